What follows belongs to an exercise in optimizing a design on an open flow for small area, a short achievable clock period and few clock cycles per item; a production flow would make more cautious choices.
Function was checked by simulation only, so behaviour that the tests miss may differ from the original.
Runs are listed by start time; runs that overlapped did not see each other's results, and the first one shown may already differ from the original design.
The series may have gaps, and a smaller design here may also do less where the tests do not look.
Power figures rest on the tool's default switching activity, not on a simulated workload.

--- design.v ---
module trace_ring_repository #(
  parameter int ADDR_WIDTH      = 16,
  parameter int DATA_WIDTH      = 32,
  parameter int TRACE_ENTRIES   = 64,
  parameter int READ_LATENCY    = 1,
  parameter int MAX_OUTSTANDING = 8,
  parameter int DEDUP           = 1,
  parameter int SEQ_WIDTH       = 16
) (
  input  logic                                 clk,
  input  logic                                 rst_n,
  input  logic                                 lock,
  input  logic                                 cap_valid,
  input  logic [ADDR_WIDTH-1:0]                cap_addr,
  input  logic [DATA_WIDTH-1:0]                cap_instr,
  output logic                                 cap_ready,
  input  logic                                 req,
  input  logic                                 cancel,
  output logic                                 out_valid,
  output logic [ADDR_WIDTH-1:0]                out_addr,
  output logic [DATA_WIDTH-1:0]                out_instr,
  output logic [SEQ_WIDTH-1:0]                 out_seq,
  input  logic                                 out_ack,
  output logic                                 cancelled,
  input  logic                                 retire,
  output logic                                 retire_err,
  output logic [$clog2(TRACE_ENTRIES):0]       level,
  output logic [$clog2(MAX_OUTSTANDING):0]     outstanding,
  output logic                                 full,
  output logic                                 empty,
  output logic                                 exhausted,
  output logic [15:0]                          overflow_count
);
  localparam int IDX_W = $clog2(TRACE_ENTRIES);
  localparam int PTR_W = IDX_W + 1;
  localparam int OUT_W = $clog2(MAX_OUTSTANDING) + 1;
  localparam int ENT_W = ADDR_WIDTH + DATA_WIDTH;
  typedef enum logic [1:0] {IDLE, FETCH, PRESENT} state_t;
  state_t             state_q, state_d;
  logic [PTR_W-1:0]   wr_ptr_q, wr_ptr_d;
  logic [PTR_W-1:0]   iss_ptr_q, iss_ptr_d;
  logic [PTR_W-1:0]   ret_ptr_q, ret_ptr_d;
  logic [SEQ_WIDTH-1:0] seq_q, seq_d;
  logic [15:0]        ovf_q, ovf_d;
  logic [ENT_W-1:0]   last_q, last_d;
  logic [2:0]         cnt_q, cnt_d;
  logic               out_valid_q, out_valid_d;
  logic [ENT_W-1:0]   out_data_q, out_data_d;
  logic               cancelled_q, cancelled_d;
  logic               retire_err_q, retire_err_d;
  logic               exhausted_q, exhausted_d;
  logic [ENT_W-1:0]   rd_data_q, rd_data_d;
  logic [ENT_W-1:0]   mem [TRACE_ENTRIES];
  logic [PTR_W-1:0]   level_w, outst_w;
  logic [ENT_W-1:0]   cap_entry;
  logic               full_w, is_dup, cap_ok, wr_en, can_issue;
  assign level_w   = wr_ptr_q - ret_ptr_q;
  assign outst_w   = iss_ptr_q - ret_ptr_q;
  assign full_w    = (level_w == PTR_W'(TRACE_ENTRIES));
  assign cap_entry = {cap_addr, cap_instr};
  assign is_dup    = (DEDUP != 0) && (cap_entry == last_q);
  assign cap_ok    = !lock && cap_valid && !is_dup;
  assign wr_en     = cap_ok && !full_w;
  assign can_issue = lock && req && (iss_ptr_q != wr_ptr_q) &&
                     (32'(outst_w) < 32'(MAX_OUTSTANDING));
  always_comb begin
    state_d      = state_q;
    wr_ptr_d     = wr_ptr_q;
    iss_ptr_d    = iss_ptr_q;
    ret_ptr_d    = ret_ptr_q;
    seq_d        = seq_q;
    ovf_d        = ovf_q;
    last_d       = last_q;
    cnt_d        = cnt_q;
    out_valid_d  = out_valid_q;
    out_data_d   = out_data_q;
    cancelled_d  = 1'b0;
    retire_err_d = 1'b0;
    rd_data_d    = mem[iss_ptr_q[IDX_W-1:0]];
    if (wr_en) begin
      wr_ptr_d = wr_ptr_q + PTR_W'(1);
      last_d   = cap_entry;
    end
    if (cap_ok && full_w && (ovf_q != '1)) ovf_d = ovf_q + 16'd1;
    case (state_q)
      IDLE: begin
        if (can_issue) begin
          state_d = FETCH;
          cnt_d   = 3'(READ_LATENCY);
        end
      end
      FETCH, PRESENT: begin
        if (!lock) begin
          state_d     = IDLE;
          out_valid_d = 1'b0;
        end else if (cancel) begin
          state_d     = IDLE;
          out_valid_d = 1'b0;
          cancelled_d = 1'b1;
        end else if (state_q == FETCH) begin
          if (cnt_q == 3'd0) begin
            out_data_d  = rd_data_q;
            out_valid_d = 1'b1;
            state_d     = PRESENT;
          end else begin
            cnt_d = cnt_q - 3'd1;
          end
        end else if (out_ack) begin
          out_valid_d = 1'b0;
          iss_ptr_d   = iss_ptr_q + PTR_W'(1);
          seq_d       = seq_q + SEQ_WIDTH'(1);
          state_d     = IDLE;
        end
      end
      default: state_d = IDLE;
    endcase
    if (retire) begin
      if (outst_w != '0) ret_ptr_d = ret_ptr_q + PTR_W'(1);
      else               retire_err_d = 1'b1;
    end
    exhausted_d = lock && (iss_ptr_d == wr_ptr_d);
  end
  always_ff @(posedge clk) begin
    if (wr_en) mem[wr_ptr_q[IDX_W-1:0]] <= cap_entry;
  end
  always_ff @(posedge clk) begin
    if (!rst_n) begin
      state_q      <= IDLE;
      wr_ptr_q     <= '0;
      iss_ptr_q    <= '0;
      ret_ptr_q    <= '0;
      seq_q        <= '0;
      ovf_q        <= '0;
      last_q       <= '0;
      cnt_q        <= '0;
      out_valid_q  <= 1'b0;
      out_data_q   <= '0;
      cancelled_q  <= 1'b0;
      retire_err_q <= 1'b0;
      exhausted_q  <= 1'b0;
      rd_data_q    <= '0;
    end else begin
      state_q      <= state_d;
      wr_ptr_q     <= wr_ptr_d;
      iss_ptr_q    <= iss_ptr_d;
      ret_ptr_q    <= ret_ptr_d;
      seq_q        <= seq_d;
      ovf_q        <= ovf_d;
      last_q       <= last_d;
      cnt_q        <= cnt_d;
      out_valid_q  <= out_valid_d;
      out_data_q   <= out_data_d;
      cancelled_q  <= cancelled_d;
      retire_err_q <= retire_err_d;
      exhausted_q  <= exhausted_d;
      rd_data_q    <= rd_data_d;
    end
  end
  assign cap_ready      = !lock && !full_w;
  assign out_valid      = out_valid_q;
  assign out_addr       = out_data_q[ENT_W-1:DATA_WIDTH];
  assign out_instr      = out_data_q[DATA_WIDTH-1:0];
  assign out_seq        = seq_q;
  assign cancelled      = cancelled_q;
  assign retire_err     = retire_err_q;
  assign level          = level_w;
  assign outstanding    = OUT_W'(outst_w);
  assign full           = full_w;
  assign empty          = (level_w == '0);
  assign exhausted      = exhausted_q;
  assign overflow_count = ovf_q;
endmodule
--- config.mk ---
export PLATFORM = sky130hd
export DESIGN_NAME = trace_ring_repository
export DESIGN_NICKNAME = trace_ring_repository
export VERILOG_FILES = /design/flow/design.v
export SDC_FILE = /design/flow/constraint.sdc
export NUM_CORES = 4
export LEC_CHECK = 0
export CAP_MARGIN = 20
export CORE_MARGIN = 2
export CORE_UTILIZATION = 40
export SLEW_MARGIN = 20
--- run.sh ---
#!/bin/bash
# synth_recipe.tcl (not shown) runs the flow's synth.tcl, then flattens the netlist and writes it again
# the make line also repeats each setting of config.mk as NAME=value (left out here)
make -C /OpenROAD-flow-scripts/flow DESIGN_CONFIG=/design/flow/config.mk WORK_HOME=/design/flow/orfs CLKGATE_MAP_FILE= SYNTH_SCRIPT=/design/flow/synth_recipe.tcl finish
--- constraint.sdc ---
create_clock -name core_clock -period 5.5 [get_ports {clk}]
set_input_delay 1.1000 -clock core_clock [delete_from_list [all_inputs] [get_ports {clk}]]
set_output_delay 1.1000 -clock core_clock [all_outputs]
set_load 0.01 [all_outputs]
==> summary.md, run 1 <==
| Metric | Value |
|---|---|
| Skew-Pair Late Insertion Delay | 0.94 ns |
| Hold Buf Count CTS | 0 |
| Period utilization | 0.967 |
| DR iter-0 viols | 7,791 |
| Internal power | 40.6 mW |
| P_leak | 43.9 nW |
| WL final | 344,000 um |
| Clock power frac | 0.440 |
| IO Port Bufs | 153 |
| WP data required | 4.40 ns |
| Total Power | 51.2 mW |
| Post-route ant nets | 0 |
| Worst setup slack after layout | 0.184 ns |
| CTS tree | done |
| Top cells by count, synth | edfxtp_1 (3,072), mux4_2 (999), dfxtp_1 (206), nor2_1 (173), clkbuf_1 (158) |
| Cells after synthesis | 5,393 |
| RSZ-0062 raised after global routing | false |
| TritonCTS buffer count | 337 |
| Row cnt | 205 |
| H-Tree Depth | 5 |
| Top FF cell, synth | edfxtp_1 |
| Top-count cell post-synth | edfxtp_1 |
| Finished Cell Area | 145,000 um2 |
| Worst Path Arrival | 4.22 ns |
| Critical path startpoint category | flip-flop |
| Crit Path Max Fanout | 14 |
| Post-CTS Resized | 0 |
| DP Wirelength | 208,000 um |
| Synth cell types | 61 |
| Setup bufs post-CTS | 0 |
| Syn Std Cell Area | 125,000 um2 |
| Clock Pin Slew Worst Setup and Hold Paths | 0.06 ns |
| Top cells by area, synth | edfxtp_1 (74%), mux4_2 (18%), dfxtp_1 (3.3%) |
| Post-synth net total | 5,473 |
| Gr usage total | 0.216 |
| Final min period | 5.32 ns |
| Setup Slack @ Placement | 0.115 ns |
| Root Buffer | clkbuf_16 |
| Worst r2r src | wr_ptr_q[0]$_SDFF_PN0_ |
| PwrDens | 352 nW/um2 |
| Initial Util | 0.402 |
| Critical path class | reg2out |
| Worst vdd ir | 0.276 mV |
| Clk_skew | 0.0701 ns |
| Slew HR | 0.238 |
| Area grow syn2layout | 16.1% |
| CTS max path bufs | 4 |
| Setup crit end kind | primary output |
| Post-synth ARST share | 0 |
| Drt first pass iters | 6 |
| Post-synthesis sequential area ratio | 0.770 |
| Core area | 312,000 um2 |
| Fillers | 25,300 |
| Pins Over Slew Limit | 0 |
| Area after DPL | 134,000 um2 |
| Highest clock rate | 0.188 GHz |
| Setup Viol. Count Final | 0 |
| Die X | 563 um |
| Avg WL per Cell | 33.4 um |
| Die height | 563 um |
| Maximum Capacitance Violations | 0 |
| Number of hold violations in the final report | 0 |
| Yosys warns | 1 |
| Routability cong. | 0.826 |
| Initial antenna violation count | 49 |
| Clk sinks | 3,278 |
| Vias per Instance | 5.80 |
| Worst Min Path Start | rd_data_q[29]$_SDFF_PN0_ |
| Vias in the first global route | 59,600 |
| Combinational share of power | 0.025 |
| Sequential power share | 0.535 |
| Yosys reg bits | 3,278 |
| Worst setup path startpoint | wr_ptr_q[4]$_SDFF_PN0_ |
| Post-synth EDFFs | 3,072 |
| Share of the synthesized area in the top cell type | 0.737 |
| P_sw | 10.6 mW |
| Pin count of the biggest net entering global routing | 74 |
| Sw Share | 0.207 |
| Total number of vias | 59,800 |
| Worst hold path type | reg2reg |
| Slew @ Worst Pin | 1.14 ns |
| Proportion of layout cells with a drive suffix above 1 | 0.307 |
| Final net count | 5,960 |
| Outcome | no timing/DRC/antenna violations |
| DIE AREA | 317,000 um2 |
| Avg Inst Size Synth | 23.2 um2 |
| Drt drc | 0 |
| First-pass GRT wire length | 480,000 um |
| Overflow after GRT | 0 |
| Hold WS | 0.423 ns |
| # IOs | 154 |
| Biggest area consumer among synthesized cells | edfxtp_1 |
-- power by group through the flow --
stage | clock [mW] | combinational (mW) | sequential, mW
finish | 22.5 | 1.26 | 27.4
floorplan | 0 | 0.376 | 27.9
global route | 23.8 | 1.32 | 27.4
global placement | 0 | 1.22 | 27.9
CTS | 22.9 | 1.26 | 27.4
detailed placement | 0 | 1.26 | 27.9
-- per-layer routing --
| metal | track usage | vias up | routed length (um) |
|---|---|---|---|
| li1 | - | 23800 | - |
| met1 | 0.314 | 32800 | 143000 |
| met2 | 0.340 | 2772 | 163000 |
| met3 | 0.0373 | 399 | 29600 |
| met4 | 0.0560 | 6 | 8760 |
| met5 | 0 | - | 36 |
-- kinds of logic (layout without fill, tap and decap cells) --
group           after synthesis  count (layout)  share of synthesized area
xor+xnor                    104             104                    0.00728
compound gates              124             124                    0.00614
simple gates                477             477                     0.0181
buf+inv                     317            1082                     0.0106
fa+ha+maj                    24              24                    0.00252
flops                      3278            3278                      0.770
mux                        1069            1069                      0.185
other cells                   0              19                          0
-- layout make-up --
cell class	count	area (um2)	area share
Sequential cell	3278	96400	0.664
Multi-Input combinational cell	1798	28000	0.193
Inverter	32	125	0.000861
Clock buffer	442	9100	0.0627
Timing Repair Buffer	433	4680	0.0322
Clock inverter	175	1750	0.0120
Antenna cell	19	47.5	0.000327
Tap cell	4140	5180	0.0357
-- per-stage QoR --
stage                     instances  setup TNS [ns]  utilization
after floorplan                5393               0            -
after global placement         9676        -2469.71        0.431
after detailed placement       9680               0        0.431
after CTS                     10300               0        0.466
after global routing          10300               0        0.466
final                         10300               0        0.466
-- worst max-delay path, cell delays in order (launching register included) --
cell and delay (ns):
dfxtp_1 0.78, ha_1 0.38, nor2b_1 0.14, a221oi_1 0.32, o311ai_1 0.20, or4b_4 0.70
nor2_1 0.25, clkdlybuf4s50_1 0.58
-- sequential cells by signal (all words and copies together), names as in the netlist --
| signal | count |
|---|---|
| state_q | 2 |
| last_q | 48 |
| retire_err_q | 1 |
| wr_ptr_q | 7 |
| out_valid_q | 1 |
| rd_data_q | 48 |
| out_data_q | 48 |
| exhausted_q | 1 |
| seq_q | 16 |
| cnt_q | 3 |
| iss_ptr_q | 7 |
| mem | 3072 |
| ovf_q | 16 |
| cancelled_q | 1 |
| ret_ptr_q | 7 |
-- final timing paths --
path	endpoint	slack [ns]	cells after the start
worst max-delay path	full	0.18	7
worst min-delay path	out_data_q[29]$_SDFFE_PN0P_	0.42	2
worst max register to register	mem[62][8]$_DFFE_PP_	0.91	14
worst min register to register	out_data_q[29]$_SDFFE_PN0P_	0.42	2
-- layout by cell type (no fill, tap or decap), drive strengths merged, types with 16 or more instances in the layout --
cell and n:
mux4 999, nor2b 16, nand3 19, and2 46, clkbuf 442, ha 22, nand2 134, buf 329
xor2 76, bufinv 25, a211oi 21, dfxtp 206, nor4 17, a21oi 66, edfxtp 3072, inv 42
mux2i 70, clkinv 135, nor2 173, clkdlybuf4s50 104, diode 19, xnor2 28
Testbench counts, summed over its fixed seeds: cycles 8,224, items 2,048.
==> inputs of run 2 (changes only) <==
==> design.v (replaced) <==
module trace_ring_repository #(
  parameter int ADDR_WIDTH      = 16,
  parameter int DATA_WIDTH      = 32,
  parameter int TRACE_ENTRIES   = 64,
  parameter int READ_LATENCY    = 1,
  parameter int MAX_OUTSTANDING = 8,
  parameter int DEDUP           = 1,
  parameter int SEQ_WIDTH       = 16
) (
  input  logic                                 clk,
  input  logic                                 rst_n,
  input  logic                                 lock,
  input  logic                                 cap_valid,
  input  logic [ADDR_WIDTH-1:0]                cap_addr,
  input  logic [DATA_WIDTH-1:0]                cap_instr,
  output logic                                 cap_ready,
  input  logic                                 req,
  input  logic                                 cancel,
  output logic                                 out_valid,
  output logic [ADDR_WIDTH-1:0]                out_addr,
  output logic [DATA_WIDTH-1:0]                out_instr,
  output logic [SEQ_WIDTH-1:0]                 out_seq,
  input  logic                                 out_ack,
  output logic                                 cancelled,
  input  logic                                 retire,
  output logic                                 retire_err,
  output logic [$clog2(TRACE_ENTRIES):0]       level,
  output logic [$clog2(MAX_OUTSTANDING):0]     outstanding,
  output logic                                 full,
  output logic                                 empty,
  output logic                                 exhausted,
  output logic [15:0]                          overflow_count
);
  localparam int IDX_W = $clog2(TRACE_ENTRIES);
  localparam int LVL_W = IDX_W + 1;
  localparam int OUT_W = $clog2(MAX_OUTSTANDING) + 1;
  localparam int ENT_W = ADDR_WIDTH + DATA_WIDTH;
  logic [LVL_W-1:0]     level_q;      
  logic [OUT_W-1:0]     outst_q;      
  logic [IDX_W-1:0]     wslot_q;      
  logic [IDX_W-1:0]     islot_q;      
  logic                 busy_q;       
  logic [SEQ_WIDTH-1:0] seq_q;
  logic [15:0]          ovf_q;
  logic [ENT_W-1:0]     last_q;
  logic [ENT_W-1:0]     out_data_q;
  logic                 cancelled_q, retire_err_q, exhausted_q;
  logic [ENT_W-1:0]     mem [TRACE_ENTRIES];
  logic [ENT_W-1:0]     cap_entry;
  logic [LVL_W-1:0]     avail;        
  logic                 full_w, is_dup, cap_ok, wr_en, issue, ret_ok, start;
  assign cap_entry = {cap_addr, cap_instr};
  assign full_w    = level_q[LVL_W-1];
  assign avail     = level_q - LVL_W'(outst_q);
  assign is_dup    = (DEDUP != 0) && (cap_entry == last_q);
  assign cap_ok    = !lock && cap_valid && !is_dup;
  assign wr_en     = cap_ok && !full_w;
  assign issue     = busy_q && lock && !cancel && out_ack;
  assign ret_ok    = retire && (outst_q != '0);
  assign start     = !busy_q && lock && req && (avail != '0) && !outst_q[OUT_W-1];
  always_ff @(posedge clk) begin
    if (!full_w) mem[wslot_q] <= cap_entry;
  end
  always_ff @(posedge clk) begin
    out_data_q <= mem[islot_q];
  end
  always_ff @(posedge clk) begin
    if (!rst_n) begin
      level_q      <= '0;
      outst_q      <= '0;
      wslot_q      <= '0;
      islot_q      <= '0;
      busy_q       <= 1'b0;
      seq_q        <= '0;
      ovf_q        <= '0;
      last_q       <= '0;
      cancelled_q  <= 1'b0;
      retire_err_q <= 1'b0;
      exhausted_q  <= 1'b0;
    end else begin
      level_q      <= level_q + LVL_W'(wr_en) - LVL_W'(ret_ok);
      outst_q      <= outst_q + OUT_W'(issue) - OUT_W'(ret_ok);
      wslot_q      <= wslot_q + IDX_W'(wr_en);
      islot_q      <= islot_q + IDX_W'(issue);
      busy_q       <= busy_q ? (lock && !cancel && !out_ack) : start;
      seq_q        <= seq_q + SEQ_WIDTH'(issue);
      if (cap_ok && full_w && (ovf_q != '1)) ovf_q <= ovf_q + 16'd1;
      if (!lock && cap_valid && !full_w) last_q <= cap_entry;
      cancelled_q  <= busy_q && lock && cancel;
      retire_err_q <= retire && (outst_q == '0);
      exhausted_q  <= lock && (issue ? (avail == LVL_W'(1)) : (avail == '0));
    end
  end
  assign cap_ready      = !lock && !full_w;
  assign out_valid      = busy_q;
  assign out_addr       = out_data_q[ENT_W-1:DATA_WIDTH];
  assign out_instr      = out_data_q[DATA_WIDTH-1:0];
  assign out_seq        = seq_q;
  assign cancelled      = cancelled_q;
  assign retire_err     = retire_err_q;
  assign level          = level_q;
  assign outstanding    = outst_q;
  assign full           = full_w;
  assign empty          = (level_q == '0);
  assign exhausted      = exhausted_q;
  assign overflow_count = ovf_q;
endmodule
==> run 2 against run 1 <==
Against the previous run: still clean on timing, DRC and antenna; area after synthesis shrank 2.2%; via count is 2.2% lower; first-iteration DRC count rose by 13%; synthesized cell count is 6.1% lower; clock skew down 0.0037 ns; global-route usage is 0.20 points higher.
==> summary.md, run 2 <==
| Metric | Value |
|---|---|
| Outcome | no timing/DRC/antenna violations |
| DP Wirelength | 182,000 um (-12%) |
| Crit Path Max Fanout | 3 (-11) |
| Proportion of layout cells with a drive suffix above 1 | 0.317 (+0.0103) |
| Final net count | 5,613 (-5.8%) |
| Top FF cell, synth | edfxtp_1 |
| Worst setup path startpoint | cap_instr[3] |
| Multi-input combinational cell area | 26,400 um2 (-5.8%) |
| Routability cong. | 0.771 (-6.6%) |
| Critical path startpoint category | input pin |
| CP endpoint | level_q[6]$_SDFF_PN0_ |
| Overflow after GRT | 0 (unchanged) |
| Initial antenna violation count | 26 (-47%) |
| Hold Buf Count CTS | 0 (unchanged) |
| Register-to-Register Setup Slack | 1.53 ns (+0.62 ns) |
| TritonCTS buffer count | 335 (-0.59%) |
| Core area | 305,000 um2 (-2.0%) |
| Slew HR | 0.238 (-0.000421) |
| Initial Util | 0.401 (-0.000615) |
| Worst Path Arrival | 4.75 ns (+0.53 ns) |
| Total number of vias | 58,500 (-2.2%) |
| Critical path class | in2reg |
| Row cnt | 203 (-0.98%) |
| Drt first pass iters | 5 (-1) |
| Vias in the first global route | 58,600 (-1.6%) |
| Worst hold path type | in2reg |
| Hold path depth | 1 (-1) |
| Final min period | 3.99 ns (-1.33 ns) |
| Post-route ant nets | 0 (unchanged) |
| Root Buffer | clkbuf_16 |
| RR Endpoint | level_q[6]$_SDFF_PN0_ |
| Util after Layout | 0.464 (-0.00183) |
| Setup crit end kind | flip-flop |
| Most frequent cells in the layout | edfxtp_1 (3,072), mux4_2 (1,008), clkbuf_16 (337) |
| Clk sinks | 3,227 (-1.6%) |
| Post-synth EDFFs | 3,072 (unchanged) |
| Clock Pin Slew Worst Setup and Hold Paths | 0.06 ns (about the same) |
| Die height | 557 um (-1.1%) |
| Top-count cell post-synth | edfxtp_1 |
| Vias per Instance | 5.90 (+1.8%) |
| Cells after synthesis | 5,064 (-6.1%) |
| IO Port Bufs | 153 (unchanged) |
| Clk_skew | 0.0664 ns (-0.00371 ns) |
| Biggest area consumer among synthesized cells | edfxtp_1 |
| DIE AREA | 311,000 um2 (-2.2%) |
| Pins Over Slew Limit | 0 (unchanged) |
| Share of the synthesized area in the top cell type | 0.753 (+0.0165) |
| # IOs | 154 (unchanged) |
| CTS max path bufs | 4 (unchanged) |
| H-Tree Depth | 5 (unchanged) |
| Slew @ Worst Pin | 1.14 ns (-0.00207 ns) |
| PwrDens | 369 nW/um2 (+4.7%) |
| Die X | 557 um (-1.1%) |
| Top cells by area, synth | edfxtp_1 (75%), mux4_2 (19%), dfxtp_1 (2.5%) |
| Skew-Pair Late Insertion Delay | 0.93 ns (about the same) |
| WP data required | 6.26 ns (+1.86 ns) |
| Fillers | 24,900 (-1.9%) |
| Yosys reg bits | 3,227 (-1.6%) |
| Area grow syn2layout | 15.8% |
| Worst r2r src | last_q[3]$_SDFFE_PN0P_ |
| Yosys warns | 1 (unchanged) |
| Worst vdd ir | 0.275 mV (-0.16%) |
| RSZ-0062 raised after global routing | false |
| Maximum Capacitance Violations | 0 (unchanged) |
| Gr usage total | 0.218 (+0.00203) |
| Post-CTS Resized | 0 (unchanged) |
| Top cells by count, synth | edfxtp_1 (3,072), mux4_2 (1,008), clkbuf_1 (169), dfxtp_1 (155), nand2_1 (122) |
| Drt drc | 0 (unchanged) |
| Commonest non-fill, non-tap cell in the layout | edfxtp_1 |
| P_leak | 42.4 nW (-3.3%) |
| Max reg flops | 3,072 (unchanged) |
| Post-synthesis sequential area ratio | 0.779 (+0.00886) |
| First-pass GRT wire length | 472,000 um (-1.6%) |
| Highest clock rate | 0.251 GHz (+33%) |
| Top Registers | mem (3072), last_q (48), out_data_q (48) |
| Post-synth net total | 5,148 (-5.9%) |
| DR iter-0 viols | 8,838 (+13%) |
| Period utilization | 0.725 (-0.241) |
| Pin count of the biggest net entering global routing | 92 (+24%) |
| Syn Std Cell Area | 122,000 um2 (-2.2%) |
| Setup Viol. Count Final | 0 (unchanged) |
| CTS tree | done |
| R2R cell count | 17 (+3) |
| Avg Inst Size Synth | 24.2 um2 (+4.2%) |
| WL final | 341,000 um (-1.1%) |
| Setup bufs post-CTS | 0 (unchanged) |
| Post-synth ARST share | 0 (unchanged) |
| Synth cell types | 46 (-25%) |
| Avg WL per Cell | 34.4 um (+3.0%) |
| Number of hold violations in the final report | 0 (unchanged) |
| Reg area | 95,400 um2 (-1.1%) |
| Setup Total Neg Slack | 0 ns (unchanged) |
==> run 2: cell types whose count changed in the layout (fill, tap and decap cells not counted), moves of 11 or more <==
cell,delta
buf_12,-24
buf_4,-15
dfxtp_1,-51
clkbuf_1,+11
xor2_1,-15
nand2_1,-13
a211oi_1,-21
and2_1,-36
xnor2_1,-13
nor2_1,-68
mux2i_1,-69
clkinv_1,-13
==> run 2: logic make-up (layout without fill, tap and decap cells) <==
kind of cell	count (synthesis)	after routing	share of synthesized area
compound gates	101	101	0.00467
fa+ha+maj	28	28	0.00305
buf+inv	286	1028	0.00989
other cells	0	9	0
simple gates	335	335	0.0125
mux	1010	1010	0.186
xor+xnor	77	77	0.00551
flops	3227	3227	0.779
==> run 2: worst min path at each step <==
stage / slack (ns) / endpoint / start
after floorplan: 0.45 / last_q[0]$_SDFFE_PN0P_ / last_q[0]$_SDFFE_PN0P_
after global placement: 0.45 / last_q[13]$_SDFFE_PN0P_ / last_q[13]$_SDFFE_PN0P_
after detailed placement: 0.46 / last_q[36]$_SDFFE_PN0P_ / last_q[36]$_SDFFE_PN0P_
after CTS: 0.39 / mem[32][7]$_DFFE_PP_ / cap_instr[7]
after global routing: 0.41 / mem[32][7]$_DFFE_PP_ / cap_instr[7]
final: 0.46 / mem[32][7]$_DFFE_PP_ / cap_instr[7]
==> run 2: per-stage QoR <==
stage               instances  hold slack [ns]  power (mW)  setup slack, ns  area, um2
finish                   9915            0.456        52.3             1.51     142000
global route             9908            0.407        53.8             1.36     142000
CTS                      9906            0.391        52.7             1.58     142000
detailed placement       9292            0.458        30.6            0.673     131000
global placement         9290            0.453        30.6            0.607     131000
floorplan                5064            0.448        29.1             1.59     122000
==> run 2: per-layer routing <==
layer,GRT usage,share of wire,up-vias
met5,0,0.00035,-
met4,0.0620,0.031,18
met3,0.0382,0.091,597
met2,0.343,0.47,3002
met1,0.314,0.40,32200
li1,-,-,22700
==> run 2: worst max-delay path, stage by stage <==
cell	delay, ns
buf_2	0.14
xor2_1	0.14
buf_4	0.19
nor4_1	0.52
nand4_1	0.29
nor3_2	0.39
buf_4	0.23
nand2b_1	0.15
ha_1	0.15
inv_1	0.04
ha_1	0.21
fa_1	0.42
a21oi_1	0.16
o21bai_1	0.10
a21oi_1	0.17
o21bai_1	0.10
xnor2_1	0.17
nor2_1	0.05
==> run 2: final cells by class <==
| cell class | instances | share of cell area |
|---|---|---|
| sequential | 3227 | 0.673 |
| multi-input combinational | 1551 | 0.186 |
| clock buffer | 454 | 0.0642 |
| tap | 4100 | 0.0362 |
| timing repair buffer | 392 | 0.0286 |
| clock inverter | 160 | 0.0114 |
| inverter | 22 | 0.000591 |
| antenna | 9 | 0.000159 |
==> run 2: report_power, final <==
group	switching [mW]	leakage, nW	internal [mW]
clock	9.52	5.21	12.7
combinational	1.58	8.28	1.07
sequential	0.183	28.9	27.3
total	11.3	42.4	41.0
Testbench counts for the RTL of run 2, summed over its fixed seeds: cycles 4,128, items 2,048.
==> inputs of run 3 (changes only) <==
--- a/design.v
+++ b/design.v
@@ -35,16 +35,34 @@
   localparam int LVL_W = IDX_W + 1;
   localparam int OUT_W = $clog2(MAX_OUTSTANDING) + 1;
   localparam int ENT_W = ADDR_WIDTH + DATA_WIDTH;
+  localparam int LO_N  = 8;
+  localparam int HI_N  = TRACE_ENTRIES / LO_N;
+  function automatic logic [15:0] incr16(input logic [15:0] v);
+    logic c;
+    c = 1'b1;
+    for (int i = 0; i < 16; i++) begin
+      incr16[i] = v[i] ^ c;
+      c = c & v[i];
+    end
+  endfunction
+  function automatic logic [15:0] decr16(input logic [15:0] v);
+    logic b;
+    b = 1'b1;
+    for (int i = 0; i < 16; i++) begin
+      decr16[i] = v[i] ^ b;
+      b = b & !v[i];
+    end
+  endfunction
   logic [LVL_W-1:0]     level_q;      
   logic [OUT_W-1:0]     outst_q;      
-  logic [IDX_W-1:0]     wslot_q;      
-  logic [IDX_W-1:0]     islot_q;      
+  logic [LO_N-1:0]      wlo_q, ilo_q;   
+  logic [HI_N-1:0]      whi_q, ihi_q;   
   logic                 busy_q;       
   logic [SEQ_WIDTH-1:0] seq_q;
   logic [15:0]          ovf_q;
   logic [ENT_W-1:0]     last_q;
   logic [ENT_W-1:0]     out_data_q;
-  logic                 cancelled_q, retire_err_q, exhausted_q;
+  logic                 cancelled_q, retire_err_q, exhausted_q, empty_q;
   logic [ENT_W-1:0]     mem [TRACE_ENTRIES];
   logic [ENT_W-1:0]     cap_entry;
   logic [LVL_W-1:0]     avail;        
@@ -59,17 +77,43 @@
   assign ret_ok    = retire && (outst_q != '0);
   assign start     = !busy_q && lock && req && (avail != '0) && !outst_q[OUT_W-1];
   always_ff @(posedge clk) begin
-    if (!full_w) mem[wslot_q] <= cap_entry;
+    for (int i = 0; i < TRACE_ENTRIES; i++)
+      if (!full_w && whi_q[i / LO_N] && wlo_q[i % LO_N]) mem[i] <= cap_entry;
+  end
+  logic [ENT_W-1:0] rd_data;
+  always_comb begin
+    rd_data = '0;
+    for (int i = 0; i < TRACE_ENTRIES; i++)
+      rd_data = rd_data | ({ENT_W{ihi_q[i / LO_N] && ilo_q[i % LO_N]}} & mem[i]);
   end
   always_ff @(posedge clk) begin
-    out_data_q <= mem[islot_q];
+    out_data_q <= rd_data;
   end
+  logic [15:0] level_inc, level_dec, outst_inc, outst_dec, seq_inc, ovf_inc;
+  logic        avail0, avail1, ovf_room, lvl_is0, lvl_is1;
+  logic [LVL_W-1:0] lvl_if_wr, lvl_if_nowr;
+  assign level_inc = incr16(16'(level_q));
+  assign level_dec = decr16(16'(level_q));
+  assign outst_inc = incr16(16'(outst_q));
+  assign outst_dec = decr16(16'(outst_q));
+  assign seq_inc   = incr16(16'(seq_q));
+  assign ovf_inc   = incr16(ovf_q);
+  assign ovf_room  = (ovf_q != '1);
+  assign avail0    = (avail == '0);
+  assign lvl_is0   = (level_q == '0);
+  assign lvl_is1   = (level_q == LVL_W'(1));
+  assign lvl_if_wr   = ret_ok ? level_q : level_inc[LVL_W-1:0];
+  assign lvl_if_nowr = ret_ok ? level_dec[LVL_W-1:0] : level_q;
+  assign avail1    = (avail == LVL_W'(1));
   always_ff @(posedge clk) begin
     if (!rst_n) begin
       level_q      <= '0;
+      empty_q      <= 1'b1;
       outst_q      <= '0;
-      wslot_q      <= '0;
-      islot_q      <= '0;
+      wlo_q        <= LO_N'(1);
+      whi_q        <= HI_N'(1);
+      ilo_q        <= LO_N'(1);
+      ihi_q        <= HI_N'(1);
       busy_q       <= 1'b0;
       seq_q        <= '0;
       ovf_q        <= '0;
@@ -78,17 +122,25 @@
       retire_err_q <= 1'b0;
       exhausted_q  <= 1'b0;
     end else begin
-      level_q      <= level_q + LVL_W'(wr_en) - LVL_W'(ret_ok);
-      outst_q      <= outst_q + OUT_W'(issue) - OUT_W'(ret_ok);
-      wslot_q      <= wslot_q + IDX_W'(wr_en);
-      islot_q      <= islot_q + IDX_W'(issue);
+      level_q      <= wr_en ? lvl_if_wr : lvl_if_nowr;
+      empty_q      <= !wr_en && (ret_ok ? lvl_is1 : lvl_is0);
+      if (issue && !ret_ok)      outst_q <= outst_inc[OUT_W-1:0];
+      else if (ret_ok && !issue) outst_q <= outst_dec[OUT_W-1:0];
+      if (wr_en) begin
+        wlo_q <= {wlo_q[LO_N-2:0], wlo_q[LO_N-1]};
+        if (wlo_q[LO_N-1]) whi_q <= {whi_q[HI_N-2:0], whi_q[HI_N-1]};
+      end
+      if (issue) begin
+        ilo_q <= {ilo_q[LO_N-2:0], ilo_q[LO_N-1]};
+        if (ilo_q[LO_N-1]) ihi_q <= {ihi_q[HI_N-2:0], ihi_q[HI_N-1]};
+        seq_q <= seq_inc[SEQ_WIDTH-1:0];
+      end
       busy_q       <= busy_q ? (lock && !cancel && !out_ack) : start;
-      seq_q        <= seq_q + SEQ_WIDTH'(issue);
-      if (cap_ok && full_w && (ovf_q != '1)) ovf_q <= ovf_q + 16'd1;
+      if (cap_ok && full_w && ovf_room) ovf_q <= ovf_inc;
       if (!lock && cap_valid && !full_w) last_q <= cap_entry;
       cancelled_q  <= busy_q && lock && cancel;
       retire_err_q <= retire && (outst_q == '0);
-      exhausted_q  <= lock && (issue ? (avail == LVL_W'(1)) : (avail == '0));
+      exhausted_q  <= lock && (issue ? avail1 : avail0);
     end
   end
   assign cap_ready      = !lock && !full_w;
@@ -101,7 +153,7 @@
   assign level          = level_q;
   assign outstanding    = outst_q;
   assign full           = full_w;
-  assign empty          = (level_q == '0);
+  assign empty          = empty_q;
   assign exhausted      = exhausted_q;
   assign overflow_count = ovf_q;
 endmodule
--- a/config.mk
+++ b/config.mk
@@ -7,5 +7,6 @@
 export LEC_CHECK = 0
 export CAP_MARGIN = 20
 export CORE_MARGIN = 2
-export CORE_UTILIZATION = 40
+export CORE_UTILIZATION = 55
+export SETUP_SLACK_MARGIN = 2.5
 export SLEW_MARGIN = 20
==> run 3 against run 2 <==
Against the previous run: still clean; count of clock-buffer cells in the layout down 6; sequential power barely moved; register-to-register slack improved by 0.39 ns; design area decreased by 4.1%; setup slack better by 0.40 ns; die area fell by 31%; maximum frequency up 11%; critical endpoint is now ovf_q[8]$_SDFFE_PN0P_.
==> summary.md, run 3 <==
| Metric | Value |
|---|---|
| Vias per Instance | 8.07 (+37%) |
| P_sw | 11.6 mW (+2.7%) |
| Clock power frac | 0.425 (about the same) |
| Setup Viol. Count Final | 0 (unchanged) |
| Yosys warns | 2 (+1) |
| Skew-Pair Late Insertion Delay | 1.04 ns (+0.11 ns) |
| DRT met1 WL | 167,000 um (+22%) |
| Top cells by count, synth | edfxtp_1 (3,072), a22oi_1 (661), a22o_1 (386), a221oi_1 (324), clkbuf_1 (215) |
| Initial antenna violation count | 59 (+130%) |
| Crit Path Max Fanout | 8 (+5) |
| Area grow syn2layout | 16.7% |
| Top cells by area, synth | edfxtp_1 (79%), a22oi_1 (4.3%), dfxtp_1 (3.0%) |
| First-pass GRT wire length | 687,000 um (+46%) |
| Worst setup slack after layout | 1.92 ns (+0.405 ns) |
| Slew @ Worst Pin | 1.30 ns (+0.159 ns) |
| Share of the synthesized area in the top cell type | 0.792 (+0.0384) |
| DR WL met2 | 217,000 um (+34%) |
| Yosys reg bits | 3,248 (+0.65%) |
| Slew HR | 0.133 (-0.104) |
| Max stage delay cell, worst path | nand4_1 |
| Core area | 210,000 um2 (-31%) |
| Final min period | 3.58 ns (-0.405 ns) |
| Synth cell types | 56 (+22%) |
| Proportion of layout cells with a drive suffix above 1 | 0.180 (-0.137) |
| WL final | 537,000 um (+58%) |
| Fillers | 14,400 (-42%) |
| Period utilization | 0.652 (-0.0736) |
| Pins Over Slew Limit | 0 (unchanged) |
| Row cnt | 168 (-17%) |
| Setup Total Neg Slack | 0 ns (unchanged) |
| Clk sinks | 3,248 (+0.65%) |
| IO Port Bufs | 153 (unchanged) |
| Setup crit end kind | flip-flop |
| Combinational share of power | 0.046 (-0.005) |
| Max reg flops | 3,072 (unchanged) |
| Setup Slack @ Placement | 1.03 ns (+0.357 ns) |
| P_leak | 43.4 nW (+2.4%) |
| # IOs | 154 (unchanged) |
| RSZ-0062 raised after global routing | true |
| Final net count | 6,946 (+24%) |
| Pin count of the biggest net entering global routing | 66 (-28%) |
| Routed wl met3 | 103,000 um (+230%) |
| CTS max path bufs | 4 (unchanged) |
| Critical path class | reg2reg |
| Root Buffer | clkbuf_16 |
| Initial Util | 0.555 (+0.154) |
| Post-route ant nets | 0 (unchanged) |
| Die height | 464 um (-17%) |
| Commonest non-fill, non-tap cell in the layout | edfxtp_1 |
| Top Layer Used | met5 |
| Vias in the first global route | 70,800 (+21%) |
| Cells after synthesis | 6,269 (+24%) |
| Overflow after GRT | 0 (unchanged) |
| Internal power | 40.8 mW (-0.39%) |
| Drt drc | 0 (unchanged) |
| TritonCTS buffer count | 338 (+0.90%) |
| Critical path startpoint category | flip-flop |
| Avg WL per Cell | 53.9 um (+57%) |
| Util after Layout | 0.648 (+0.183) |
| PwrDens | 386 nW/um2 (+4.5%) |
| Worst hold path type | in2reg |
| Post-synth net total | 6,359 (+24%) |
| CP max stage delay | 1.01 ns (+0.49 ns) |
| CTS tree | done |
| Clk_skew | 0.0633 ns (-0.00314 ns) |
| Maximum Capacitance Violations | 0 (unchanged) |
| Routability cong. | 0.938 (+22%) |
| Top FF cell, synth | edfxtp_1 |
| Drt first pass iters | 10 (+5) |
| Sw Share | 0.221 (+0.00526) |
| Sequential power share | 0.529 (+0.004) |
| H-Tree Depth | 5 (unchanged) |
| Gr usage total | 0.491 (+0.273) |
| DIE AREA | 216,000 um2 (-31%) |
| Total number of vias | 80,400 (+38%) |
| DR iter-0 viols | 21,200 (+140%) |
| Biggest area consumer among synthesized cells | edfxtp_1 |
| Number of hold violations in the final report | 0 (unchanged) |
| Avg Inst Size Synth | 18.6 um2 (-23%) |
| Highest clock rate | 0.279 GHz (+11%) |
| DP Wirelength | 294,000 um (+62%) |
| WP data required | 6.35 ns (+0.09 ns) |
| Clock Pin Slew Worst Setup and Hold Paths | 0.06 ns (about the same) |
| Top Registers | mem (3072), last_q (48), out_data_q (48) |
| Die X | 464 um (-17%) |
| Outcome | no timing/DRC/antenna violations |
| Worst vdd ir | 0.401 mV (+46%) |
| CP Cell Sequence | xnor2_2, buf_6, nand4_1, nor4_2, buf_4, nand3_4, buf_8, nand2_8, buf_12, mux2i_2, nor2_1 |
| Hold WS | 0.390 ns (-0.0661 ns) |
| Worst Path Arrival | 4.43 ns (-0.32 ns) |
| Syn Std Cell Area | 116,000 um2 (-4.9%) |
| Most frequent cells in the layout | edfxtp_1 (3,072), a22oi_1 (659), a22o_1 (386) |
| Post-synthesis sequential area ratio | 0.822 (+0.0433) |
| Post-synth ARST share | 0 (unchanged) |
| Post-synth EDFFs | 3,072 (unchanged) |
| Top-count cell post-synth | edfxtp_1 |
==> run 3: cell types whose count changed after synthesis, sizes merged, moves of 43 or more <==
cell	delta
nand2	+83
nand3	+50
a221oi	+325
and2	+70
a22o	+386
xnor2	+43
clkbuf	+46
xor2	-58
mux4	-1008
a222oi	+121
nand4	+175
buf	+62
a22oi	+661
==> run 3: cells by family (layout without fill, tap and decap cells) <==
kind of cell,count (synthesis),in the layout,share of synthesized area
compound gates,1733,1733,0.119
mux,25,25,0.00215
xor+xnor,62,62,0.00466
other cells,0,55,0
flops,3248,3248,0.822
buf+inv,397,1216,0.0139
simple gates,770,791,0.0340
fa+ha+maj,34,34,0.00372
==> run 3: worst paths after layout <==
path	from	to	slack, ns	cells after the start
max reg2reg	last_q[2]$_SDFFE_PN0P_	ovf_q[8]$_SDFFE_PN0P_	1.92	11
min reg2reg	last_q[4]$_SDFFE_PN0P_	last_q[4]$_SDFFE_PN0P_	0.47	2
min	cap_instr[27]	mem[60][27]$_DFFE_PP_	0.39	1
max	last_q[2]$_SDFFE_PN0P_	ovf_q[8]$_SDFFE_PN0P_	1.92	11
==> run 3: timing repair <==
item / 4_1_cts / 5_1_grt
pin swaps: 29 / 25
cloned: 19 / 5
gates resized for setup: 264 / 74
setup endpoints to repair: 439 / 169
setup buffers: 32 / 24
hold buffers: 0 / 0
==> run 3: cell type report <==
cell class | instances | area (um2) | area share
Antenna cell | 55 | 138 | 0.00101
Clock buffer | 448 | 9200 | 0.0676
Clock inverter | 145 | 1230 | 0.00907
Inverter | 25 | 214 | 0.00157
Multi-Input combinational cell | 2645 | 20700 | 0.152
Sequential cell | 3248 | 95900 | 0.705
Tap cell | 2805 | 3510 | 0.0258
Timing Repair Buffer | 598 | 5170 | 0.0380
==> run 3: worst max-delay path, delay by kind of cell (launching register included) <==
kind / cells / cell delay, ns
xor+xnor: 1 / 0.14
buf+inv: 4 / 0.80
flops: 1 / 0.33
mux: 1 / 0.22
simple gates: 5 / 1.87
==> run 3: stage by stage <==
step	area [um2]	instances	power (mW)
after floorplan	117000	6269	28.9
after global placement	123000	9233	30.3
after CTS	135000	9883	52.0
final	136000	9969	52.4
after global routing	136000	9922	53.1
after detailed placement	124000	9239	30.4
==> run 3: power by group through the flow <==
stage / combinational, mW / sequential (mW) / clock, mW
2_1_floorplan: 0.756 / 28.1 / 0
3_3_place_gp: 2.15 / 28.2 / 0
3_5_place_dp: 2.19 / 28.2 / 0
4_1_cts: 2.25 / 27.7 / 22.0
5_1_grt: 2.44 / 27.7 / 23.0
6_report: 2.41 / 27.7 / 22.3
==> run 3: metal layers <==
| metal | vias up | track usage |
|---|---|---|
| li1 | 27800 | - |
| met1 | 40000 | 0.629 |
| met2 | 10100 | 0.670 |
| met3 | 2537 | 0.217 |
| met4 | 34 | 0.339 |
| met5 | - | 0.00312 |
Testbench counts for the RTL of run 3, summed over its fixed seeds: cycles 4,128, items 2,048.
==> inputs of run 4 (changes only) <==
--- a/design.v
+++ b/design.v
@@ -57,6 +57,7 @@
   logic [OUT_W-1:0]     outst_q;      
   logic [LO_N-1:0]      wlo_q, ilo_q;   
   logic [HI_N-1:0]      whi_q, ihi_q;   
+  logic [HI_N-1:0]      wgrp_q;         
   logic                 busy_q;       
   logic [SEQ_WIDTH-1:0] seq_q;
   logic [15:0]          ovf_q;
@@ -78,7 +79,7 @@
   assign start     = !busy_q && lock && req && (avail != '0) && !outst_q[OUT_W-1];
   always_ff @(posedge clk) begin
     for (int i = 0; i < TRACE_ENTRIES; i++)
-      if (!full_w && whi_q[i / LO_N] && wlo_q[i % LO_N]) mem[i] <= cap_entry;
+      if (wgrp_q[i / LO_N] && wlo_q[i % LO_N]) mem[i] <= cap_entry;
   end
   logic [ENT_W-1:0] rd_data;
   always_comb begin
@@ -91,7 +92,10 @@
   end
   logic [15:0] level_inc, level_dec, outst_inc, outst_dec, seq_inc, ovf_inc;
   logic        avail0, avail1, ovf_room, lvl_is0, lvl_is1;
-  logic [LVL_W-1:0] lvl_if_wr, lvl_if_nowr;
+  logic [LVL_W-1:0] lvl_if_wr, lvl_if_nowr, level_d;
+  logic [HI_N-1:0]  whi_d;
+  assign level_d = wr_en ? lvl_if_wr : lvl_if_nowr;
+  assign whi_d   = (wr_en && wlo_q[LO_N-1]) ? {whi_q[HI_N-2:0], whi_q[HI_N-1]} : whi_q;
   assign level_inc = incr16(16'(level_q));
   assign level_dec = decr16(16'(level_q));
   assign outst_inc = incr16(16'(outst_q));
@@ -112,6 +116,7 @@
       outst_q      <= '0;
       wlo_q        <= LO_N'(1);
       whi_q        <= HI_N'(1);
+      wgrp_q       <= HI_N'(1);
       ilo_q        <= LO_N'(1);
       ihi_q        <= HI_N'(1);
       busy_q       <= 1'b0;
@@ -122,14 +127,13 @@
       retire_err_q <= 1'b0;
       exhausted_q  <= 1'b0;
     end else begin
-      level_q      <= wr_en ? lvl_if_wr : lvl_if_nowr;
+      level_q      <= level_d;
+      wgrp_q       <= whi_d & {HI_N{!level_d[LVL_W-1]}};
       empty_q      <= !wr_en && (ret_ok ? lvl_is1 : lvl_is0);
       if (issue && !ret_ok)      outst_q <= outst_inc[OUT_W-1:0];
       else if (ret_ok && !issue) outst_q <= outst_dec[OUT_W-1:0];
-      if (wr_en) begin
-        wlo_q <= {wlo_q[LO_N-2:0], wlo_q[LO_N-1]};
-        if (wlo_q[LO_N-1]) whi_q <= {whi_q[HI_N-2:0], whi_q[HI_N-1]};
-      end
+      if (wr_en) wlo_q <= {wlo_q[LO_N-2:0], wlo_q[LO_N-1]};
+      whi_q        <= whi_d;
       if (issue) begin
         ilo_q <= {ilo_q[LO_N-2:0], ilo_q[LO_N-1]};
         if (ilo_q[LO_N-1]) ihi_q <= {ihi_q[HI_N-2:0], ihi_q[HI_N-1]};
==> flow/run.sh (new file) <==
#!/bin/bash
# Standard synthesis and layout, except that the port buffers are buf_4
# cells instead of the delay cells buffer_ports otherwise picks.
set -euo pipefail
export BUFFER_PORTS_ARGS="-buffer_cell sky130_fd_sc_hd__buf_4"
bash standard.sh synth > synth.log 2>&1
bash standard.sh > layout.log 2>&1
==> standard.sh (new file) <==
#!/bin/bash
# synth_recipe.tcl (not shown) runs the flow's synth.tcl, then flattens the netlist and writes it again
# the make line also repeats each setting of config.mk as NAME=value (left out here)
make -C /OpenROAD-flow-scripts/flow DESIGN_CONFIG=/design/flow/config.mk WORK_HOME=/design/flow/orfs CLKGATE_MAP_FILE= SYNTH_SCRIPT=/design/flow/synth_recipe.tcl "${@:-finish}"
removed: run.sh
==> run 4 against run 3 <==
Against the previous run: count of clock-buffer cells in the layout up 33; critical path depth is 5 lower; total power shrank 0.81%; sequential power barely moved; design area down 1.8%; first-iteration DRC count decreased by 12%; sequential cell count grew 8; maximum frequency is 7.0% higher; non-clock buffer count is 186 lower; wire length down 4.2%; critical endpoint is now out_data_q[27]$_DFF_P_; highest routed layer unchanged.
==> summary.md, run 4 <==
| Metric | Value |
|---|---|
| Outcome | no timing/DRC/antenna violations |
| Overflow after GRT | 0 (unchanged) |
| DR iter-0 viols | 18,700 (-12%) |
| Die X | 464 um (about the same) |
| Clk sinks | 3,256 (+0.25%) |
| XOR/XNOR share of the synthesized area | 0.00455 (-0.000107) |
| Row cnt | 168 (unchanged) |
| P_leak | 42.8 nW (-1.6%) |
| Largest family of logic cells by synthesized area | compound AO/OA/AOI/OAI gates |
| Area grow syn2layout | 14.6% |
| WP data required | 6.34 ns (about the same) |
| RSZ-0062 raised after global routing | true |
| Internal power | 40.8 mW (-0.15%) |
| Dpl cells | 8,904 (-3.6%) |
| Post-synth EDFFs | 3,072 (unchanged) |
| Period utilization | 0.609 (-0.0427) |
| Register-to-Register Setup Slack | 2.15 ns (+0.23 ns) |
| Proportion of layout cells with a drive suffix above 1 | 0.161 (-0.0189) |
| Critical path class | reg2reg |
| # IOs | 154 (unchanged) |
| Skew-Pair Late Insertion Delay | 1.01 ns (-0.03 ns) |
| Commonest non-fill, non-tap cell in the layout | edfxtp_1 |
| Avg WL per Cell | 53.7 um (-0.37%) |
| DP Wirelength | 262,000 um (-11%) |
| Crit Path Max Fanout | 28 (+20) |
| Max reg flops | 3,072 (unchanged) |
| Combinational share of power | 0.041 (-0.005) |
| Finished Cell Area | 134,000 um2 (-1.8%) |
| IO Port Bufs | 153 (unchanged) |
| Syn Std Cell Area | 116,000 um2 (about the same) |
| Slew HR | 0.110 (-0.0239) |
| Yosys reg bits | 3,256 (+0.25%) |
| Worst Path Arrival | 4.19 ns (-0.24 ns) |
| Initial Util | 0.555 (about the same) |
| Final min period | 3.35 ns (-0.235 ns) |
| Worst vdd ir | 0.397 mV (-0.97%) |
| Biggest area consumer among synthesized cells | edfxtp_1 |
| Clock power frac | 0.427 (+0.002) |
| Pins Over Slew Limit | 0 (unchanged) |
| Post-route ant nets | 0 (unchanged) |
| CTS max path bufs | 4 (unchanged) |
| Avg Inst Size Synth | 19.2 um2 (+3.3%) |
| Clock Pin Slew Worst Setup and Hold Paths | 0.06 ns (about the same) |
| Setup Total Neg Slack | 0 ns (unchanged) |
| Area after DPL | 122,000 um2 (-1.2%) |
| Hold WS | 0.364 ns (-0.0258 ns) |
| Drt drc | 0 (unchanged) |
| Adder-Cell Fraction of Synth Area | 0.00498 (+0.00127) |
| Post-synth net total | 6,169 (-3.0%) |
| P_sw | 11.2 mW (-3.1%) |
| Yosys warns | 2 (unchanged) |
| Root Buffer | clkbuf_16 |
| CTS tree | done |
| Mux share of post-synthesis cell area | 0.00258 (+0.000430) |
| Top cells by area, synth | edfxtp_1 (79%), a221oi_1 (5.8%), a22o_1 (5.8%) |
| H-Tree Depth | 5 (unchanged) |
| Number of hold violations in the final report | 0 (unchanged) |
| Maximum Capacitance Violations | 0 (unchanged) |
| Gr usage total | 0.468 (-0.0225) |
| Die height | 464 um (about the same) |
| Clk_skew | 0.0594 ns (-0.00383 ns) |
| Worst hold path type | in2reg |
| Pin count of the biggest net entering global routing | 78 (+18%) |
| Total number of vias | 77,400 (-3.8%) |
| DIE AREA | 215,000 um2 (about the same) |
| Simple-gate share of the synthesized area | 0.0313 (-0.00272) |
| Final cell count without fillers | 9,583 (-3.9%) |
| Setup Viol. Count Final | 0 (unchanged) |
| Compound-Gate Fraction of Synth Area | 0.121 (+0.00144) |
| Sw Share | 0.216 (-0.00516) |
| Vias in the first global route | 68,700 (-3.0%) |
| Synth cell types | 49 (-13%) |
| WL final | 514,000 um (-4.2%) |
| Top cells by count, synth | edfxtp_1 (3,072), a221oi_1 (769), a22o_1 (768), clkbuf_1 (289), nand4_1 (222) |
| Routability cong. | 0.903 (-3.7%) |
| Most frequent cells in the layout | edfxtp_1 (3,072), a22o_1 (768), a221oi_1 (766) |
| First-pass GRT wire length | 658,000 um (-4.3%) |
| Top Registers | mem (3072), last_q (48), out_data_q (48) |
| Share of the synthesized area in the top cell type | 0.792 (about the same) |
| Setup crit end kind | flip-flop |
| Top FF cell, synth | edfxtp_1 |
| Core area | 210,000 um2 (unchanged) |
| Hold Buf Count CTS | 0 (unchanged) |
| Top-count cell post-synth | edfxtp_1 |
| Highest clock rate | 0.299 GHz (+7.0%) |
| Cells after synthesis | 6,068 (-3.2%) |
| Critical path startpoint category | flip-flop |
| Vias per Instance | 8.08 (+0.11%) |
| Sequential power share | 0.532 (+0.003) |
| Final net count | 6,564 (-5.5%) |
| Post-synth ARST share | 0 (unchanged) |
| Post-synthesis sequential area ratio | 0.824 (+0.00142) |
| Initial antenna violation count | 50 (-15%) |
| PwrDens | 389 nW/um2 (+1.0%) |
| Slew @ Worst Pin | 1.34 ns (+0.0359 ns) |
| Drt first pass iters | 9 (-1) |
| TritonCTS buffer count | 335 (-0.89%) |
run 4: changes by cell type after synthesis, sizes merged, moves of 48 or more:
cell / previous run / this run
a222oi: 121 / 0
nor2: 107 / 47
and2: 81 / 129
a221oi: 325 / 769
clkbuf: 215 / 289
a22o: 386 / 768
nand3: 71 / 12
buf: 157 / 69
a22oi: 661 / 0
run 4: layer usage:
layer  share of wire  track usage  wire [um]  vias up
li1                -            -          -    26900
met1            0.33        0.634     169000    39200
met2            0.41        0.646     212000     9273
met3            0.19        0.189      97200     1981
met4           0.070        0.261      35900       24
met5         0.00063            0        324        -
run 4: path summary, 6_finish.rpt:
check / from / endpoint / cells after the start
worst max-delay path: ilo_q[3]$_SDFFE_PN0P_ / out_data_q[27]$_DFF_P_ / 6
worst min-delay path: retire / retire_err_q$_SDFF_PN0_ / 2
worst max register to register: ilo_q[3]$_SDFFE_PN0P_ / out_data_q[27]$_DFF_P_ / 6
worst min register to register: last_q[26]$_SDFFE_PN0P_ / last_q[26]$_SDFFE_PN0P_ / 2
run 4: per-stage QoR:
step	util	total power, mW	setup slack [ns]
2_1_floorplan	-	28.9	2.50
3_3_place_gp	0.582	30.2	1.03
3_5_place_dp	0.582	30.2	0.967
4_1_cts	0.633	51.7	2.41
5_1_grt	0.635	52.8	2.28
6_report	0.636	52.0	2.15
run 4: worst max-delay path: stages, from the launching register on:
cell and delay (ns):
dfxtp_1 0.86, and2_4 1.03, buf_4 0.47, a22o_1 0.18
a221oi_1 0.04, nand4_1 0.15, or4_1 0.35
run 4: power groups by stage:
stage                     logic [mW]  clock network (mW)  registers [mW]
after CTS                       2.06                22.0            27.7
after global routing            2.23                22.9            27.7
after floorplan                0.792                   0            28.2
final                           2.15                22.2            27.7
after global placement          2.03                   0            28.2
after detailed placement        2.04                   0            28.2
run 4: repair_timing:
item | in CTS | in global routing
setup buffers | 4 | 16
endpoints found under the hold margin | 0 | 0
setup endpoints to repair | 60 | 68
pin swaps | 1 | 1
gates resized for setup | 55 | 22
gates cloned | 0 | 4
run 4: layout make-up:
cell class | count | area, um2
antenna | 60 | 150
timing repair buffer | 412 | 3370
clock inverter | 111 | 870
multi-input combinational | 2442 | 20000
sequential | 3256 | 95900
inverter | 16 | 63.8
fill | 14400 | 76500
clock buffer | 481 | 9580
tap | 2805 | 3510
run 4: cells by family (layout without fill, tap and decap cells):
logic type	after synthesis	in the layout
flops	3256	3256
other cells	0	60
xor+xnor	59	59
fa+ha+maj	46	46
mux	30	30
buf+inv	374	1020
simple gates	657	661
compound gates	1646	1646
Testbench counts for the RTL of run 4, summed over its fixed seeds: cycles 4,128, items 2,048.
==> inputs of run 5 (changes only) <==
--- a/design.v
+++ b/design.v
@@ -38,25 +38,40 @@
   localparam int LO_N  = 8;
   localparam int HI_N  = TRACE_ENTRIES / LO_N;
   function automatic logic [15:0] incr16(input logic [15:0] v);
-    logic c;
-    c = 1'b1;
-    for (int i = 0; i < 16; i++) begin
-      incr16[i] = v[i] ^ c;
-      c = c & v[i];
+    logic [3:0] g, n;
+    logic       c, ci;
+    for (int k = 0; k < 4; k++) begin
+      g  = v[4*k +: 4];
+      c  = 1'b1;
+      for (int j = 0; j < 4; j++) begin
+        n[j] = g[j] ^ c;
+        c    = c & g[j];
+      end
+      ci = 1'b1;
+      for (int j = 0; j < k; j++) ci = ci & (&v[4*j +: 4]);
+      incr16[4*k +: 4] = ci ? n : g;
     end
   endfunction
   function automatic logic [15:0] decr16(input logic [15:0] v);
-    logic b;
-    b = 1'b1;
-    for (int i = 0; i < 16; i++) begin
-      decr16[i] = v[i] ^ b;
-      b = b & !v[i];
+    logic [3:0] g, n;
+    logic       b, bi;
+    for (int k = 0; k < 4; k++) begin
+      g  = v[4*k +: 4];
+      b  = 1'b1;
+      for (int j = 0; j < 4; j++) begin
+        n[j] = g[j] ^ b;
+        b    = b & !g[j];
+      end
+      bi = 1'b1;
+      for (int j = 0; j < k; j++) bi = bi & !(|v[4*j +: 4]);
+      decr16[4*k +: 4] = bi ? n : g;
     end
   endfunction
   logic [LVL_W-1:0]     level_q;      
   logic [OUT_W-1:0]     outst_q;      
-  logic [LO_N-1:0]      wlo_q, ilo_q;   
-  logic [HI_N-1:0]      whi_q, ihi_q;   
+  logic [LO_N-1:0]      wlo_q;          
+  logic [HI_N-1:0]      whi_q;          
+  logic [TRACE_ENTRIES-1:0] isel_q;     
   logic [HI_N-1:0]      wgrp_q;         
   logic                 busy_q;       
   logic [SEQ_WIDTH-1:0] seq_q;
@@ -85,7 +100,7 @@
   always_comb begin
     rd_data = '0;
     for (int i = 0; i < TRACE_ENTRIES; i++)
-      rd_data = rd_data | ({ENT_W{ihi_q[i / LO_N] && ilo_q[i % LO_N]}} & mem[i]);
+      rd_data = rd_data | ({ENT_W{isel_q[i]}} & mem[i]);
   end
   always_ff @(posedge clk) begin
     out_data_q <= rd_data;
@@ -117,8 +132,7 @@
       wlo_q        <= LO_N'(1);
       whi_q        <= HI_N'(1);
       wgrp_q       <= HI_N'(1);
-      ilo_q        <= LO_N'(1);
-      ihi_q        <= HI_N'(1);
+      isel_q       <= TRACE_ENTRIES'(1);
       busy_q       <= 1'b0;
       seq_q        <= '0;
       ovf_q        <= '0;
@@ -135,8 +149,7 @@
       if (wr_en) wlo_q <= {wlo_q[LO_N-2:0], wlo_q[LO_N-1]};
       whi_q        <= whi_d;
       if (issue) begin
-        ilo_q <= {ilo_q[LO_N-2:0], ilo_q[LO_N-1]};
-        if (ilo_q[LO_N-1]) ihi_q <= {ihi_q[HI_N-2:0], ihi_q[HI_N-1]};
+        isel_q <= {isel_q[TRACE_ENTRIES-2:0], isel_q[TRACE_ENTRIES-1]};
         seq_q <= seq_inc[SEQ_WIDTH-1:0];
       end
       busy_q       <= busy_q ? (lock && !cancel && !out_ack) : start;
--- a/config.mk
+++ b/config.mk
@@ -8,5 +8,7 @@
 export CAP_MARGIN = 20
 export CORE_MARGIN = 2
 export CORE_UTILIZATION = 55
-export SETUP_SLACK_MARGIN = 2.5
+export CTS_CLUSTER_DIAMETER = 70
+export CTS_CLUSTER_SIZE = 24
+export SETUP_SLACK_MARGIN = 3.0
 export SLEW_MARGIN = 20
==> run 5 against run 4 <==
Against the previous run: still clean; clock skew is 0.0071 ns lower; sequential power hardly changed; final cell count is 0.89% higher; critical path depth is 2 higher; non-clock buffer count is 151 higher; maximum frequency is 6.4% higher; first-iteration DRC count is 18% higher; area after synthesis is 1.1% higher; hold slack better by 0.086 ns; critical endpoint is now level_q[3]$_SDFFE_PN0P_; highest routed layer unchanged.
==> summary.md, run 5 <==
| Metric | Value |
|---|---|
| Period utilization | 0.572 (-0.0365) |
| Gr usage total | 0.494 (+0.0260) |
| Post-synth ARST share | 0 (unchanged) |
| Worst Path Arrival | 3.91 ns (-0.28 ns) |
| Crit Path Max Fanout | 5 (-82%) |
| Clk_skew | 0.0523 ns (-0.00710 ns) |
| Critical path startpoint category | input pin |
| Setup Viol. Count Final | 0 (unchanged) |
| Slew @ Worst Pin | 1.35 ns (+0.0170 ns) |
| Final net count | 6,678 (+1.7%) |
| Core area | 213,000 um2 (+1.2%) |
| Outcome | no timing/DRC/antenna violations |
| R2R cell count | 7 (+1) |
| Share of the synthesized area in the top cell type | 0.783 (-0.00848) |
| CTS tree | done |
| Area grow syn2layout | 12.7% |
| PwrDens | 341 nW/um2 (-12%) |
| Proportion of layout cells with a drive suffix above 1 | 0.170 (+0.00930) |
| Post-synthesis sequential area ratio | 0.823 (about the same) |
| Post-route ant nets | 0 (unchanged) |
| RSZ-0062 raised after global routing | true |
| Cells after synthesis | 6,234 (+2.7%) |
| P_leak | 41.9 nW (-2.0%) |
| Skew-Pair Late Insertion Delay | 0.92 ns (-0.09 ns) |
| Overflow after GRT | 0 (unchanged) |
| WL final | 564,000 um (+9.5%) |
| Post-synth net total | 6,321 (+2.5%) |
| Avg WL per Cell | 58.3 um (+8.6%) |
| Hold path depth | 1 (-1) |
| Clock Pin Slew Worst Setup and Hold Paths | 0.10 ns (+0.04 ns) |
| Mux share of post-synthesis cell area | 0.00265 (+0.0000680) |
| Top Registers | mem (3072), isel_q (64) |
| Vias in the first global route | 68,400 (-0.42%) |
| Routability cong. | 0.877 (-2.9%) |
| Largest family of logic cells by synthesized area | compound AO/OA/AOI/OAI gates |
| Number of hold violations in the final report | 0 (unchanged) |
| First-pass GRT wire length | 690,000 um (+4.9%) |
| Total Power | 45.3 mW (-13%) |
| H-Tree Depth | 4 (-1) |
| Util after Layout | 0.625 (-0.0114) |
| Fillers | 14,900 (+3.5%) |
| Final min period | 3.15 ns (-0.201 ns) |
| Grt met3 use | 0.194 (+0.00507) |
| Biggest area consumer among synthesized cells | edfxtp_1 |
| Syn Std Cell Area | 118,000 um2 (+1.1%) |
| Top cells by area, synth | edfxtp_1 (78%), a221oi_1 (5.7%), a22o_1 (5.7%) |
| WP data required | 6.27 ns (-0.07 ns) |
| Simple-gate share of the synthesized area | 0.0304 (-0.000952) |
| Die height | 467 um (+0.54%) |
| Compound-Gate Fraction of Synth Area | 0.121 (+0.000555) |
| Critical path class | in2reg |
| Worst vdd ir | 0.335 mV (-16%) |
| Max reg flops | 3,072 (unchanged) |
| IO Port Bufs | 153 (unchanged) |
| DIE AREA | 218,000 um2 (+1.1%) |
| Total number of vias | 81,400 (+5.2%) |
| CTS max path bufs | 3 (-1) |
| Highest clock rate | 0.318 GHz (+6.4%) |
| Row cnt | 169 (+0.60%) |
| Most used routing layer | met2 |
| Setup Total Neg Slack | 0 ns (unchanged) |
| XOR/XNOR share of the synthesized area | 0.00521 (+0.000653) |
| # IOs | 154 (unchanged) |
| Maximum Capacitance Violations | 0 (unchanged) |
| Yosys reg bits | 3,304 (+1.5%) |
| Drt first pass iters | 9 (unchanged) |
| Hold Buf Count CTS | 0 (unchanged) |
| Top FF cell, synth | edfxtp_1 |
| Adder-Cell Fraction of Synth Area | 0.00336 (-0.00163) |
| Worst hold path type | in2reg |
| Die X | 467 um (+0.54%) |
| Met1 usage | 0.644 (+0.0102) |
| Root Buffer | clkbuf_16 |
| TritonCTS buffer count | 170 (-49%) |
| Clk sinks | 3,304 (+1.5%) |
| Setup crit end kind | flip-flop |
| Vias per Instance | 8.42 (+4.3%) |
| Pins Over Slew Limit | 0 (unchanged) |
| Post-synth EDFFs | 3,072 (unchanged) |
| Avg Inst Size Synth | 18.9 um2 (-1.6%) |
| Initial antenna violation count | 77 (+54%) |
| Top-count cell post-synth | edfxtp_1 |
| Initial Util | 0.554 (-0.000640) |
| DP Wirelength | 255,000 um (-2.9%) |
| Slew HR | 0.0982 (-0.0114) |
| GR Layer Usage met2 | 0.690 (+0.0443) |
| Pin count of the biggest net entering global routing | 88 (+13%) |
| Top cells by count, synth | edfxtp_1 (3,072), a221oi_1 (768), a22o_1 (768), clkbuf_1 (358), nand2_1 (245) |
| Most frequent cells in the layout | edfxtp_1 (3,072), a22o_1 (768), a221oi_1 (762) |
| Synth cell types | 56 (+14%) |
| DR iter-0 viols | 22,100 (+18%) |
| Yosys warns | 2 (unchanged) |
| Commonest non-fill, non-tap cell in the layout | edfxtp_1 |
| Drt drc | 0 (unchanged) |
run 5: changes by cell type after synthesis, moves of 5 or more:
cell | previous run | this run
buf_1 | 65 | 53
xor2_1 | 6 | 15
nand2_1 | 166 | 245
a21oi_1 | 83 | 124
clkbuf_1 | 289 | 358
nor4_1 | 8 | 2
nand4_1 | 222 | 211
and2_1 | 129 | 65
nor2_2 | 0 | 8
and4_1 | 0 | 5
ha_1 | 44 | 30
dfxtp_1 | 184 | 232
nor2_1 | 47 | 60
run 5: repair_timing:
action	in CTS	in global routing
setup buffers	104	97
pin swaps	42	46
hold endpoints to repair	0	0
cloned	9	34
setup endpoints to repair	901	798
resized for setup	255	77
run 5: routing by layer:
metal	part of all wire	vias to the layer above
met5	0.0020	-
met4	0.094	55
met3	0.19	2710
met2	0.40	10400
met1	0.31	41000
li1	-	27200
run 5: path summary, 6_finish.rpt:
check	start	to	slack, ns
worst max-delay path	cap_instr[12]	level_q[3]$_SDFFE_PN0P_	2.35
worst min register to register	seq_q[1]$_SDFFE_PN0P_	seq_q[1]$_SDFFE_PN0P_	0.47
worst min-delay path	cap_instr[10]	mem[1][10]$_DFFE_PP_	0.45
worst max register to register	last_q[11]$_SDFFE_PN0P_	level_q[3]$_SDFFE_PN0P_	2.37
run 5: stage by stage:
stage               worst slack, ns  area (um2)  hold slack, ns  std cells
finish                         2.35      133000           0.450       9668
floorplan                      2.58      118000           0.449       6234
global placement               1.18      123000           0.454       8994
global route                   2.52      132000           0.447       9560
detailed placement             1.17      123000           0.461       8996
CTS                            2.75      131000           0.430       9417
run 5: power breakdown:
part | total, mW | internal [mW] | switching, mW
clock | 15.1 | 6.66 | 8.40
combinational | 2.32 | 0.751 | 1.57
sequential | 27.9 | 27.7 | 0.209
total | 45.3 | 35.1 | 10.2
run 5: critical path: stages:
cell	delay (ns)
buf_4	0.15
xnor2_2	0.35
nand4_1	0.77
nor4_4	0.48
a31o_4	0.33
ha_4	0.24
and4_1	0.14
o311a_1	0.33
run 5: area by class of cell:
class                           instances  area [um2]  area share
Sequential cell                      3304       97300       0.733
Multi-Input combinational cell       2537       20200       0.152
Timing Repair Buffer                  563        5810      0.0438
Clock buffer                          240        4720      0.0355
Tap cell                             2821        3530      0.0266
Clock inverter                         68         810     0.00610
Antenna cell                          120         300     0.00226
Inverter                               15        61.3    0.000462
run 5: kinds of logic after synthesis:
group,Yosys count
AOI/OAI and AO/OA,1686
DFF,3304
adders and majority gates,31
buffers and inverters,435
and+or+nand+nor,677
muxes,31
xor gates and xnor gates,70
Testbench counts for the RTL of run 5, summed over its fixed seeds: cycles 4,128, items 2,048.
==> inputs of run 6 (changes only) <==
--- a/config.mk
+++ b/config.mk
@@ -7,7 +7,7 @@
 export LEC_CHECK = 0
 export CAP_MARGIN = 20
 export CORE_MARGIN = 2
-export CORE_UTILIZATION = 55
+export CORE_UTILIZATION = 65
 export CTS_CLUSTER_DIAMETER = 70
 export CTS_CLUSTER_SIZE = 24
 export SETUP_SLACK_MARGIN = 3.0
==> run 6 against run 5 <==
Against the previous run: critical path depth decreased by 6; count of clock-buffer cells in the layout increased by 34; wire length is 6.5% lower; sequential share of layout area up 0.88 points; clock skew is 0.015 ns lower; area after synthesis unchanged; hold slack better by 0.0021 ns; core utilization is 10 points higher; largest power group unchanged.
==> summary.md, run 6 <==
| Metric | Value |
|---|---|
| Outcome | no timing/DRC/antenna violations |
| Post-synth ARST share | 0 (unchanged) |
| Setup Total Neg Slack | 0 ns (unchanged) |
| Root Buffer | clkbuf_16 |
| Biggest area consumer among synthesized cells | edfxtp_1 |
| Vias per Instance | 8.84 (+4.9%) |
| Compound-Gate Fraction of Synth Area | 0.121 (unchanged) |
| PwrDens | 338 nW/um2 (-0.93%) |
| Pins Over Slew Limit | 0 (unchanged) |
| Most frequent cells in the layout | edfxtp_1 (3,072), a22o_1 (768), a221oi_1 (760) |
| Total number of vias | 80,700 (-0.89%) |
| Reg area | 97,200 um2 (about the same) |
| Clock Pin Slew Worst Setup and Hold Paths | 0.10 ns (about the same) |
| Vias in the first global route | 69,300 (+1.2%) |
| Util after Layout | 0.727 (+0.102) |
| Area grow syn2layout | 11.4% |
| P_leak | 41.3 nW (-1.4%) |
| Share of the synthesized area in the top cell type | 0.783 (unchanged) |
| Hold WS | 0.452 ns (+0.00205 ns) |
| Clk sinks | 3,304 (unchanged) |
| Cells after synthesis | 6,234 (unchanged) |
| Overflow after GRT | 0 (unchanged) |
| Final min period | 3.01 ns (-0.143 ns) |
| Setup Slack @ Placement | 1.17 ns (+0.00251 ns) |
| Slew HR | 0.120 (+0.0221) |
| Worst hold path type | in2reg |
| Multi-input combinational cell area | 20,200 um2 (-0.20%) |
| Pin count of the biggest net entering global routing | 105 (+19%) |
| Synth cell types | 56 (unchanged) |
| Avg Inst Size Synth | 18.9 um2 (unchanged) |
| Area after DPL | 122,000 um2 (-0.45%) |
| Largest family of logic cells by synthesized area | compound AO/OA/AOI/OAI gates |
| Commonest non-fill, non-tap cell in the layout | edfxtp_1 |
| Row cnt | 156 (-7.7%) |
| WL final | 527,000 um (-6.5%) |
| Core area | 180,000 um2 (-15%) |
| Die X | 430 um (-7.9%) |
| Worst setup slack after layout | 2.49 ns (+0.143 ns) |
| Die height | 430 um (-7.9%) |
| Crit Path Max Fanout | 25 (+20) |
| Setup Viol. Count Final | 0 (unchanged) |
| IO Port Bufs | 153 (unchanged) |
| Max reg flops | 3,072 (unchanged) |
| DP Wirelength | 248,000 um (-2.7%) |
| Worst vdd ir | 0.303 mV (-9.7%) |
| WP data required | 6.00 ns (-0.27 ns) |
| CTS max path bufs | 3 (unchanged) |
| Post-synth net total | 6,321 (unchanged) |
| Mux share of post-synthesis cell area | 0.00265 (unchanged) |
| Slew @ Worst Pin | 1.32 ns (-0.0332 ns) |
| Yosys warns | 2 (unchanged) |
| Drt drc | 0 (unchanged) |
| H-Tree Depth | 4 (unchanged) |
| Top cells by count, synth | edfxtp_1 (3,072), a221oi_1 (768), a22o_1 (768), clkbuf_1 (358), nand2_1 (245) |
| Final cell count without fillers | 9,133 (-5.5%) |
| Worst Path Arrival | 3.50 ns (-0.41 ns) |
| Skew-Pair Late Insertion Delay | 0.89 ns (-0.03 ns) |
| Final net count | 6,598 (-1.2%) |
| Post-synthesis sequential area ratio | 0.823 (unchanged) |
| Top-count cell post-synth | edfxtp_1 |
| RSZ-0062 raised after global routing | true |
| Post-route ant nets | 0 (unchanged) |
| TritonCTS buffer count | 161 (-5.3%) |
| Avg WL per Cell | 57.7 um (-1.0%) |
| Proportion of layout cells with a drive suffix above 1 | 0.154 (-0.0163) |
| DR iter-0 viols | 20,700 (-6.4%) |
| Register-to-Register Setup Slack | 2.49 ns (+0.12 ns) |
| Gr usage total | 0.564 (+0.0693) |
| Syn Std Cell Area | 118,000 um2 (unchanged) |
| Critical path startpoint category | flip-flop |
| Maximum Capacitance Violations | 0 (unchanged) |
| Top Registers | mem (3072), isel_q (64) |
| Total Power | 44.3 mW (-2.1%) |
| Drt first pass iters | 12 (+3) |
| Top FF cell, synth | edfxtp_1 |
| Post-synth EDFFs | 3,072 (unchanged) |
| Routability cong. | 0.907 (+3.4%) |
| First-pass GRT wire length | 668,000 um (-3.3%) |
| Simple-gate share of the synthesized area | 0.0304 (unchanged) |
| Dpl cells | 8,544 (-5.0%) |
| CTS tree | done |
| Finished Cell Area | 131,000 um2 (-1.2%) |
| Initial antenna violation count | 66 (-14%) |
| Critical path class | reg2reg |
| R2R cell count | 2 (-5) |
| Clk_skew | 0.0377 ns (-0.0146 ns) |
| Yosys reg bits | 3,304 (unchanged) |
| XOR/XNOR share of the synthesized area | 0.00521 (unchanged) |
| Setup crit end kind | flip-flop |
| DIE AREA | 185,000 um2 (-15%) |
| Highest clock rate | 0.333 GHz (+4.7%) |
| Top cells by area, synth | edfxtp_1 (78%), a221oi_1 (5.7%), a22o_1 (5.7%) |
| Period utilization | 0.546 (-0.0259) |
| Adder-Cell Fraction of Synth Area | 0.00336 (unchanged) |
| Number of hold violations in the final report | 0 (unchanged) |
| # IOs | 154 (unchanged) |
| Hold path depth | 2 (+1) |
| Initial Util | 0.653 (+0.0988) |
| Fillers | 10,800 (-27%) |
run 6: cell counts after synthesis:
No cell type changed its count.
run 6: layer usage:
metal | vias to the layer above | share of wire | global-route usage | routed length, um
met5 | - | 0.0018 | 0.00468 | 932
met3 | 3081 | 0.20 | 0.281 | 108000
li1 | 27000 | - | - | -
met2 | 11000 | 0.40 | 0.753 | 211000
met1 | 39500 | 0.29 | 0.700 | 152000
met4 | 48 | 0.10 | 0.437 | 55100
run 6: path summary, 6_finish.rpt:
check | from | end
setup / recovery | wlo_q[4]$_SDFFE_PN0P_ | mem[12][36]$_DFFE_PP_
hold / removal | retire | retire_err_q$_SDFF_PN0_
setup reg to reg | wlo_q[4]$_SDFFE_PN0P_ | mem[12][36]$_DFFE_PP_
hold reg to reg | seq_q[1]$_SDFFE_PN0P_ | seq_q[1]$_SDFFE_PN0P_
run 6: final cells by class:
type | count | share of cell area
sequential | 3304 | 0.742
clock inverter | 25 | 0.00228
timing repair buffer | 521 | 0.0408
antenna | 116 | 0.00221
inverter | 15 | 0.000468
clock buffer | 274 | 0.0360
multi-input combinational | 2508 | 0.154
tap | 2370 | 0.0226
run 6: critical path, stage by stage, from the launching register on:
cell and delay, ns:
dfxtp_1 0.75, and2_4 1.01, buf_4 0.79
run 6: cells by family after synthesis:
family / Yosys count
DFF: 3304
AOI/OAI and AO/OA: 1686
and+or+nand+nor: 677
buffers and inverters: 435
xor gates and xnor gates: 70
muxes: 31
adders and majority gates: 31
run 6: power breakdown:
group,internal [mW],switching (mW),total [mW]
sequential,27.7,0.192,27.9
combinational,0.771,1.58,2.35
clock,6.15,7.93,14.1
total,34.6,9.70,44.3
run 6: repair_timing:
action                     4_1_cts  5_1_grt
setup buffers                   75       82
hold buffers                     0        0
gates cloned                     7        8
pin swaps                       39       47
resized for setup              250       96
setup endpoints to repair      881     1001

[re-timing with driven ports]
The results above use ideal ports. As a check the final layouts listed here were re-extracted and re-timed, cells and wires unchanged.
Step 1 sets driving cells, clkbuf_16 on the clock port and buf_2 on the other inputs (assumed; they add their load-dependent delay and slew).
Step 2 adds t to the input delays and takes it off the output delays; t is the mean of the earliest and latest rising clock arrival at the registers after step 1. Input paths then give back, and output paths get back, about the clock's delay inside the block.
Slacks: ideal / step 1 / step 2; pairs: ideal / step 1.
run | t, ns | setup WS [ns] | worst setup path after step 2 | latest minus earliest clock arrival (ns) | slew at the worst register clock pin (ns)
run 1 | 1.014 | 0.184 / 0.080 / 0.178 | input to register | 0.072 / 0.071 | 0.07 / 0.07
run 2 | 1.002 | 1.512 / 1.533 / 0.574 | input to register | 0.084 / 0.084 | 0.07 / 0.07
run 3 | 1.107 | 1.917 / 1.917 / 0.986 | input to register | 0.085 / 0.085 | 0.07 / 0.07
run 4 | 1.084 | 2.151 / 2.151 / 1.345 | input to register | 0.064 / 0.064 | 0.07 / 0.07
run 5 | 1.001 | 2.352 / 2.346 / 1.345 | input to register | 0.054 / 0.054 | 0.11 / 0.11
run 6 | 0.979 | 2.494 / 2.494 / 1.641 | input to register | 0.041 / 0.040 | 0.10 / 0.10
After both steps setup and hold are still met in every run listed. For run 5, which loses most, drivers alone change the setup slack by -0.006 ns; drivers and shift together by -1.007 ns.
